What follows belongs to an exercise in optimizing a design on an open flow for small area, a short achievable clock period and few clock cycles per item; a production flow would make more cautious choices. In this exercise RTL edits were held to simulation tests only and were not proved equivalent to the original. The runs stand in the order in which they began. Some may have run side by side, so a run need not build on the results above it, and the first need not be the original design. The series may have gaps, and a smaller design here may also do less where the tests do not look.

[flow/run.sh]
#!/bin/bash
# synth_recipe.tcl (not shown) runs the flow's synth.tcl, then flattens the netlist and writes it again
# the make line also repeats each setting of config.mk as NAME=value (left out here)
make -C /OpenROAD-flow-scripts/flow DESIGN_CONFIG=/design/flow/config.mk WORK_HOME=/design/flow/orfs CLKGATE_MAP_FILE= SYNTH_SCRIPT=/design/flow/synth_recipe.tcl finish
[flow/config.mk]
export PLATFORM = sky130hd
export DESIGN_NAME = bracket_nesting_depth
export DESIGN_NICKNAME = bracket_nesting_depth
export VERILOG_FILES = /design/flow/design.v
export SDC_FILE = /design/flow/constraint.sdc
export NUM_CORES = 4
export LEC_CHECK = 0
export CAP_MARGIN = 20
export CORE_MARGIN = 2
export CORE_UTILIZATION = 40
export PLACE_DENSITY = 0.6
export SLEW_MARGIN = 20
[flow/constraint.sdc]
create_clock -name core_clock -period 6.5 [get_ports {clock}]
set_input_delay 1.3000 -clock core_clock [delete_from_list [all_inputs] [get_ports {clock}]]
set_output_delay 1.3000 -clock core_clock [all_outputs]
set_load 0.01 [all_outputs]
[flow/design.v]
package bnd_pkg;
   localparam int START_W = 32;
   localparam int LEN_W   = 32;
   localparam int END_W   = 33;
   localparam int DEPTH_W = 6;
   localparam logic [DEPTH_W-1:0] DEPTH_MAX = 6'd63;
   localparam int ITEM_W  = START_W + END_W + 1 + DEPTH_W + 1 + 1;
   typedef struct packed {
      logic [START_W-1:0] bracket_start;
      logic [END_W-1:0]   end_pos;
      logic               span_valid;
      logic [DEPTH_W-1:0] previous_depth;
      logic               previous_invalid;
      logic               last_of_pass;
   } item_type;
   typedef struct packed {
      logic [DEPTH_W-1:0] nesting_depth;
      logic               depth_invalid;
      logic               depth_changed;
      logic               stack_overflow;
   } result_type;
endpackage
module bnd_front (
   input  logic                         clock,
   input  logic                         reset,
   input  logic                         req_valid,
   output logic                         req_ready,
   input  logic [bnd_pkg::START_W-1:0]  req_bracket_start,
   input  logic [bnd_pkg::LEN_W-1:0]    req_span_length,
   input  logic                         req_span_valid,
   input  logic [bnd_pkg::DEPTH_W-1:0]  req_previous_depth,
   input  logic                         req_previous_invalid,
   input  logic                         req_last_of_pass,
   output logic                         out_valid,
   output bnd_pkg::item_type            out_item,
   input  logic                         out_ready
);
   logic              hold_valid_ff, hold_valid_in;
   bnd_pkg::item_type hold_ff, hold_in;
   logic              take;
   assign req_ready = !hold_valid_ff || out_ready;
   assign take = req_valid && req_ready;
   always_comb begin
      hold_valid_in = hold_valid_ff;
      hold_in = hold_ff;
      if (take) begin
         hold_valid_in = 1'b1;
         hold_in.bracket_start = req_bracket_start;
         hold_in.end_pos = {1'b0, req_bracket_start} + {1'b0, req_span_length};
         hold_in.span_valid = req_span_valid;
         hold_in.previous_depth = req_previous_depth;
         hold_in.previous_invalid = req_previous_invalid;
         hold_in.last_of_pass = req_last_of_pass;
      end else if (out_ready) begin
         hold_valid_in = 1'b0;
      end
   end
   always_ff @(posedge clock) begin
      if (reset) begin
         hold_valid_ff <= 1'b0;
      end else begin
         hold_valid_ff <= hold_valid_in;
      end
      hold_ff <= hold_in;
   end
   assign out_valid = hold_valid_ff;
   assign out_item = hold_ff;
endmodule
module bnd_queue (
   input  logic              clock,
   input  logic              reset,
   input  logic              in_valid,
   input  bnd_pkg::item_type in_item,
   output logic              in_ready,
   output logic              out_valid,
   output bnd_pkg::item_type out_item,
   input  logic              out_ready
);
   localparam int SLOTS = 2;
   logic [bnd_pkg::ITEM_W-1:0] slot_ff [SLOTS];
   logic              wr_ptr_ff, wr_ptr_in;
   logic              rd_ptr_ff, rd_ptr_in;
   logic [1:0]        fill_ff, fill_in;
   logic              push, pop;
   assign in_ready = fill_ff != 2'(SLOTS);
   assign out_valid = fill_ff != 2'd0;
   assign out_item = slot_ff[rd_ptr_ff];
   assign push = in_valid && in_ready;
   assign pop = out_valid && out_ready;
   always_comb begin
      wr_ptr_in = push ? !wr_ptr_ff : wr_ptr_ff;
      rd_ptr_in = pop ? !rd_ptr_ff : rd_ptr_ff;
      fill_in = fill_ff + 2'(push) - 2'(pop);
   end
   always_ff @(posedge clock) begin
      if (reset) begin
         wr_ptr_ff <= 1'b0;
         rd_ptr_ff <= 1'b0;
         fill_ff <= 2'd0;
      end else begin
         wr_ptr_ff <= wr_ptr_in;
         rd_ptr_ff <= rd_ptr_in;
         fill_ff <= fill_in;
      end
      if (push) begin
         slot_ff[wr_ptr_ff] <= in_item;
      end
   end
endmodule
module bnd_ram #(
   parameter int WIDTH = 33,
   parameter int DEPTH = 64
) (
   input  logic                     clock,
   input  logic                     wr_en,
   input  logic [$clog2(DEPTH)-1:0] wr_addr,
   input  logic [WIDTH-1:0]         wr_data,
   input  logic                     rd_en,
   input  logic [$clog2(DEPTH)-1:0] rd_addr,
   output logic [WIDTH-1:0]         rd_data
);
   logic [WIDTH-1:0] mem_ff [DEPTH];
   logic [WIDTH-1:0] rd_data_ff;
   always_ff @(posedge clock) begin
      if (wr_en) begin
         mem_ff[wr_addr] <= wr_data;
      end
      if (rd_en) begin
         rd_data_ff <= mem_ff[rd_addr];
      end
   end
   assign rd_data = rd_data_ff;
endmodule
module bnd_back #(
   parameter int STACK_DEPTH = 64
) (
   input  logic                clock,
   input  logic                reset,
   input  logic                in_valid,
   input  bnd_pkg::item_type   in_item,
   output logic                in_ready,
   output logic                rsp_valid,
   output bnd_pkg::result_type rsp_data,
   input  logic                rsp_ready
);
   localparam int CW = $clog2(STACK_DEPTH + 1);
   localparam int IW = $clog2(STACK_DEPTH);
   localparam int XW = (CW > bnd_pkg::DEPTH_W) ? CW : bnd_pkg::DEPTH_W;
   localparam logic ST_EXEC = 1'b0;
   localparam logic ST_LOAD = 1'b1;
   logic                  state_ff, state_in;
   logic [CW-1:0]         count_ff, count_in;
   logic [bnd_pkg::END_W-1:0] top_ff, top_in;
   logic                  out_valid_ff, out_valid_in;
   bnd_pkg::result_type   out_ff, out_in;
   logic                  out_free, full, need_pop;
   logic [CW-1:0]         cnt_m1, cnt_m2, raw_depth;
   logic [XW-1:0]         raw_x;
   logic [bnd_pkg::DEPTH_W-1:0] depth;
   logic                  wr_en, rd_en;
   logic [bnd_pkg::END_W-1:0] rd_data;
   assign out_free = !out_valid_ff || rsp_ready;
   assign full = count_ff == CW'(STACK_DEPTH);
   assign cnt_m1 = count_ff - CW'(1);
   assign cnt_m2 = count_ff - CW'(2);
   assign need_pop = (count_ff != '0) && (top_ff < {1'b0, in_item.bracket_start});
   assign raw_depth = full ? cnt_m1 : count_ff;
   assign raw_x = XW'(raw_depth);
   assign depth = (raw_x > XW'(bnd_pkg::DEPTH_MAX)) ? bnd_pkg::DEPTH_MAX
                                                   : raw_x[bnd_pkg::DEPTH_W-1:0];
   always_comb begin
      state_in = state_ff;
      count_in = count_ff;
      top_in = top_ff;
      out_valid_in = out_valid_ff && !rsp_ready;
      out_in = out_ff;
      in_ready = 1'b0;
      wr_en = 1'b0;
      rd_en = 1'b0;
      case (state_ff)
         ST_EXEC: begin
            if (in_valid) begin
               if (!in_item.span_valid) begin
                  if (out_free) begin
                     in_ready = 1'b1;
                     out_valid_in = 1'b1;
                     out_in.nesting_depth = '0;
                     out_in.depth_invalid = 1'b1;
                     out_in.depth_changed = 1'b0;
                     out_in.stack_overflow = 1'b0;
                     if (in_item.last_of_pass) begin
                        count_in = '0;
                     end
                  end
               end else if (need_pop) begin
                  count_in = cnt_m1;
                  if (count_ff > CW'(1)) begin
                     rd_en = 1'b1;
                     state_in = ST_LOAD;
                  end
               end else if (out_free) begin
                  in_ready = 1'b1;
                  out_valid_in = 1'b1;
                  out_in.nesting_depth = depth;
                  out_in.depth_invalid = 1'b0;
                  out_in.depth_changed = in_item.previous_invalid
                                         || (depth != in_item.previous_depth);
                  out_in.stack_overflow = full;
                  if (!full) begin
                     wr_en = count_ff != '0;
                     top_in = in_item.end_pos;
                     count_in = count_ff + CW'(1);
                  end
                  if (in_item.last_of_pass) begin
                     count_in = '0;
                  end
               end
            end
         end
         ST_LOAD: begin
            top_in = rd_data;
            state_in = ST_EXEC;
         end
         default: begin
            state_in = ST_EXEC;
         end
      endcase
   end
   bnd_ram #(
      .WIDTH (bnd_pkg::END_W),
      .DEPTH (STACK_DEPTH)
   ) u_stack (
      .clock   (clock),
      .wr_en   (wr_en),
      .wr_addr (cnt_m1[IW-1:0]),
      .wr_data (top_ff),
      .rd_en   (rd_en),
      .rd_addr (cnt_m2[IW-1:0]),
      .rd_data (rd_data)
   );
   always_ff @(posedge clock) begin
      if (reset) begin
         state_ff <= ST_EXEC;
         count_ff <= '0;
         out_valid_ff <= 1'b0;
      end else begin
         state_ff <= state_in;
         count_ff <= count_in;
         out_valid_ff <= out_valid_in;
      end
      top_ff <= top_in;
      out_ff <= out_in;
   end
   assign rsp_valid = out_valid_ff;
   assign rsp_data = out_ff;
endmodule
module bracket_nesting_depth (
   input  logic                         clock,
   input  logic                         reset,
   input  logic                         req_valid,
   output logic                         req_ready,
   input  logic [bnd_pkg::START_W-1:0]  req_bracket_start,
   input  logic [bnd_pkg::LEN_W-1:0]    req_span_length,
   input  logic                         req_span_valid,
   input  logic [bnd_pkg::DEPTH_W-1:0]  req_previous_depth,
   input  logic                         req_previous_invalid,
   input  logic                         req_last_of_pass,
   output logic                         rsp_valid,
   input  logic                         rsp_ready,
   output logic [bnd_pkg::DEPTH_W-1:0]  rsp_nesting_depth,
   output logic                         rsp_depth_invalid,
   output logic                         rsp_depth_changed,
   output logic                         rsp_stack_overflow
);
   localparam int STACK_DEPTH = 64;
   logic              fr_valid, fr_ready;
   bnd_pkg::item_type fr_item;
   logic              q_valid, q_ready;
   bnd_pkg::item_type q_item;
   bnd_pkg::result_type result;
   bnd_front u_front (
      .clock                (clock),
      .reset                (reset),
      .req_valid            (req_valid),
      .req_ready            (req_ready),
      .req_bracket_start    (req_bracket_start),
      .req_span_length      (req_span_length),
      .req_span_valid       (req_span_valid),
      .req_previous_depth   (req_previous_depth),
      .req_previous_invalid (req_previous_invalid),
      .req_last_of_pass     (req_last_of_pass),
      .out_valid            (fr_valid),
      .out_item             (fr_item),
      .out_ready            (fr_ready)
   );
   bnd_queue u_queue (
      .clock     (clock),
      .reset     (reset),
      .in_valid  (fr_valid),
      .in_item   (fr_item),
      .in_ready  (fr_ready),
      .out_valid (q_valid),
      .out_item  (q_item),
      .out_ready (q_ready)
   );
   bnd_back #(
      .STACK_DEPTH (STACK_DEPTH)
   ) u_back (
      .clock     (clock),
      .reset     (reset),
      .in_valid  (q_valid),
      .in_item   (q_item),
      .in_ready  (q_ready),
      .rsp_valid (rsp_valid),
      .rsp_data  (result),
      .rsp_ready (rsp_ready)
   );
   assign rsp_nesting_depth = result.nesting_depth;
   assign rsp_depth_invalid = result.depth_invalid;
   assign rsp_depth_changed = result.depth_changed;
   assign rsp_stack_overflow = result.stack_overflow;
endmodule
==> flow_summary.json, run 1 <==
{
  "syn_area_per_cell_um2": 23.3,
  "timing.rr.end": "u_back.u_stack.mem_ff[47][7]",
  "clk_pin_slew_worst_paths_ns": 0.06,
  "antenna_left": 0,
  "min_period_ns": 5.25,
  "die_w_um": 488,
  "fin_crit_sh_pct": 80.8,
  "antenna_found_initial": 12,
  "critical_path_class": "register to register",
  "row_count": 177,
  "crit_slowest_cell": "nor2_4",
  "port_buffers": 87,
  "fin_setup_tns_ns": 0,
  "grt_usage_pct": 18.3,
  "wl_met1_um": 95700,
  "drv_cap": 0,
  "grt_max_degree": 125,
  "yosysUniqueCellTypes": 65,
  "clockRootBuffer": "clkbuf_16",
  "crit_required_ns": 7.01,
  "fmaxAchievable_ghz": 0.190,
  "nNetsFinal": 4452,
  "postCtsSetupRepairBufs": 0,
  "max_slew_margin_pct": 32.2,
  "area_growth_pct": 14.2,
  "max_stage_delay_ns": 0.83,
  "numCtsBuffers": 231,
  "whs_path_depth": 0,
  "clock_path_buffers": 3,
  "firstDrtPassIters": 7,
  "drtIter0Drc": 5014,
  "min_path_type": "register to register",
  "crit_family": "simple AND/OR/NAND/NOR gates",
  "drive_gt1_share_pct": 27.9,
  "cts-resized-gates": 0,
  "min_to": "u_queue.slot_ff[1][0]",
  "clock-sinks": 2424,
  "r2r_slack_ns": 1.25,
  "drv_slew": 0,
  "worstHoldStart": "u_front.hold_ff[0]",
  "via_per_inst": 5.60,
  "floorplan.initialDensity_pct": 40.3,
  "worst_pin_slew_ns": 1.02,
  "cts_tree": "done",
  "async_flop_share_pct": 0,
  "die-area_um2": 238000,
  "gp_congestion": 0.804,
  "ys_seq_area_share_pct": 77.5,
  "die_h_um": 488,
  "syn_nets": 4166,
  "drcViolationCount": 0,
  "synth_flop_cell": "edfxtp_1",
  "clock_tree.htree_level_count": 4,
  "setup_viol": 0,
  "synth_cells": 4017,
  "ys_ff_latch": 2424,
  "top_layer_used": "met4",
  "first_global_vias": 43224,
  "finalHoldViolations": 0,
  "wl_per_cell_um": 28.6,
  "overflow": 0,
  "wl_met3_um": 15700,
  "worst_ep_arrival_time_ns": 5.76,
  "critPathCaptureType": "register",
  "yosys_warnings": 4,
  "r2r_cells": 11,
  "cp.buffers_inverters": 1,
  "vias": 42774,
  "wl_met2_um": 103000,
  "worstSkewPairLatency_ns": 0.85,
  "synthesis.area_um2": 93700,
  "core_region_area_um2": 233000,
  "start_kind": "register",
  "wl_um": 218000,
  "synth-edff-count": 2409,
  "status": "no timing/DRC/antenna violations",
  "hold_buffers": 0,
  "critPathMaxFanout": 27,
  "rsz0062_at_grt": "false",
  "skew_ns": 0.0337,
  "hpwl_um": 128000,
  "crit_chain": "mux2i_1 > ha_1 > o21ai_0 > a211oi_1 > o221ai_1 > o21ai_1 > a41oi_2 > nor3_2 > nand2_1 > nor2_4 > buf_4",
  "grt_pass1_wl_um": 314000,
  "ios": 88
}
## cell type report
cell class | count | area, um2
flip-flops and latches | 2424 | 72700
clock inverters | 143 | 1350
repair buffers | 238 | 2210
inverters | 19 | 71.3
fillers | 19032 | 126000
well taps | 3132 | 3920
multi-input cells | 1389 | 20800
diodes | 3 | 7.51
clock buffers | 284 | 6090
## cells in the final DEF, fill, tap and decap left out, drive strengths merged, types with 4 or more instances in the layout
cell	count
nand2	98
nor4	4
o21bai	4
and3	6
nor2	113
mux4	682
edfxtp	2409
inv	25
a21oi	45
o211ai	4
xnor2	29
bufinv	24
a211oi	17
nand4	4
buf	151
a31oi	16
nor2b	18
clkdlybuf4s50	87
clkbuf	284
dfxtp	15
o21ai	63
nand2b	7
nand3	17
mux2	4
mux2i	76
ha	71
xor2	16
nor3	12
o21a	8
clkinv	103
or3	5
clkinvlp	10
a21o	20
and2	4
## cell usage after synthesis, types with 5 or more instances
| cell | count | area (um2) |
|---|---|---|
| and3_1 | 6 | 37.5 |
| buf_1 | 27 | 101 |
| nor3_1 | 9 | 45.0 |
| a21oi_1 | 45 | 225 |
| buf_6 | 7 | 78.8 |
| nand2b_1 | 7 | 43.8 |
| buf_4 | 5 | 37.5 |
| dfxtp_1 | 15 | 300 |
| clkbuf_1 | 74 | 278 |
| nor2_1 | 112 | 420 |
| nor2b_1 | 18 | 113 |
| o21ai_0 | 57 | 285 |
| mux2i_1 | 76 | 761 |
| ha_1 | 71 | 888 |
| edfxtp_1 | 2409 | 72300 |
| inv_1 | 19 | 71.3 |
| a211oi_1 | 17 | 128 |
| nand2_1 | 98 | 368 |
| o21a_1 | 8 | 60.1 |
| mux4_2 | 682 | 15400 |
| a21o_1 | 20 | 150 |
| nand3_1 | 17 | 85.1 |
| o21ai_1 | 6 | 30.0 |
| a31oi_1 | 16 | 100 |
| or3_1 | 5 | 31.3 |
| xor2_1 | 15 | 131 |
| xnor2_1 | 29 | 254 |
| buf_2 | 72 | 360 |
## how the worst max path moves through the flow
stage	startpoint	endpoint	slack (ns)	depth (start not counted)
2_1_floorplan	req_valid	u_front.hold_ff[0]	0.89	2
3_3_place_gp	register	u_back.u_stack.mem_ff[55][0]	1.27	11
3_5_place_dp	register	u_back.u_stack.mem_ff[55][0]	1.32	11
4_1_cts	register	u_back.u_stack.mem_ff[59][5]	1.29	11
5_1_grt	register	u_back.u_stack.mem_ff[47][7]	0.99	11
6_report	register	u_back.u_stack.mem_ff[47][7]	1.25	11
## registers in the layout, indices dropped and copies added (netlist names), named ones only
register and flops:
u_back.top_ff 33, u_queue.fill_ff 2, u_queue.slot_ff 148, u_back.out_ff 9
u_queue.rd_ptr_ff 1, u_queue.wr_ptr_ff 1, u_front.hold_valid_ff 1, u_front.hold_ff 74
u_back.count_ff 7, u_back.u_stack.rd_data_ff 33, u_back.out_valid_ff 1, u_back.state_ff 1
u_back.u_stack.mem_ff 2112
## layer usage
| layer | vias to the layer above | track usage [%] |
|---|---|---|
| met5 | - | 0 |
| met4 | 0 | 3.84 |
| met3 | 244 | 3.22 |
| met2 | 1545 | 28.4 |
| met1 | 23222 | 27.3 |
| li1 | 17763 | - |
## cells by family (layout without fill, tap and decap cells)
family | Yosys count | count (layout) | share of synthesized area [%]
other cells | 0 | 3 | 0
compound gates | 208 | 208 | 1.43
flops | 2424 | 2424 | 77.5
buf+inv | 204 | 684 | 0.989
simple gates | 302 | 302 | 1.46
fa+ha+maj | 72 | 72 | 0.969
xor+xnor | 45 | 45 | 0.428
mux | 762 | 762 | 17.2
## through the flow
| step | cells | util, % | hold WS, ns | instance area [um2] | setup slack, ns |
|---|---|---|---|---|---|
| after floorplan | 4017 | - | 0.421 | 93700 | 0.887 |
| after global placement | 7201 | 42.8 | 0.422 | 99600 | 1.27 |
| after detailed placement | 7201 | 42.8 | 0.429 | 99600 | 1.32 |
| after CTS | 7628 | 46.0 | 0.439 | 107000 | 1.29 |
| after global routing | 7630 | 46.0 | 0.457 | 107000 | 0.992 |
| final | 7632 | 46.0 | 0.432 | 107000 | 1.25 |
Testbench counts, summed over its fixed seeds: cycles 36,049, items 19,279.
Power of run 1 is not shown: the default activity estimate is doubtful for this run.
==> inputs of run 2 (changes only) <==
==> flow/design.v (replaced) <==
package bnd_pkg;
   localparam int START_W = 32;
   localparam int LEN_W   = 32;
   localparam int END_W   = 33;
   localparam int DEPTH_W = 6;
   localparam logic [DEPTH_W-1:0] DEPTH_MAX = 6'd63;
   localparam int WORD_W  = START_W + LEN_W + 1 + DEPTH_W + 1 + 1;
   localparam int RES_W   = DEPTH_W + 3;
   typedef struct packed {
      logic [START_W-1:0] bracket_start;
      logic [END_W-1:0]   end_pos;
      logic               span_valid;
      logic [DEPTH_W-1:0] previous_depth;
      logic               previous_invalid;
      logic               last_of_pass;
   } item_type;
   typedef struct packed {
      logic [DEPTH_W-1:0] nesting_depth;
      logic               depth_invalid;
      logic               depth_changed;
      logic               stack_overflow;
   } result_type;
endpackage
module bnd_front (
   input  logic                         clock,
   input  logic                         reset,
   input  logic                         req_valid,
   output logic                         req_ready,
   input  logic [bnd_pkg::START_W-1:0]  req_bracket_start,
   input  logic [bnd_pkg::LEN_W-1:0]    req_span_length,
   input  logic                         req_span_valid,
   input  logic [bnd_pkg::DEPTH_W-1:0]  req_previous_depth,
   input  logic                         req_previous_invalid,
   input  logic                         req_last_of_pass,
   output logic                         out_valid,
   output logic [bnd_pkg::WORD_W-1:0]   out_word,
   input  logic                         out_ready
);
   logic [bnd_pkg::WORD_W-1:0] slot0_ff, slot1_ff;
   logic                       wr_ptr_ff, rd_ptr_ff;
   logic [1:0]                 fill_ff, fill_in;
   logic                       ready_ff;
   logic                       push, pop;
   assign req_ready = ready_ff;
   assign push = req_valid && ready_ff;
   assign out_valid = fill_ff != 2'd0;
   assign pop = out_ready && out_valid;
   assign out_word = rd_ptr_ff ? slot1_ff : slot0_ff;
   assign fill_in = fill_ff + 2'(push) - 2'(pop);
   always_ff @(posedge clock) begin
      if (reset) begin
         wr_ptr_ff <= 1'b0;
         rd_ptr_ff <= 1'b0;
         fill_ff <= 2'd0;
         ready_ff <= 1'b0;
      end else begin
         wr_ptr_ff <= wr_ptr_ff ^ push;
         rd_ptr_ff <= rd_ptr_ff ^ pop;
         fill_ff <= fill_in;
         ready_ff <= fill_in != 2'd2;
      end
      if (ready_ff && !wr_ptr_ff) begin
         slot0_ff <= {req_bracket_start, req_span_length, req_span_valid, req_previous_depth,
                      req_previous_invalid, req_last_of_pass};
      end
      if (ready_ff && wr_ptr_ff) begin
         slot1_ff <= {req_bracket_start, req_span_length, req_span_valid, req_previous_depth,
                      req_previous_invalid, req_last_of_pass};
      end
   end
endmodule
module bnd_queue (
   input  logic                clock,
   input  logic                reset,
   input  logic                in_valid,
   input  bnd_pkg::result_type in_data,
   output logic                in_ready,
   output logic                out_valid,
   output bnd_pkg::result_type out_data,
   input  logic                out_ready
);
   logic                head_valid_ff, tail_valid_ff;
   bnd_pkg::result_type head_ff, tail_ff;
   logic                pop;
   assign pop = head_valid_ff && out_ready;
   assign in_ready = !tail_valid_ff;
   assign out_valid = head_valid_ff;
   assign out_data = head_ff;
   always_ff @(posedge clock) begin
      if (reset) begin
         head_valid_ff <= 1'b0;
         tail_valid_ff <= 1'b0;
      end else begin
         if (!head_valid_ff || pop) begin
            head_valid_ff <= tail_valid_ff || in_valid;
            tail_valid_ff <= 1'b0;
         end else begin
            tail_valid_ff <= tail_valid_ff || in_valid;
         end
      end
      if (!head_valid_ff || pop) begin
         head_ff <= tail_valid_ff ? tail_ff : in_data;
      end
      if (!tail_valid_ff) begin
         tail_ff <= in_data;
      end
   end
endmodule
module bnd_ram #(
   parameter int WIDTH = 33,
   parameter int DEPTH = 64
) (
   input  logic             clock,
   input  logic             push,
   input  logic             pop,
   input  logic             load_top,
   input  logic [WIDTH-1:0] wr_data,
   output logic [WIDTH-1:0] top0,
   output logic [WIDTH-1:0] top1
);
   logic [WIDTH-1:0] ent_ff [DEPTH];
   logic             hold_rest, hold_top, new_top;
   assign hold_rest = !push && !pop;
   assign new_top = push || load_top;
   assign hold_top = !new_top && !pop;
   always_ff @(posedge clock) begin
      ent_ff[0] <= ({WIDTH{hold_top}} & ent_ff[0])
                 | ({WIDTH{new_top}} & wr_data)
                 | ({WIDTH{pop}} & ent_ff[1]);
      for (int i = 1; i < DEPTH - 1; i++) begin
         ent_ff[i] <= ({WIDTH{hold_rest}} & ent_ff[i])
                    | ({WIDTH{push}} & ent_ff[i-1])
                    | ({WIDTH{pop}} & ent_ff[i+1]);
      end
      ent_ff[DEPTH-1] <= ({WIDTH{!push}} & ent_ff[DEPTH-1])
                       | ({WIDTH{push}} & ent_ff[DEPTH-2]);
   end
   assign top0 = ent_ff[0];
   assign top1 = ent_ff[1];
endmodule
module bnd_back #(
   parameter int STACK_DEPTH = 64
) (
   input  logic                        clock,
   input  logic                        reset,
   input  logic                        in_valid,
   input  logic [bnd_pkg::WORD_W-1:0]  in_word,
   output logic                        in_ready,
   output logic                        out_valid,
   output bnd_pkg::result_type         out_data,
   input  logic                        out_ready
);
   localparam int CW = $clog2(STACK_DEPTH + 1);
   logic                  x_valid_ff;
   bnd_pkg::item_type     x_ff, x_in;
   logic [CW-1:0]         count_ff, count_in;
   logic [bnd_pkg::END_W-1:0] bound_ff, bound_in;
   logic [bnd_pkg::END_W-1:0] top0, top1, start;
   logic [bnd_pkg::START_W-1:0] w_start;
   logic [bnd_pkg::LEN_W-1:0]   w_len;
   logic                        w_sv, w_pi, w_last;
   logic [bnd_pkg::DEPTH_W-1:0] w_pd;
   logic empty, one, full, top0_ge, top1_ge, bound_ge;
   logic pop_all, no_pop, one_pop;
   logic finish, step, st_push, st_pop, st_load;
   logic [bnd_pkg::DEPTH_W-1:0] depth;
   logic [CW-1:0] count_m1;
   assign {w_start, w_len, w_sv, w_pd, w_pi, w_last} = in_word;
   always_comb begin
      x_in.bracket_start = w_start;
      x_in.end_pos = {1'b0, w_start} + {1'b0, w_len};
      x_in.span_valid = w_sv;
      x_in.previous_depth = w_pd;
      x_in.previous_invalid = w_pi;
      x_in.last_of_pass = w_last;
   end
   assign start = {1'b0, x_ff.bracket_start};
   assign empty = count_ff == '0;
   assign one = count_ff == CW'(1);
   assign full = count_ff[CW-1];
   assign top0_ge = top0 >= start;
   assign top1_ge = top1 >= start;
   assign bound_ge = bound_ff >= start;
   assign count_m1 = count_ff - CW'(1);
   assign pop_all = empty || !bound_ge;
   assign no_pop = !pop_all && top0_ge;
   assign one_pop = !pop_all && !top0_ge && (one || top1_ge);
   assign step = x_valid_ff && x_ff.span_valid && !pop_all && !top0_ge && !one && !top1_ge;
   assign finish = x_valid_ff && !step && out_ready;
   assign in_ready = !x_valid_ff || finish;
   assign st_pop = step;
   assign st_push = finish && x_ff.span_valid && no_pop && !full;
   assign st_load = finish && x_ff.span_valid && (pop_all || one_pop);
   always_comb begin
      if (pop_all) depth = '0;
      else if (one_pop) depth = count_m1[bnd_pkg::DEPTH_W-1:0];
      else if (full) depth = bnd_pkg::DEPTH_MAX;
      else depth = count_ff[bnd_pkg::DEPTH_W-1:0];
   end
   always_comb begin
      out_valid = finish;
      if (x_ff.span_valid) begin
         out_data.nesting_depth = depth;
         out_data.depth_invalid = 1'b0;
         out_data.depth_changed = x_ff.previous_invalid || (depth != x_ff.previous_depth);
         out_data.stack_overflow = no_pop && full;
      end else begin
         out_data.nesting_depth = '0;
         out_data.depth_invalid = 1'b1;
         out_data.depth_changed = 1'b0;
         out_data.stack_overflow = 1'b0;
      end
   end
   always_comb begin
      count_in = count_ff;
      bound_in = bound_ff;
      if (st_pop) count_in = count_m1;
      if (st_push) count_in = count_ff + CW'(1);
      if (st_load) count_in = one_pop ? count_ff : CW'(1);
      if (st_load && (pop_all || one)) begin
         bound_in = x_ff.end_pos;
      end else if (st_push || st_load) begin
         if (x_ff.end_pos > bound_ff) bound_in = x_ff.end_pos;
      end
      if (finish && x_ff.last_of_pass) count_in = '0;
   end
   bnd_ram #(
      .WIDTH (bnd_pkg::END_W),
      .DEPTH (STACK_DEPTH)
   ) u_stack (
      .clock    (clock),
      .push     (st_push),
      .pop      (st_pop),
      .load_top (st_load),
      .wr_data  (x_ff.end_pos),
      .top0     (top0),
      .top1     (top1)
   );
   always_ff @(posedge clock) begin
      if (reset) begin
         x_valid_ff <= 1'b0;
         count_ff <= '0;
      end else begin
         if (in_ready) x_valid_ff <= in_valid;
         count_ff <= count_in;
      end
      if (in_ready) x_ff <= x_in;
      bound_ff <= bound_in;
   end
endmodule
module bracket_nesting_depth (
   input  logic                         clock,
   input  logic                         reset,
   input  logic                         req_valid,
   output logic                         req_ready,
   input  logic [bnd_pkg::START_W-1:0]  req_bracket_start,
   input  logic [bnd_pkg::LEN_W-1:0]    req_span_length,
   input  logic                         req_span_valid,
   input  logic [bnd_pkg::DEPTH_W-1:0]  req_previous_depth,
   input  logic                         req_previous_invalid,
   input  logic                         req_last_of_pass,
   output logic                         rsp_valid,
   input  logic                         rsp_ready,
   output logic [bnd_pkg::DEPTH_W-1:0]  rsp_nesting_depth,
   output logic                         rsp_depth_invalid,
   output logic                         rsp_depth_changed,
   output logic                         rsp_stack_overflow
);
   localparam int STACK_DEPTH = 64;
   logic                       fr_valid, fr_ready;
   logic [bnd_pkg::WORD_W-1:0] fr_word;
   logic                       ex_valid, ex_ready;
   bnd_pkg::result_type        ex_data, result;
   bnd_front u_front (
      .clock                (clock),
      .reset                (reset),
      .req_valid            (req_valid),
      .req_ready            (req_ready),
      .req_bracket_start    (req_bracket_start),
      .req_span_length      (req_span_length),
      .req_span_valid       (req_span_valid),
      .req_previous_depth   (req_previous_depth),
      .req_previous_invalid (req_previous_invalid),
      .req_last_of_pass     (req_last_of_pass),
      .out_valid            (fr_valid),
      .out_word             (fr_word),
      .out_ready            (fr_ready)
   );
   bnd_back #(
      .STACK_DEPTH (STACK_DEPTH)
   ) u_back (
      .clock     (clock),
      .reset     (reset),
      .in_valid  (fr_valid),
      .in_word   (fr_word),
      .in_ready  (fr_ready),
      .out_valid (ex_valid),
      .out_data  (ex_data),
      .out_ready (ex_ready)
   );
   bnd_queue u_queue (
      .clock     (clock),
      .reset     (reset),
      .in_valid  (ex_valid),
      .in_data   (ex_data),
      .in_ready  (ex_ready),
      .out_valid (rsp_valid),
      .out_data  (result),
      .out_ready (rsp_ready)
   );
   assign rsp_nesting_depth = result.nesting_depth;
   assign rsp_depth_invalid = result.depth_invalid;
   assign rsp_depth_changed = result.depth_changed;
   assign rsp_stack_overflow = result.stack_overflow;
endmodule
==> run 2 against run 1 <==
  * First-iteration DRC count up 14%
  * Largest cell class unchanged
  * Critical endpoint is now u_back.u_stack.ent_ff[39][13]
  * Area after synthesis shrank 1.9%
  * Worst setup slack gained 0.17 ns
  * Register-to-register slack better by 0.17 ns
  * Still clean on timing, DRC and antenna
  * Sequential cell count fell by 26
==> flow_summary.json, run 2 <==
{
  "status": "no timing/DRC/antenna violations",
  "via_per_inst": 5.22,
  "mostFrequentLayoutCells": "nand2_1, dfxtp_1, a22oi_1",
  "min_path_type": "register to register",
  "yosysTopAreaCell": "dfxtp_1",
  "ys_seq_area_share_pct": 55.4,
  "antenna_left": 0,
  "row_count": 176,
  "timing.rr.end": "u_back.u_stack.ent_ff[39][13]",
  "finalHoldViolations": 0,
  "overflow": 0,
  "yosysMostFrequentCell": "nand2_1",
  "ios": 88,
  "cts_tree": "done",
  "rsz0062_at_grt": "false",
  "min_to": "u_back.u_stack.ent_ff[49][20]",
  "first_global_vias": 62461,
  "clock_path_buffers": 3,
  "async_flop_share_pct": 0,
  "firstDrtPassIters": 6,
  "clock-sinks": 2398,
  "synth_commonest_cells": "nand2_1, dfxtp_1, a22oi_1",
  "skew_ns": 0.0520,
  "floorplan.initialDensity_pct": 40.1,
  "die-area_um2": 234000,
  "synthesis.area_um2": 92000,
  "wl_per_cell_um": 13.9,
  "grt_pass1_wl_um": 310000,
  "final_common_cell": "nand2_1",
  "drv_cap": 0,
  "critical_path_class": "register to register",
  "largest-register": "u_back.u_stack.ent_ff",
  "setup_viol": 0,
  "min_period_ns": 5.09,
  "die_w_um": 484,
  "port_buffers": 87,
  "yosys_warnings": 5,
  "postCtsSetupRepairBufs": 0,
  "reg2reg_from": "u_back.x_ff[52]",
  "clockRootBuffer": "clkbuf_16",
  "nNetsFinal": 10109,
  "cts-resized-gates": 0,
  "antenna_found_initial": 1,
  "drv_slew": 0,
  "clock_tree.htree_level_count": 4,
  "clk_pin_slew_worst_paths_ns": 0.06,
  "largestRegisters": "u_back.u_stack.ent_ff: 2079 flops, u_back.x_ff: 74 flops",
  "fill_cells": 21337,
  "vias": 68376,
  "gp_congestion": 0.801,
  "ys_top_cells_by_area": "dfxtp_1, nand2_1, a22oi_1",
  "crit_required_ns": 7.25,
  "die_h_um": 484,
  "start_kind": "register",
  "grt_max_degree": 236,
  "synth_flop_cell": "dfxtp_1",
  "drcViolationCount": 0,
  "area_growth_pct": 11.6,
  "whs_path_depth": 2,
  "yosysUniqueCellTypes": 74,
  "fmaxAchievable_ghz": 0.197,
  "critPathCaptureType": "register",
  "r2r_slack_ns": 1.41,
  "worstHoldStart": "u_back.u_stack.ent_ff[49][20]",
  "drtIter0Drc": 5718,
  "grt_usage_pct": 15.0,
  "syn_nets": 10412,
  "fin_setup_tns_ns": 0,
  "r2r_cells": 12,
  "largest_register_ff_count": 2079,
  "dpl_worst_slack_ns": 1.53,
  "max_slew_margin_pct": 21.9,
  "hold_buffers": 0,
  "fin_crit_sh_pct": 78.3,
  "ys_ff_latch": 2398,
  "critPathMaxFanout": 224,
  "wl_um": 182000,
  "hpwl_um": 108000,
  "drive_gt1_share_pct": 5.50,
  "synth-edff-count": 295,
  "worst_ep_arrival_time_ns": 5.84,
  "core_region_area_um2": 229000,
  "setup_ws_ns": 1.41,
  "syn_area_per_cell_um2": 9.05,
  "synth_top_area_share_pct": 45.8,
  "synth_cells": 10167,
  "numCtsBuffers": 241,
  "worst_pin_slew_ns": 1.17,
  "worstSkewPairLatency_ns": 0.86
}
[run 2: cell types whose count changed in the layout (fill, tap and decap cells not counted), sizes merged, moves of 67 or more]
cell	delta
mux2i	-67
nand2	+4039
ha	+96
buf	-73
a22oi	+2045
edfxtp	-2114
mux2	+71
dfxtp	+2088
mux4	-682
inv	+74
clkbuf	+78
[run 2: cell type report]
cell class                      instances  area, um2  area share [%]
Multi-Input combinational cell       6963      37500            36.5
Tap cell                             3026       3790            3.69
Timing Repair Buffer                  165       1850            1.80
Inverter                               95        364           0.355
Antenna cell                            1       2.50         0.00244
Clock inverter                         85       1000           0.979
Sequential cell                      2398      51000            49.7
Clock buffer                          362       7200            7.01
[run 2: worst max-delay path by stage]
stage	from	endpoint	slack, ns	depth (start not counted)
final	u_back.x_ff[52]	u_back.u_stack.ent_ff[39][13]	1.41	12
after global routing	u_back.x_ff[56]	u_back.u_stack.ent_ff[6][8]	1.0	13
after CTS	u_back.x_ff[56]	u_back.u_stack.ent_ff[7][16]	1.48	13
after detailed placement	u_back.x_ff[52]	u_back.u_stack.ent_ff[5][22]	1.53	12
after global placement	u_back.x_ff[56]	u_back.bound_ff[11]	1.52	12
after floorplan	u_back.x_ff[54]	u_front.ready_ff	1.34	18
[run 2: routing by layer]
layer,share of wire [%],GRT usage (%)
met4,2.0,4.08
met1,48,20.8
met3,3.6,2.37
met2,46,24.3
met5,0,0
[run 2: per-stage QoR]
step | std cells | utilization [%] | hold slack [ns] | instance area (um2)
detailed placement | 12647 | 41.2 | 0.441 | 94400
finish | 13095 | 44.8 | 0.456 | 103000
global placement | 12645 | 41.2 | 0.438 | 94400
floorplan | 10167 | - | 0.426 | 92000
global route | 13095 | 44.8 | 0.467 | 103000
CTS | 13094 | 44.8 | 0.458 | 103000
[run 2: logic make-up after synthesis]
group / count (synthesis) / share of synthesized area, %
buffers and inverters: 806 / 3.91
DFF: 2398 / 55.4
AOI/OAI and AO/OA: 2313 / 18.8
xor gates and xnor gates: 33 / 0.314
adders and majority gates: 168 / 2.29
and+or+nand+nor: 4365 / 18.3
muxes: 84 / 1.02
[run 2: critical path: stages (launching register included)]
cell      delay, ns
edfxtp_1       0.36
inv_1          0.12
ha_1           0.26
a21oi_1        0.22
o22ai_1        0.12
a211oi_1       0.52
o211ai_1       0.29
a211oi_4       0.54
and4bb_4       0.68
buf_12         0.52
buf_12         0.71
a22oi_1        0.21
nand2_1        0.10
Testbench counts for the RTL of run 2, summed over its fixed seeds: cycles 19,787, items 19,279.
Power of run 2 is not shown: the default activity estimate is doubtful for this run.
==> inputs of run 3 (changes only) <==
--- a/flow/design.v
+++ b/flow/design.v
@@ -37,35 +37,30 @@
    input  logic                         out_ready
 );
-   logic [bnd_pkg::WORD_W-1:0] slot0_ff, slot1_ff;
-   logic                       wr_ptr_ff, rd_ptr_ff;
-   logic [1:0]                 fill_ff, fill_in;
-   logic                       ready_ff;
-   logic                       push, pop;
+   logic [bnd_pkg::WORD_W-1:0] head_ff, tail_ff, req_word;
+   logic                       head_valid_ff, tail_valid_ff, ready_ff;
+   logic                       push, head_free, tail_valid_in;
+   assign req_word = {req_bracket_start, req_span_length, req_span_valid, req_previous_depth,
+                      req_previous_invalid, req_last_of_pass};
    assign req_ready = ready_ff;
    assign push = req_valid && ready_ff;
-   assign out_valid = fill_ff != 2'd0;
-   assign pop = out_ready && out_valid;
-   assign out_word = rd_ptr_ff ? slot1_ff : slot0_ff;
-   assign fill_in = fill_ff + 2'(push) - 2'(pop);
+   assign out_valid = head_valid_ff;
+   assign out_word = head_ff;
+   assign head_free = !head_valid_ff || out_ready;
+   always_comb begin
+      if (head_free) tail_valid_in = tail_valid_ff && push;
+      else tail_valid_in = tail_valid_ff || push;
+   end
    always_ff @(posedge clock) begin
       if (reset) begin
-         wr_ptr_ff <= 1'b0;
-         rd_ptr_ff <= 1'b0;
-         fill_ff <= 2'd0;
+         head_valid_ff <= 1'b0;
+         tail_valid_ff <= 1'b0;
          ready_ff <= 1'b0;
       end else begin
-         wr_ptr_ff <= wr_ptr_ff ^ push;
-         rd_ptr_ff <= rd_ptr_ff ^ pop;
-         fill_ff <= fill_in;
-         ready_ff <= fill_in != 2'd2;
-      end
-      if (ready_ff && !wr_ptr_ff) begin
-         slot0_ff <= {req_bracket_start, req_span_length, req_span_valid, req_previous_depth,
-                      req_previous_invalid, req_last_of_pass};
-      end
-      if (ready_ff && wr_ptr_ff) begin
-         slot1_ff <= {req_bracket_start, req_span_length, req_span_valid, req_previous_depth,
-                      req_previous_invalid, req_last_of_pass};
+         if (head_free) head_valid_ff <= tail_valid_ff || push;
+         tail_valid_ff <= tail_valid_in;
+         ready_ff <= !tail_valid_in;
       end
+      if (head_free) head_ff <= tail_valid_ff ? tail_ff : req_word;
+      if (ready_ff) tail_ff <= req_word;
    end
 endmodule
@@ -117,5 +112,6 @@
    input  logic [WIDTH-1:0] wr_data,
    output logic [WIDTH-1:0] top0,
-   output logic [WIDTH-1:0] top1
+   output logic [WIDTH-1:0] top1,
+   output logic [WIDTH-1:0] top2
 );
    logic [WIDTH-1:0] ent_ff [DEPTH];
@@ -138,4 +134,5 @@
    assign top0 = ent_ff[0];
    assign top1 = ent_ff[1];
+   assign top2 = ent_ff[2];
 endmodule
 module bnd_back #(
@@ -152,22 +149,29 @@
 );
    localparam int CW = $clog2(STACK_DEPTH + 1);
+   localparam int EW = bnd_pkg::END_W;
    logic                  x_valid_ff;
    bnd_pkg::item_type     x_ff, x_in;
    logic [CW-1:0]         count_ff, count_in;
-   logic [bnd_pkg::END_W-1:0] bound_ff, bound_in;
-   logic [bnd_pkg::END_W-1:0] top0, top1, start;
+   logic                  empty_ff, one_ff, full_ff;
+   logic [EW-1:0]         bound_ff, bound_in;
+   logic                  ge_top0_ff, ge_top1_ff, ge_bound_ff;
+   logic                  ge_top0_in, ge_top1_in, ge_bound_in;
+   logic [EW-1:0]         top0, top1, top2;
    logic [bnd_pkg::START_W-1:0] w_start;
    logic [bnd_pkg::LEN_W-1:0]   w_len;
    logic                        w_sv, w_pi, w_last;
    logic [bnd_pkg::DEPTH_W-1:0] w_pd;
-   logic empty, one, full, top0_ge, top1_ge, bound_ge;
-   logic pop_all, no_pop, one_pop;
-   logic finish, step, st_push, st_pop, st_load;
+   logic [EW-1:0]               w_s, x_s, x_e;
+   logic pop_all, finish, step, st_push, st_pop, st_load, only_end, end_gt_bound;
+   logic h_top0, h_top1, h_top2, h_end, h_bound, x_top2;
    logic [bnd_pkg::DEPTH_W-1:0] depth;
    logic [CW-1:0] count_m1;
    assign {w_start, w_len, w_sv, w_pd, w_pi, w_last} = in_word;
+   assign w_s = {1'b0, w_start};
+   assign x_s = {1'b0, x_ff.bracket_start};
+   assign x_e = x_ff.end_pos;
    always_comb begin
       x_in.bracket_start = w_start;
-      x_in.end_pos = {1'b0, w_start} + {1'b0, w_len};
+      x_in.end_pos = w_s + {1'b0, w_len};
       x_in.span_valid = w_sv;
       x_in.previous_depth = w_pd;
@@ -175,25 +179,18 @@
       x_in.last_of_pass = w_last;
    end
-   assign start = {1'b0, x_ff.bracket_start};
-   assign empty = count_ff == '0;
-   assign one = count_ff == CW'(1);
-   assign full = count_ff[CW-1];
-   assign top0_ge = top0 >= start;
-   assign top1_ge = top1 >= start;
-   assign bound_ge = bound_ff >= start;
-   assign count_m1 = count_ff - CW'(1);
-   assign pop_all = empty || !bound_ge;
-   assign no_pop = !pop_all && top0_ge;
-   assign one_pop = !pop_all && !top0_ge && (one || top1_ge);
-   assign step = x_valid_ff && x_ff.span_valid && !pop_all && !top0_ge && !one && !top1_ge;
+   assign pop_all = empty_ff || !ge_bound_ff;
+   assign step = x_valid_ff && x_ff.span_valid && !pop_all && !ge_top0_ff && !one_ff
+                 && !ge_top1_ff;
    assign finish = x_valid_ff && !step && out_ready;
    assign in_ready = !x_valid_ff || finish;
    assign st_pop = step;
-   assign st_push = finish && x_ff.span_valid && no_pop && !full;
-   assign st_load = finish && x_ff.span_valid && (pop_all || one_pop);
+   assign st_push = finish && x_ff.span_valid && !pop_all && ge_top0_ff && !full_ff;
+   assign st_load = finish && x_ff.span_valid && (pop_all || !ge_top0_ff);
+   assign only_end = pop_all || one_ff;
+   assign count_m1 = count_ff - CW'(1);
    always_comb begin
       if (pop_all) depth = '0;
-      else if (one_pop) depth = count_m1[bnd_pkg::DEPTH_W-1:0];
-      else if (full) depth = bnd_pkg::DEPTH_MAX;
+      else if (!ge_top0_ff) depth = count_m1[bnd_pkg::DEPTH_W-1:0];
+      else if (full_ff) depth = bnd_pkg::DEPTH_MAX;
       else depth = count_ff[bnd_pkg::DEPTH_W-1:0];
    end
@@ -204,5 +201,5 @@
          out_data.depth_invalid = 1'b0;
          out_data.depth_changed = x_ff.previous_invalid || (depth != x_ff.previous_depth);
-         out_data.stack_overflow = no_pop && full;
+         out_data.stack_overflow = !pop_all && ge_top0_ff && full_ff;
       end else begin
          out_data.nesting_depth = '0;
@@ -212,19 +209,49 @@
       end
    end
+   assign end_gt_bound = x_e > bound_ff;
    always_comb begin
       count_in = count_ff;
-      bound_in = bound_ff;
       if (st_pop) count_in = count_m1;
       if (st_push) count_in = count_ff + CW'(1);
-      if (st_load) count_in = one_pop ? count_ff : CW'(1);
-      if (st_load && (pop_all || one)) begin
-         bound_in = x_ff.end_pos;
-      end else if (st_push || st_load) begin
-         if (x_ff.end_pos > bound_ff) bound_in = x_ff.end_pos;
-      end
+      if (st_load && only_end) count_in = CW'(1);
       if (finish && x_ff.last_of_pass) count_in = '0;
    end
+   always_comb begin
+      bound_in = bound_ff;
+      if (st_load && only_end) bound_in = x_e;
+      else if ((st_push || st_load) && end_gt_bound) bound_in = x_e;
+   end
+   assign h_top0 = top0 >= w_s;
+   assign h_top1 = top1 >= w_s;
+   assign h_end = x_e >= w_s;
+   assign h_bound = bound_ff >= w_s;
+   assign x_top2 = top2 >= x_s;
+   always_comb begin
+      if (in_ready) begin
+         if (st_push) begin
+            ge_top0_in = h_end;
+            ge_top1_in = h_top0;
+         end else if (st_load) begin
+            ge_top0_in = h_end;
+            ge_top1_in = h_top1;
+         end else begin
+            ge_top0_in = h_top0;
+            ge_top1_in = h_top1;
+         end
+         if (st_load && only_end) ge_bound_in = h_end;
+         else if (st_push || st_load) ge_bound_in = h_bound || h_end;
+         else ge_bound_in = h_bound;
+      end else if (st_pop) begin
+         ge_top0_in = ge_top1_ff;
+         ge_top1_in = x_top2;
+         ge_bound_in = ge_bound_ff;
+      end else begin
+         ge_top0_in = ge_top0_ff;
+         ge_top1_in = ge_top1_ff;
+         ge_bound_in = ge_bound_ff;
+      end
+   end
    bnd_ram #(
-      .WIDTH (bnd_pkg::END_W),
+      .WIDTH (EW),
       .DEPTH (STACK_DEPTH)
    ) u_stack (
@@ -233,7 +260,8 @@
       .pop      (st_pop),
       .load_top (st_load),
-      .wr_data  (x_ff.end_pos),
+      .wr_data  (x_e),
       .top0     (top0),
-      .top1     (top1)
+      .top1     (top1),
+      .top2     (top2)
    );
    always_ff @(posedge clock) begin
@@ -241,10 +269,19 @@
          x_valid_ff <= 1'b0;
          count_ff <= '0;
+         empty_ff <= 1'b1;
+         one_ff <= 1'b0;
+         full_ff <= 1'b0;
       end else begin
          if (in_ready) x_valid_ff <= in_valid;
          count_ff <= count_in;
+         empty_ff <= count_in == '0;
+         one_ff <= count_in == CW'(1);
+         full_ff <= count_in == CW'(STACK_DEPTH);
       end
       if (in_ready) x_ff <= x_in;
       bound_ff <= bound_in;
+      ge_top0_ff <= ge_top0_in;
+      ge_top1_ff <= ge_top1_in;
+      ge_bound_ff <= ge_bound_in;
    end
 endmodule
--- a/flow/config.mk
+++ b/flow/config.mk
@@ -10,3 +10,4 @@
 export CORE_UTILIZATION = 40
 export PLACE_DENSITY = 0.6
+export SETUP_SLACK_MARGIN = 3.5
 export SLEW_MARGIN = 20
==> run 3 against run 2 <==
  * Register-to-register slack gained 2.1 ns
  * Non-clock buffer count grew 55
  * Final area grew 3.0%
  * Sequential share of layout area shrank 1.3 points
  * Die area grew 0.77%
  * Global-route usage grew 0.71 points
  * Critical path type unchanged
  * Highest routed layer unchanged
==> flow_summary.json, run 3 <==
{
  "status": "no timing/DRC/antenna violations",
  "first_global_vias": 64050,
  "synth-edff-count": 298,
  "synth_cells": 10310,
  "floorplan.initialDensity_pct": 40.3,
  "firstDrtPassIters": 6,
  "fmaxAchievable_ghz": 0.334,
  "fill_cells": 21106,
  "use_met3_pct": 2.70,
  "synth_commonest_cells": "nand2_1, dfxtp_1, a22oi_1",
  "seq_area_um2": 51100,
  "drv_slew": 0,
  "crit_required_ns": 7.29,
  "gp_congestion": 0.831,
  "top_usage_layer": "met2",
  "synth_top_area_share_pct": 45.4,
  "fin_crit_sh_pct": 46.0,
  "dpl_worst_slack_ns": 2.47,
  "min_path_type": "register to register",
  "start_kind": "register",
  "met1_usage_pct": 21.2,
  "yosys_warnings": 5,
  "drtIter0Drc": 5842,
  "final_core_util_pct": 45.9,
  "worstSkewPairLatency_ns": 0.90,
  "mostFrequentLayoutCells": "nand2_1, dfxtp_1, a22oi_1",
  "cts_tree": "done",
  "grt_pass1_wl_um": 321000,
  "clock_path_buffers": 4,
  "die_w_um": 485,
  "area_growth_pct": 14.1,
  "numCtsBuffers": 274,
  "synthesis.area_um2": 92700,
  "clockRootBuffer": "clkbuf_16",
  "nNetsFinal": 10406,
  "worst_ep_arrival_time_ns": 3.79,
  "critPathCaptureType": "register",
  "largestRegisters": "u_back.u_stack.ent_ff: 2079 flops, u_back.x_ff: 74 flops",
  "row_count": 176,
  "ys_ff_latch": 2402,
  "ys_top_cells_by_area": "dfxtp_1, nand2_1, a22oi_1",
  "synth_flop_cell": "dfxtp_1",
  "syn_nets": 10615,
  "port_buffers": 87,
  "grt_max_degree": 207,
  "wl_um": 195000,
  "largest-register": "u_back.u_stack.ent_ff",
  "yosysUniqueCellTypes": 66,
  "rsz0062_at_grt": "true",
  "antenna_left": 0,
  "antenna_found_initial": 2,
  "grt_usage_pct": 15.7,
  "die-area_um2": 236000,
  "clk_pin_slew_worst_paths_ns": 0.06,
  "clock-sinks": 2402,
  "drv_cap": 0,
  "setup_viol": 0,
  "max_slew_margin_pct": 29.5,
  "multi_input_area_um2": 38800,
  "yosysMostFrequentCell": "nand2_1",
  "async_flop_share_pct": 0,
  "vias": 69979,
  "yosysTopAreaCell": "dfxtp_1",
  "hold_buffers": 0,
  "syn_area_per_cell_um2": 8.99,
  "ios": 88,
  "drive_gt1_share_pct": 6.44,
  "core_region_area_um2": 230000,
  "overflow": 0,
  "largest_register_ff_count": 2079,
  "final_common_cell": "nand2_1",
  "critical_path_class": "register to register",
  "min_period_ns": 2.99,
  "clock_tree.htree_level_count": 5,
  "fin_setup_tns_ns": 0,
  "critPathMaxFanout": 157,
  "die_h_um": 485,
  "drcViolationCount": 0,
  "wl_per_cell_um": 14.6,
  "worst_pin_slew_ns": 1.06,
  "setup_ws_ns": 3.51,
  "grtUsageMet2_pct": 25.7,
  "ys_seq_area_share_pct": 55.1,
  "finalHoldViolations": 0,
  "hpwl_um": 108000,
  "skew_ns": 0.0481,
  "via_per_inst": 5.25
}
==> run 3: layout make-up <==
| cell class | instances | area share [%] |
|---|---|---|
| flip-flops and latches | 2402 | 48.3 |
| multi-input cells | 7085 | 36.7 |
| clock buffers | 407 | 7.63 |
| well taps | 3026 | 3.58 |
| repair buffers | 220 | 2.76 |
| clock inverters | 58 | 0.602 |
| inverters | 115 | 0.437 |
| repair inverters | 3 | 0.0213 |
| diodes | 1 | 0.00237 |
==> run 3: metrics by stage <==
stage / cells / hold WS (ns) / instance area, um2
floorplan: 10310 / 0.400 / 92700
global placement: 12775 / 0.404 / 95400
detailed placement: 12775 / 0.405 / 95400
CTS: 13290 / 0.412 / 105000
global route: 13317 / 0.419 / 106000
finish: 13317 / 0.416 / 106000
==> run 3: cells by family after synthesis <==
logic type / synth area share (%)
AND/OR/NAND/NOR: 17.9
flip-flops: 55.1
AO/OA/AOI/OAI: 18.8
buffers and inverters: 3.45
adder cells (fa/ha/maj): 3.09
multiplexers: 1.24
XOR/XNOR: 0.397
==> run 3: timing repair <==
action | CTS | global route
setup buffers | 31 | 22
endpoints found under the hold margin | 0 | 0
gates resized for setup | 104 | 45
gates cloned | 19 | 4
pin swaps | 13 | 20
setup endpoints to repair | 2201 | 848
==> run 3: worst paths after layout <==
kind	from	to	slack, ns	cells after the start
worst max register to register	u_back.ge_top0_ff	u_back.u_stack.ent_ff[34][20]	3.51	7
worst min-delay path	u_front.head_ff[4]	u_back.x_ff[4]	0.42	0
worst max-delay path	u_back.ge_top0_ff	u_back.u_stack.ent_ff[34][20]	3.51	7
worst min register to register	u_front.head_ff[4]	u_back.x_ff[4]	0.42	0
==> run 3: layer usage <==
metal	vias to the layer above	wire, um
met3	328	7660
met5	-	0
met4	0	4480
met1	33113	92600
li1	35519	-
met2	1019	89900
==> run 3: worst max-delay path, stage by stage (launching register included) <==
cell      delay [ns]
edfxtp_1        0.47
or4b_4          0.62
nor2_4          0.16
buf_12          0.15
buf_6           0.47
buf_12          0.52
a22oi_1         0.18
nand2_1         0.10
Testbench counts for the RTL of run 3, summed over its fixed seeds: cycles 19,787, items 19,279.
Power of run 3 is not shown: the default activity estimate is doubtful for this run.
==> inputs of run 4 (changes only) <==
--- a/flow/design.v
+++ b/flow/design.v
@@ -3,4 +3,5 @@
    localparam int LEN_W   = 32;
    localparam int END_W   = 33;
+   localparam int KEEP_W  = 32;
    localparam int DEPTH_W = 6;
    localparam logic [DEPTH_W-1:0] DEPTH_MAX = 6'd63;
@@ -9,5 +10,5 @@
    typedef struct packed {
       logic [START_W-1:0] bracket_start;
-      logic [END_W-1:0]   end_pos;
+      logic [KEEP_W-1:0]  end_pos;
       logic               span_valid;
       logic [DEPTH_W-1:0] previous_depth;
@@ -23,6 +24,4 @@
 endpackage
 module bnd_front (
-   input  logic                         clock,
-   input  logic                         reset,
    input  logic                         req_valid,
    output logic                         req_ready,
@@ -37,31 +36,8 @@
    input  logic                         out_ready
 );
-   logic [bnd_pkg::WORD_W-1:0] head_ff, tail_ff, req_word;
-   logic                       head_valid_ff, tail_valid_ff, ready_ff;
-   logic                       push, head_free, tail_valid_in;
-   assign req_word = {req_bracket_start, req_span_length, req_span_valid, req_previous_depth,
+   assign req_ready = out_ready;
+   assign out_valid = req_valid;
+   assign out_word = {req_bracket_start, req_span_length, req_span_valid, req_previous_depth,
                       req_previous_invalid, req_last_of_pass};
-   assign req_ready = ready_ff;
-   assign push = req_valid && ready_ff;
-   assign out_valid = head_valid_ff;
-   assign out_word = head_ff;
-   assign head_free = !head_valid_ff || out_ready;
-   always_comb begin
-      if (head_free) tail_valid_in = tail_valid_ff && push;
-      else tail_valid_in = tail_valid_ff || push;
-   end
-   always_ff @(posedge clock) begin
-      if (reset) begin
-         head_valid_ff <= 1'b0;
-         tail_valid_ff <= 1'b0;
-         ready_ff <= 1'b0;
-      end else begin
-         if (head_free) head_valid_ff <= tail_valid_ff || push;
-         tail_valid_ff <= tail_valid_in;
-         ready_ff <= !tail_valid_in;
-      end
-      if (head_free) head_ff <= tail_valid_ff ? tail_ff : req_word;
-      if (ready_ff) tail_ff <= req_word;
-   end
 endmodule
 module bnd_queue (
@@ -71,15 +47,18 @@
    input  bnd_pkg::result_type in_data,
    output logic                in_ready,
+   output logic                in_ready_next,
    output logic                out_valid,
    output bnd_pkg::result_type out_data,
    input  logic                out_ready
 );
-   logic                head_valid_ff, tail_valid_ff;
+   logic                head_valid_ff, tail_valid_ff, tail_valid_in;
    bnd_pkg::result_type head_ff, tail_ff;
-   logic                pop;
-   assign pop = head_valid_ff && out_ready;
+   logic                head_free;
+   assign head_free = !head_valid_ff || out_ready;
    assign in_ready = !tail_valid_ff;
    assign out_valid = head_valid_ff;
    assign out_data = head_ff;
+   assign tail_valid_in = head_free ? 1'b0 : (tail_valid_ff || in_valid);
+   assign in_ready_next = !tail_valid_in;
    always_ff @(posedge clock) begin
       if (reset) begin
@@ -87,12 +66,8 @@
          tail_valid_ff <= 1'b0;
       end else begin
-         if (!head_valid_ff || pop) begin
-            head_valid_ff <= tail_valid_ff || in_valid;
-            tail_valid_ff <= 1'b0;
-         end else begin
-            tail_valid_ff <= tail_valid_ff || in_valid;
-         end
+         if (head_free) head_valid_ff <= tail_valid_ff || in_valid;
+         tail_valid_ff <= tail_valid_in;
       end
-      if (!head_valid_ff || pop) begin
+      if (head_free) begin
          head_ff <= tail_valid_ff ? tail_ff : in_data;
       end
@@ -107,7 +82,10 @@
 ) (
    input  logic             clock,
+   input  logic             reset,
+   input  logic             hold_rest,
    input  logic             push,
    input  logic             pop,
-   input  logic             load_top,
+   input  logic             hold_top,
+   input  logic             new_top,
    input  logic [WIDTH-1:0] wr_data,
    output logic [WIDTH-1:0] top0,
@@ -115,20 +93,35 @@
    output logic [WIDTH-1:0] top2
 );
+   localparam int NTOP = 3;
    logic [WIDTH-1:0] ent_ff [DEPTH];
-   logic             hold_rest, hold_top, new_top;
-   assign hold_rest = !push && !pop;
-   assign new_top = push || load_top;
-   assign hold_top = !new_top && !pop;
+   logic [WIDTH-1:0] phase, up_plain, down_stored;
+   logic             phase_ff;
+   assign phase = {WIDTH{phase_ff}};
+   assign up_plain = ent_ff[NTOP] ^ phase;
+   assign down_stored = ent_ff[NTOP-1] ^ phase;
    always_ff @(posedge clock) begin
+      if (reset) phase_ff <= 1'b0;
+      else phase_ff <= !phase_ff;
       ent_ff[0] <= ({WIDTH{hold_top}} & ent_ff[0])
                  | ({WIDTH{new_top}} & wr_data)
                  | ({WIDTH{pop}} & ent_ff[1]);
-      for (int i = 1; i < DEPTH - 1; i++) begin
+      for (int i = 1; i < NTOP - 1; i++) begin
          ent_ff[i] <= ({WIDTH{hold_rest}} & ent_ff[i])
                     | ({WIDTH{push}} & ent_ff[i-1])
                     | ({WIDTH{pop}} & ent_ff[i+1]);
       end
-      ent_ff[DEPTH-1] <= ({WIDTH{!push}} & ent_ff[DEPTH-1])
-                       | ({WIDTH{push}} & ent_ff[DEPTH-2]);
+      ent_ff[NTOP-1] <= ({WIDTH{hold_rest}} & ent_ff[NTOP-1])
+                      | ({WIDTH{push}} & ent_ff[NTOP-2])
+                      | ({WIDTH{pop}} & up_plain);
+      ent_ff[NTOP] <= ~(({WIDTH{hold_rest}} & ent_ff[NTOP])
+                      | ({WIDTH{push}} & down_stored)
+                      | ({WIDTH{pop}} & ent_ff[NTOP+1]));
+      for (int i = NTOP + 1; i < DEPTH - 1; i++) begin
+         ent_ff[i] <= ~(({WIDTH{hold_rest}} & ent_ff[i])
+                      | ({WIDTH{push}} & ent_ff[i-1])
+                      | ({WIDTH{pop}} & ent_ff[i+1]));
+      end
+      ent_ff[DEPTH-1] <= ~(({WIDTH{!push}} & ent_ff[DEPTH-1])
+                         | ({WIDTH{push}} & ent_ff[DEPTH-2]));
    end
    assign top0 = ent_ff[0];
@@ -146,8 +139,9 @@
    output logic                        out_valid,
    output bnd_pkg::result_type         out_data,
-   input  logic                        out_ready
+   input  logic                        out_ready,
+   input  logic                        out_ready_next
 );
    localparam int CW = $clog2(STACK_DEPTH + 1);
-   localparam int EW = bnd_pkg::END_W;
+   localparam int EW = bnd_pkg::KEEP_W;
    logic                  x_valid_ff;
    bnd_pkg::item_type     x_ff, x_in;
@@ -163,15 +157,20 @@
    logic [bnd_pkg::DEPTH_W-1:0] w_pd;
    logic [EW-1:0]               w_s, x_s, x_e;
+   logic [bnd_pkg::END_W-1:0]   w_end;
    logic pop_all, finish, step, st_push, st_pop, st_load, only_end, end_gt_bound;
+   logic finish_ff, push_ff, pop_ff, load_ff, hold_rest_ff, hold_top_ff, new_top_ff;
+   logic x_valid_in, x_sv_in, empty_in, one_in, full_in, take_ff, take_in;
+   logic [3:0] move_in;
    logic h_top0, h_top1, h_top2, h_end, h_bound, x_top2;
    logic [bnd_pkg::DEPTH_W-1:0] depth;
    logic [CW-1:0] count_m1;
    assign {w_start, w_len, w_sv, w_pd, w_pi, w_last} = in_word;
-   assign w_s = {1'b0, w_start};
-   assign x_s = {1'b0, x_ff.bracket_start};
+   assign w_s = w_start;
+   assign x_s = x_ff.bracket_start;
+   assign w_end = {1'b0, w_start} + {1'b0, w_len};
    assign x_e = x_ff.end_pos;
    always_comb begin
       x_in.bracket_start = w_start;
-      x_in.end_pos = w_s + {1'b0, w_len};
+      x_in.end_pos = w_end[EW] ? '1 : w_end[EW-1:0];
       x_in.span_valid = w_sv;
       x_in.previous_depth = w_pd;
@@ -179,12 +178,21 @@
       x_in.last_of_pass = w_last;
    end
+   function automatic logic [3:0] decide(input logic xv, input logic sv, input logic g0,
+                                         input logic g1, input logic gb, input logic empty,
+                                         input logic one, input logic full,
+                                         input logic ordy);
+      logic every, stp, fin;
+      every = empty || !gb;
+      stp = xv && sv && !every && !g0 && !one && !g1;
+      fin = xv && !stp && ordy;
+      decide = {fin, stp, fin && sv && !every && g0 && !full, fin && sv && (every || !g0)};
+   endfunction
    assign pop_all = empty_ff || !ge_bound_ff;
-   assign step = x_valid_ff && x_ff.span_valid && !pop_all && !ge_top0_ff && !one_ff
-                 && !ge_top1_ff;
-   assign finish = x_valid_ff && !step && out_ready;
-   assign in_ready = !x_valid_ff || finish;
-   assign st_pop = step;
-   assign st_push = finish && x_ff.span_valid && !pop_all && ge_top0_ff && !full_ff;
-   assign st_load = finish && x_ff.span_valid && (pop_all || !ge_top0_ff);
+   assign step = pop_ff;
+   assign finish = finish_ff;
+   assign in_ready = take_ff;
+   assign st_pop = pop_ff;
+   assign st_push = push_ff;
+   assign st_load = load_ff;
    assign only_end = pop_all || one_ff;
    assign count_m1 = count_ff - CW'(1);
@@ -252,12 +260,23 @@
       end
    end
+   assign x_valid_in = in_ready ? in_valid : x_valid_ff;
+   assign x_sv_in = in_ready ? w_sv : x_ff.span_valid;
+   assign take_in = !x_valid_in || move_in[3];
+   assign empty_in = count_in == '0;
+   assign one_in = count_in == CW'(1);
+   assign full_in = count_in == CW'(STACK_DEPTH);
+   assign move_in = decide(x_valid_in, x_sv_in, ge_top0_in, ge_top1_in, ge_bound_in,
+                           empty_in, one_in, full_in, out_ready_next);
    bnd_ram #(
       .WIDTH (EW),
       .DEPTH (STACK_DEPTH)
    ) u_stack (
-      .clock    (clock),
-      .push     (st_push),
-      .pop      (st_pop),
-      .load_top (st_load),
+      .clock     (clock),
+      .reset     (reset),
+      .hold_rest (hold_rest_ff),
+      .push      (push_ff),
+      .pop       (pop_ff),
+      .hold_top  (hold_top_ff),
+      .new_top   (new_top_ff),
       .wr_data  (x_e),
       .top0     (top0),
@@ -268,14 +287,24 @@
       if (reset) begin
          x_valid_ff <= 1'b0;
+         take_ff <= 1'b1;
          count_ff <= '0;
          empty_ff <= 1'b1;
          one_ff <= 1'b0;
          full_ff <= 1'b0;
+         {finish_ff, pop_ff, push_ff, load_ff} <= '0;
+         hold_rest_ff <= 1'b1;
+         hold_top_ff <= 1'b1;
+         new_top_ff <= 1'b0;
       end else begin
-         if (in_ready) x_valid_ff <= in_valid;
+         x_valid_ff <= x_valid_in;
+         take_ff <= take_in;
          count_ff <= count_in;
-         empty_ff <= count_in == '0;
-         one_ff <= count_in == CW'(1);
-         full_ff <= count_in == CW'(STACK_DEPTH);
+         empty_ff <= empty_in;
+         one_ff <= one_in;
+         full_ff <= full_in;
+         {finish_ff, pop_ff, push_ff, load_ff} <= move_in;
+         hold_rest_ff <= !move_in[2] && !move_in[1];
+         hold_top_ff <= !move_in[2] && !move_in[1] && !move_in[0];
+         new_top_ff <= move_in[1] || move_in[0];
       end
       if (in_ready) x_ff <= x_in;
@@ -307,9 +336,7 @@
    logic                       fr_valid, fr_ready;
    logic [bnd_pkg::WORD_W-1:0] fr_word;
-   logic                       ex_valid, ex_ready;
+   logic                       ex_valid, ex_ready, ex_ready_next;
    bnd_pkg::result_type        ex_data, result;
    bnd_front u_front (
-      .clock                (clock),
-      .reset                (reset),
       .req_valid            (req_valid),
       .req_ready            (req_ready),
@@ -334,5 +361,6 @@
       .out_valid (ex_valid),
       .out_data  (ex_data),
-      .out_ready (ex_ready)
+      .out_ready (ex_ready),
+      .out_ready_next (ex_ready_next)
    );
    bnd_queue u_queue (
@@ -342,4 +370,5 @@
       .in_data   (ex_data),
       .in_ready  (ex_ready),
+      .in_ready_next (ex_ready_next),
       .out_valid (rsp_valid),
       .out_data  (result),
--- a/flow/config.mk
+++ b/flow/config.mk
@@ -7,7 +7,9 @@
 export LEC_CHECK = 0
 export CAP_MARGIN = 20
+export CELL_PAD_IN_SITES_DETAIL_PLACEMENT = 1
+export CELL_PAD_IN_SITES_GLOBAL_PLACEMENT = 1
 export CORE_MARGIN = 2
 export CORE_UTILIZATION = 40
-export PLACE_DENSITY = 0.6
-export SETUP_SLACK_MARGIN = 3.5
+export PLACE_DENSITY = 0.55
+export SETUP_SLACK_MARGIN = 3.9
 export SLEW_MARGIN = 20
==> run 4 against run 3 <==
  * Clock-buffer cell count is 49 lower
  * Sequential share of layout area rose by 3.0 points
  * Non-clock buffer count shrank 20
  * Die area fell by 18%
  * Final area decreased by 17%
  * Worst hold slack better by 0.019 ns
  * Clock skew rose by 0.0071 ns
  * Via count fell by 19%
  * Still clean on timing, DRC and antenna
  * Synthesized cell count down 41%
  * First-iteration DRC count grew 130%
  * Area after synthesis fell by 18%
==> flow_summary.json, run 4 <==
{
  "nNetsFinal": 6094,
  "worst_pin_slew_ns": 1.05,
  "drtIter0Drc": 13496,
  "area_growth_pct": 15.7,
  "start_kind": "input port",
  "synth_compound_area_share_pct": 28.9,
  "drcViolationCount": 0,
  "skew_ns": 0.0552,
  "worstSkewPairLatency_ns": 0.87,
  "max_slew_margin_pct": 29.8,
  "wl_per_cell_um": 22.3,
  "clk_pin_slew_worst_paths_ns": 0.06,
  "syn_nets": 6355,
  "ios": 88,
  "die_w_um": 440,
  "synth-edff-count": 114,
  "synth_comb_area_leader": "compound AO/OA/AOI/OAI gates",
  "cts_tree": "done",
  "clockRootBuffer": "clkbuf_16",
  "grt_usage_pct": 18.2,
  "timing.rr.end": "u_back.bound_ff[14]",
  "reg2reg_from": "u_back.x_ff[34]",
  "yosysTopAreaCell": "dfxtp_1",
  "critical_path_class": "input port to register",
  "synth_commonest_cells": "dfxtp_1, a222oi_1, clkbuf_1",
  "antenna_found_initial": 5,
  "die-area_um2": 194000,
  "gp_congestion": 0.835,
  "status": "no timing/DRC/antenna violations",
  "r2r_slack_ns": 3.55,
  "synth-xor-area-share_pct": 1.19,
  "mostFrequentLayoutCells": "dfxtp_1, a222oi_1, clkbuf_16",
  "drive_gt1_share_pct": 11.9,
  "syn_area_per_cell_um2": 12.6,
  "via_per_inst": 6.70,
  "largest-register": "u_back.u_stack.ent_ff",
  "critPathMaxFanout": 8,
  "yosys_warnings": 4,
  "synthesis.area_um2": 76000,
  "rsz0062_at_grt": "true",
  "overflow": 0,
  "crit_required_ns": 7.05,
  "largest_register_ff_count": 2048,
  "drv_slew": 0,
  "yosysUniqueCellTypes": 71,
  "largestRegisters": "u_back.u_stack.ent_ff: 2048 flops, u_back.x_ff: 73 flops, u_back.bound_ff: 32 flops",
  "final_common_cell": "dfxtp_1",
  "first_global_vias": 52758,
  "r2r_cells": 10,
  "vias": 56928,
  "drv_cap": 0,
  "synth_flop_cell": "dfxtp_1",
  "floorplan.initialDensity_pct": 40.1,
  "finalHoldViolations": 0,
  "fmaxAchievable_ghz": 0.331,
  "cp-startpoint": "req_span_length[13]",
  "hold_buffers": 0,
  "min_path_type": "register to register",
  "firstDrtPassIters": 15,
  "hpwl_um": 105000,
  "worstHoldStart": "u_back.u_stack.ent_ff[63][14]",
  "synthMuxAreaShare_pct": 0.462,
  "fin_setup_tns_ns": 0,
  "ys_top_cells_by_area": "dfxtp_1, a222oi_1, edfxtp_1",
  "fin_crit_sh_pct": 46.5,
  "clock-sinks": 2196,
  "synthSimpleGateAreaFrac_pct": 1.84,
  "clock_path_buffers": 3,
  "synth_top_area_share_pct": 54.8,
  "row_count": 160,
  "crit_path_end": "u_back.x_ff[26]",
  "clock_tree.htree_level_count": 4,
  "die_h_um": 440,
  "synth_cells": 6051,
  "ys_seq_area_share_pct": 59.3,
  "grt_pass1_wl_um": 295000,
  "worst_ep_arrival_time_ns": 3.58,
  "ys_ff_latch": 2196,
  "core_region_area_um2": 190000,
  "yosysMostFrequentCell": "dfxtp_1",
  "wl_um": 190000,
  "antenna_left": 0,
  "numCtsBuffers": 228,
  "synth-adder-area-share_pct": 3.74,
  "port_buffers": 87,
  "critPathCaptureType": "register",
  "grt_max_degree": 228,
  "async_flop_share_pct": 0,
  "min_period_ns": 3.02,
  "setup_viol": 0
}
[run 4: cell types whose count changed after synthesis, sizes merged, moves of 15 or more]
cell	delta
dfxtp	-22
a22oi	-2044
o21ai	-29
a21oi	+15
clkbuf	+143
mux2	-72
inv	+101
nand2	-4065
a222oi	+2016
a21o	-42
xor2	+65
buf	-158
edfxtp	-184
[run 4: worst min path at each step]
| stage | end | slack, ns | cells past startpoint |
|---|---|---|---|
| after global routing | u_back.u_stack.ent_ff[63][18] | 0.45 | 1 |
| after global placement | u_back.u_stack.ent_ff[63][30] | 0.42 | 1 |
| final | u_back.u_stack.ent_ff[63][14] | 0.44 | 1 |
| after floorplan | u_back.u_stack.ent_ff[63][0] | 0.41 | 1 |
| after CTS | u_back.u_stack.ent_ff[14][22] | 0.44 | 1 |
| after detailed placement | u_back.u_stack.ent_ff[63][12] | 0.43 | 1 |
[run 4: worst max-delay path, cell delays in order]
cell,delay [ns]
clkdlybuf4s50_1,0.51
ha_4,0.23
a21oi_2,0.15
o21ai_2,0.08
nor2_2,0.15
o31ai_4,0.11
a32oi_4,0.32
o221a_4,0.30
o21bai_4,0.26
nand4_1,0.15
[run 4: cell type report]
cell class	instances	area (um2)
inverter	216	825
sequential	2196	45100
antenna	2	5.00
timing repair buffer	200	2440
tap	2511	3140
clock inverter	67	783
clock buffer	358	6930
multi-input combinational	2948	28700
fill	18901	102000
[run 4: per-stage QoR]
| stage | util, % | instance area, um2 | std cells | setup slack, ns | hold slack (ns) |
|---|---|---|---|---|---|
| after detailed placement | 41.3 | 78300 | 8004 | 1.28 | 0.428 |
| final | 46.4 | 88000 | 8498 | 3.48 | 0.435 |
| after floorplan | - | 76200 | 6051 | 3.06 | 0.411 |
| after global routing | 46.4 | 88000 | 8497 | 3.42 | 0.448 |
| after CTS | 46.1 | 87400 | 8478 | 3.44 | 0.435 |
| after global placement | 41.3 | 78300 | 8004 | 1.28 | 0.421 |
[run 4: cell families after synthesis]
| logic type | Yosys count |
|---|---|
| xor+xnor | 103 |
| flops | 2196 |
| compound gates | 2299 |
| simple gates | 281 |
| buf+inv | 910 |
| fa+ha+maj | 227 |
| mux | 35 |
[run 4: metal layers]
layer,wire length (um),GRT usage (%),vias up,share of wire [%]
met5,0,0,-,0
met3,8830,2.93,247,4.7
met4,3980,5.20,0,2.1
met2,86800,28.1,1372,46
met1,90200,26.1,29091,48
li1,-,-,26218,-
[run 4: timing repair]
item / 4_1_cts / 5_1_grt
pin swaps: 58 / 65
setup buffers: 38 / 15
cloned: 11 / 3
setup endpoints to repair: 1660 / 1748
gates resized for setup: 363 / 118
Testbench counts for the RTL of run 4, summed over its fixed seeds: cycles 19,771, items 19,279.
Power of run 4 is not shown: the default activity estimate is doubtful for this run.
==> inputs of run 5 (changes only) <==
--- a/flow/config.mk
+++ b/flow/config.mk
@@ -10,6 +10,6 @@
 export CELL_PAD_IN_SITES_GLOBAL_PLACEMENT = 1
 export CORE_MARGIN = 2
-export CORE_UTILIZATION = 40
-export PLACE_DENSITY = 0.55
+export CORE_UTILIZATION = 30
+export PLACE_DENSITY = 0.4
 export SETUP_SLACK_MARGIN = 3.9
 export SLEW_MARGIN = 20
==> run 5 against run 4 <==
  * Still clean on timing, DRC and antenna
  * Sequential cell count stayed put
  * Clock-buffer cell count is 63 higher
  * Via count rose by 1.3%
  * Sequential share of layout area down 1.3 points
  * Final cell count rose by 11%
  * Global-route usage is 3.0 points lower
  * Die area increased by 33%
  * Critical path type unchanged
==> flow_summary.json, run 5 <==
{
  "status": "no timing/DRC/antenna violations",
  "rsz0062_at_grt": "true",
  "hpwl_um": 117000,
  "vias": 57694,
  "nNetsFinal": 6174,
  "r2r_slack_ns": 3.43,
  "worst_pin_slew_ns": 1.13,
  "synth_compound_area_share_pct": 28.9,
  "synth_cells": 6051,
  "antenna_left": 0,
  "cts_tree": "done",
  "max_stage_delay_ns": 0.37,
  "whs_path_depth": 1,
  "clk_pin_slew_worst_paths_ns": 0.06,
  "r2r_cells": 12,
  "dpl_worst_slack_ns": 0.997,
  "largest_register_ff_count": 2048,
  "synth_flop_cell": "dfxtp_1",
  "critPathCaptureType": "register",
  "setup_ws_ns": 3.39,
  "clock_tree.htree_level_count": 5,
  "worst_ep_arrival_time_ns": 3.82,
  "mostFrequentLayoutCells": "dfxtp_1, a222oi_1, clkbuf_16",
  "yosysTopAreaCell": "dfxtp_1",
  "finalHoldViolations": 0,
  "drv_slew": 0,
  "critPathMaxFanout": 8,
  "min_to": "u_back.u_stack.ent_ff[6][28]",
  "final_common_cell": "dfxtp_1",
  "port_buffers": 87,
  "timing.rr.end": "u_back.bound_ff[17]",
  "first_global_vias": 54825,
  "crit_required_ns": 7.21,
  "final_core_util_pct": 35.9,
  "row_count": 184,
  "fmaxAchievable_ghz": 0.322,
  "crit_chain": "buf_12 > ha_4 > inv_2 > fa_2 > nor2b_4 > o2111ai_4 > and3_4 > o31ai_4 > a32oi_4 > o221a_4 > o21bai_4 > nand2b_1",
  "gp_congestion": 0.771,
  "grt_pass1_wl_um": 323000,
  "final_area_um2": 90300,
  "reg2reg_from": "u_back.x_ff[26]",
  "placed_area_um2": 79400,
  "synth_top_area_share_pct": 54.8,
  "min_period_ns": 3.11,
  "drcViolationCount": 0,
  "drv_cap": 0,
  "syn_nets": 6355,
  "synth-edff-count": 114,
  "via_per_inst": 6.13,
  "clockRootBuffer": "clkbuf_16",
  "yosysMostFrequentCell": "dfxtp_1",
  "die-area_um2": 258000,
  "fin_setup_tns_ns": 0,
  "synth-adder-area-share_pct": 3.74,
  "skew_ns": 0.0750,
  "min_path_type": "register to register",
  "largest-register": "u_back.u_stack.ent_ff",
  "die_w_um": 507,
  "synth_commonest_cells": "dfxtp_1, a222oi_1, clkbuf_1",
  "drtIter0Drc": 12734,
  "wl_per_cell_um": 22.7,
  "yosysUniqueCellTypes": 71,
  "grt_usage_pct": 15.1,
  "drive_gt1_share_pct": 12.6,
  "yosys_warnings": 4,
  "synth-xor-area-share_pct": 1.19,
  "synthesis.area_um2": 76000,
  "start_kind": "input port",
  "ys_seq_area_share_pct": 59.3,
  "critical_path_class": "input port to register",
  "grt_max_degree": 240,
  "crit_slowest_cell": "fa_2",
  "ys_ff_latch": 2196,
  "fill_cells": 25885,
  "clock-sinks": 2196,
  "synth_comb_area_leader": "compound AO/OA/AOI/OAI gates",
  "synthMuxAreaShare_pct": 0.462,
  "firstDrtPassIters": 15,
  "largestRegisters": "u_back.u_stack.ent_ff: 2048 flops, u_back.x_ff: 73 flops, u_back.bound_ff: 32 flops",
  "numCtsBuffers": 278,
  "async_flop_share_pct": 0,
  "fin_crit_sh_pct": 47.8,
  "wl_um": 213000,
  "setup_viol": 0,
  "overflow": 0,
  "syn_area_per_cell_um2": 12.6,
  "area_growth_pct": 18.7,
  "ios": 88,
  "max_slew_margin_pct": 24.6,
  "hold_buffers": 0,
  "core_region_area_um2": 252000,
  "die_h_um": 507,
  "synthSimpleGateAreaFrac_pct": 1.84,
  "worstSkewPairLatency_ns": 0.92,
  "antenna_found_initial": 6,
  "floorplan.initialDensity_pct": 30.2,
  "worstHoldStart": "u_back.u_stack.ent_ff[5][28]",
  "clock_path_buffers": 4,
  "ys_top_cells_by_area": "dfxtp_1, a222oi_1, edfxtp_1"
}
-- run 5: critical path: cells and delay by family --
kind                     cells  cell delay, ns
AO/OA/AOI/OAI                5            1.29
adder cells (fa/ha/maj)      2            0.52
buffers and inverters        2            0.14
AND/OR/NAND/NOR              3            0.53
-- run 5: cell families after synthesis --
group | after synthesis
muxes | 35
adders and majority gates | 227
DFF | 2196
buffers and inverters | 910
and+or+nand+nor | 281
xor gates and xnor gates | 103
AOI/OAI and AO/OA | 2299
-- run 5: per-stage QoR --
| stage | hold WS, ns | instances |
|---|---|---|
| global placement | 0.422 | 8855 |
| finish | 0.424 | 9405 |
| detailed placement | 0.427 | 8855 |
| global route | 0.452 | 9404 |
| floorplan | 0.411 | 6051 |
| CTS | 0.426 | 9357 |
-- run 5: cell type report --
class	instances	area, um2	share of cell area (%)
flip-flops and latches	2196	45100	50.0
clock buffers	421	8200	9.08
diodes	2	5.00	0.00554
repair buffers	230	2860	3.17
well taps	3348	4190	4.64
inverters	216	825	0.913
multi-input cells	2948	28700	31.8
clock inverters	44	370	0.410
-- run 5: what timing repair did --
item / CTS / global route
endpoints found under the setup margin: 1461 / 1422
resized for setup: 381 / 142
setup buffers: 30 / 33
pin swaps: 46 / 60
gates cloned: 7 / 11
-- run 5: worst max-delay path by stage --
stage	startpoint	end	slack, ns	depth (start not counted)
global route	u_back.bound_ff[25]	u_back.bound_ff[17]	3.37	15
floorplan	req_bracket_start[0]	u_back.x_ff[11]	3.06	12
CTS	req_span_length[0]	u_back.x_ff[9]	3.40	12
finish	req_span_length[0]	u_back.x_ff[9]	3.39	12
global placement	req_span_length[0]	u_back.x_ff[11]	1.03	12
detailed placement	req_span_length[0]	u_back.x_ff[11]	1.0	12
-- run 5: routing by layer --
metal,part of all wire (%),GRT usage [%],up-vias
li1,-,-,26395
met1,49,21.7,29621
met2,44,23.1,1288
met3,4.3,2.43,390
met4,2.8,4.83,0
met5,0,0,-
Power of run 5 is not shown: the default activity estimate is doubtful for this run.

[port drivers added, routing unchanged]
In the flow no input, the clock included, has a driving cell. The finished layouts below were timed again as built, in two steps.
Step 1 sets driving cells, clkbuf_16 on the clock port and buf_2 on the other inputs (assumed; they add their load-dependent delay and slew).
Step 2 moves the port delays by t, midway between the first and last clock arrival at a register: inputs arrive t later, outputs are due t later. That takes back most of the time a late clock gives input paths.
Three values: no drivers, after step 1, after step 2; two values: the first two.
| run | t, ns | setup slack, ns | worst slew at a driven data input, ns |
|---|---|---|---|
| run 1 | 0.925 | 1.247 / 1.247 / 1.247 | 0.06 |
| run 2 | 0.922 | 1.413 / 1.413 / 1.413 | 0.04 |
| run 3 | 0.963 | 3.507 / 3.507 / 3.507 | 0.04 |
| run 4 | 0.929 | 3.477 / 3.427 / 2.498 | 0.19 |
| run 5 | 0.973 | 3.392 / 3.295 / 2.323 | 0.21 |
After both steps every run listed still meets setup and hold. The setup slack of run 5, which loses most, moves by -0.097 ns with the drivers and by -1.069 ns with both steps.
